From an optimization exercise on the open Yosys and OpenROAD flow, aimed at small area; shortcuts taken in it are not production practice. Function was checked by simulation only, so behaviour that the tests miss may differ from the original. Runs are listed by start time; runs that overlapped did not see each other's results, and the first one shown may already differ from the original design. The series may have gaps, and a smaller design here may also do less where the tests do not look. No driver is modelled on the clock port, so clocking that relies on it looks cheaper here than on a real chip. Power figures rest on the tool's default switching activity, not on a simulated workload.

==> flow/design.v <==
module decode_writeback #(
    parameter logic [63:0] RSP_RESET = 64'h0000_0000_0000_0200
) (
    input  logic         clock,
    input  logic         reset,
    input  logic [3:0]   icode,
    input  logic [3:0]   rA,
    input  logic [3:0]   rB,
    input  logic         halt_in,
    input  logic         cnd,
    input  logic [63:0]  valE,
    input  logic [63:0]  valM,
    output logic [3:0]   srcA,
    output logic [3:0]   srcB,
    output logic [3:0]   dstE,
    output logic [3:0]   dstM,
    output logic [63:0]  valA,
    output logic [63:0]  valB,
    output logic [1:0]   stat
);
    localparam logic [3:0] RegNone = 4'hF;
    localparam logic [3:0] RegRsp  = 4'h4;
    localparam logic [3:0] IHalt  = 4'h0;
    localparam logic [3:0] ICmov  = 4'h2;
    localparam logic [3:0] IIrmov = 4'h3;
    localparam logic [3:0] IRmmov = 4'h4;
    localparam logic [3:0] IMrmov = 4'h5;
    localparam logic [3:0] IOp    = 4'h6;
    localparam logic [3:0] ICall  = 4'h8;
    localparam logic [3:0] IRet   = 4'h9;
    localparam logic [3:0] IPush  = 4'hA;
    localparam logic [3:0] IPop   = 4'hB;
    typedef enum logic [1:0] {
        StatAok = 2'b00,
        StatHlt = 2'b01,
        StatIns = 2'b10
    } statT;
    statT        statReg;
    statT        nextStat;
    logic        commit;
    logic [63:0] regs [0:14];
    always_comb begin
        srcA = RegNone;
        srcB = RegNone;
        dstE = RegNone;
        dstM = RegNone;
        case (icode)
            ICmov:  begin srcA = rA; dstE = cnd ? rB : RegNone; end
            IIrmov: begin dstE = rB; end
            IRmmov: begin srcA = rA; srcB = rB; end
            IMrmov: begin srcB = rB; dstM = rA; end
            IOp:    begin srcA = rA; srcB = rB; dstE = rB; end
            ICall:  begin srcB = RegRsp; dstE = RegRsp; end
            IRet:   begin srcA = RegRsp; srcB = RegRsp; dstE = RegRsp; end
            IPush:  begin srcA = rA; srcB = RegRsp; dstE = RegRsp; end
            IPop:   begin srcA = RegRsp; srcB = RegRsp; dstE = RegRsp; dstM = rA; end
            default: ;
        endcase
    end
    always_comb begin
        valA = (srcA == RegNone) ? 64'd0 : regs[srcA];
        valB = (srcB == RegNone) ? 64'd0 : regs[srcB];
    end
    always_comb begin
        nextStat = statReg;
        if (statReg == StatAok) begin
            if (icode > 4'hB)
                nextStat = StatIns;
            else if (halt_in || icode == IHalt)
                nextStat = StatHlt;
        end
    end
    assign commit = (statReg == StatAok) && (nextStat == StatAok);
    assign stat   = statReg;
    always_ff @(posedge clock) begin
        if (reset)
            statReg <= StatAok;
        else
            statReg <= nextStat;
    end
    always_ff @(posedge clock) begin
        if (reset) begin
            for (int i = 0; i < 15; i++)
                regs[i] <= (i == 4) ? RSP_RESET : 64'd0;
        end else if (commit) begin
            if (dstE != RegNone)
                regs[dstE] <= valE;
            if (dstM != RegNone)
                regs[dstM] <= valM;
        end
    end
endmodule
==> flow/run.sh <==
#!/bin/bash
# synth_recipe.tcl (not shown) runs the flow's synth.tcl, then flattens the netlist and writes it again
# the make line also repeats each setting of config.mk as NAME=value (left out here)
make -C /OpenROAD-flow-scripts/flow DESIGN_CONFIG=/design/flow/config.mk WORK_HOME=/design/flow/orfs CLKGATE_MAP_FILE= SYNTH_SCRIPT=/design/flow/synth_recipe.tcl finish
==> flow/config.mk <==
export PLATFORM = sky130hd
export DESIGN_NAME = decode_writeback
export DESIGN_NICKNAME = decode_writeback
export VERILOG_FILES = /design/flow/design.v
export SDC_FILE = /design/flow/constraint.sdc
export NUM_CORES = 4
export LEC_CHECK = 0
export CAP_MARGIN = 20
export CORE_MARGIN = 2
export CORE_UTILIZATION = 30
export SLEW_MARGIN = 20
==> flow/constraint.sdc <==
create_clock -name core_clock -period 8.0 [get_ports {clock}]
set_input_delay 1.6000 -clock core_clock [delete_from_list [all_inputs] [get_ports {clock}]]
set_output_delay 1.6000 -clock core_clock [all_outputs]
set_load 0.01 [all_outputs]
==> flow_metrics.env, run 1 <==
export IMPL_outcome="timing/DRC/antenna clean"
export IMPL_synth_top_area_share_pct=52.26
export IMPL_synth_edf_count=1024
export IMPL_syn_to_final_growth_pct=16.37
export IMPL_swShare_pct=27.88
export IMPL_die_area_um2=199700
export IMPL_ant_nets=0
export IMPL_drive_above_1_share_pct=8.284
export IMPL_cts_htree_levels=3
export IMPL_crit_type="primary input to primary output"
export IMPL_globalRouteOverflowTotal=0
export IMPL_hold_class="flip-flop to flip-flop"
export IMPL_antenna_found_initial=47
export IMPL_rsz0062_at_grt="false"
export IMPL_fmax_mhz=132.4
export IMPL_period_needed_ns=7.553
export IMPL_grt_pass1_wl_um=389100
export IMPL_start_kind="primary input"
export IMPL_place_inst=7973
export IMPL_avgViaCountPerCell=6.668
export IMPL_wl_met3_um=38810
export IMPL_core_um2=195000
export IMPL_start_util_pct=30.18
export IMPL_yosysSeqAreaShare_pct=52.33
export IMPL_p_seq_share_pct=47.4
export IMPL_insertion_delay_ns=0.79
export IMPL_critPathMaxFanout=40
export IMPL_wirelength_um=283900
export IMPL_p_per_area_nw_per_um2=193.3
export IMPL_fin_crit_sh_pct=94.41
export IMPL_cp_required_ns=6.40
export IMPL_clkSinkCount=1026
export IMPL_fin_nets=5606
export IMPL_die_width_um=446.9
export IMPL_drt_met1_wl_um=100700
export IMPL_p_leak_nw=24.29
export IMPL_synth_area_leader_cell="edfxtp_1"
export IMPL_worst_slew_pin_transition_ns=1.285
export IMPL_holdWs_ns=0.5700
export IMPL_ctsResizeCount=0
export IMPL_comb_power_share_pct=13.6
export IMPL_p_int_mw=9.547
export IMPL_place_port_buffers=289
export IMPL_synthTopCellsByArea="edfxtp_1 52%, a22o_1 15%, mux2i_1 4.7%"
export IMPL_power_frac_clock_pct=39.0
export IMPL_wire_per_inst_um=34.62
export IMPL_netlist_instances=5531
export IMPL_ir_drop_mv=0.1686
export IMPL_dr_wl_met2_um=122700
export IMPL_synthTopCellsByCount="1024 x edfxtp_1, 1021 x a22o_1, 608 x clkbuf_1, 598 x nand2_1, 379 x a21oi_1"
export IMPL_ys_ff_latch=1026
export IMPL_synth_area_um2=58840
export IMPL_num_vias=54680
export IMPL_finalClockSkew_ns=0.02763
export IMPL_cts_root_buf="clkbuf_16"
export IMPL_total_power_mw=13.24
export IMPL_grt_pass1_vias=51400
export IMPL_setup_viol=0
export IMPL_gr_usage_all_layers_pct=27.13
export IMPL_crit_path_end_kind="primary output"
export IMPL_yosysMostFrequentCell="edfxtp_1"
export IMPL_drv_slew=0
export IMPL_drc_errors=0
export IMPL_p_switching_mw=3.690
export IMPL_path_clk_slew_ns=0.06
export IMPL_post_cts_buffers=0
export IMPL_ys_warn_count=1
export IMPL_rows=162
export IMPL_cp_arrival_ns=5.95
export IMPL_fin_cells=8201
export IMPL_place_hpwl_um=163400
export IMPL_tns_ns=0
export IMPL_place_gp_congestion=0.9265
export IMPL_synthArstFlopShare_pct=0
export IMPL_first_pass_iters=9
export IMPL_synth_cell_type_count=59
export IMPL_drtIter0Drc=8940
export IMPL_synth_flop_cell="edfxtp_1"
export IMPL_postCtsHoldBufs=0
export IMPL_clockBufferDepth=3
export IMPL_numCtsBuffers=111
export IMPL_tritoncts="done"
export IMPL_hold_violations=0
export IMPL_avgSynthCellArea_um2=10.64
export IMPL_max_cap_violations=0
export IMPL_ioPinCount=290
export IMPL_top_layer_used="met5"
export IMPL_die_h_um=446.9
export IMPL_grt_max_degree=148
export IMPL_max_slew_margin_rel_pct=14.11
kinds of logic (layout without fill, tap and decap cells):
group	count (synthesis)	after routing	synth area share (%)
AO/OA/AOI/OAI	2081	2081	27.31
buffers and inverters	771	730	5.131
flip-flops	1026	1026	52.33
multiplexers	278	278	4.733
other	1	88	0.006373
AND/OR/NAND/NOR	1374	1374	10.49
final timing paths:
check | startpoint | to | slack [ns] | cells after the start
worst max register to register | statReg[0] | regs[3][50] | 3.78 | 7
worst max-delay path | icode[1] | valA[18] | 0.45 | 10
worst min register to register | statReg[0] | statReg[0] | 0.57 | 2
worst min-delay path | statReg[0] | statReg[0] | 0.57 | 2
power by group through the flow:
| stage | registers, mW | clock network (mW) | logic [mW] |
|---|---|---|---|
| after global routing | 6.29 | 5.36 | 1.85 |
| after floorplan | 6.34 | 0 | 0.890 |
| after detailed placement | 6.38 | 0 | 1.73 |
| final | 6.27 | 5.16 | 1.80 |
| after global placement | 6.37 | 0 | 1.72 |
| after CTS | 6.26 | 5.14 | 1.74 |
critical path: stages:
cell             delay [ns]
clkdlybuf4s50_1        0.67
nor2_1                 0.64
o31ai_4                0.22
inv_8                  0.36
buf_4                  0.48
mux2i_1                0.25
o22ai_1                0.11
or3_1                  0.37
or4_1                  0.55
clkdlybuf4s50_1        0.64
final cells by class:
type                       instances  area [um^2]
fill                           19150       126500
sequential                      1026        30790
multi-input combinational       3797        25780
timing repair buffer             507         4965
tap                             2624         3283
clock buffer                     142         2894
clock inverter                    62        616.8
inverter                          19        87.58
antenna                           24        60.06
per-layer routing:
| layer | vias up | global-route usage [%] |
|---|---|---|
| li1 | 21730 | - |
| met1 | 26830 | 33.28 |
| met2 | 4919 | 40.80 |
| met3 | 1175 | 8.141 |
| met4 | 36 | 18.82 |
| met5 | - | 0 |
sequential cells by signal (all words and copies together) (netlist names):
| signal | count |
|---|---|
| regs | 1024 |
| statReg | 2 |
cells in the final DEF, fill, tap and decap left out, types with 5 or more instances in the layout:
master           instances
mux2i_1                276
nor4_1                  60
clkinv_2                24
clkinv_1                22
buf_4                  184
nor2_1                 257
o21ai_0                 30
or4_1                   61
nor3_1                 115
nand2_1                591
or3_1                   65
nor2_4                  28
conb_1                  64
clkdlybuf4s50_1        287
edfxtp_1              1024
o22ai_1                153
inv_1                   15
clkbuf_1                31
a21oi_1                375
nand2b_1                 5
a31oi_1                 63
nand3_1                135
buf_12                  33
a22o_1                1021
nand2_4                  8
diode_2                 24
or3_4                   11
bufinv_16                9
a221o_1                108
a221oi_1               118
clkbuf_16              111
a22oi_1                181
nor3_2                   8
metrics by stage:
stage,util (%),setup slack [ns],area (um^2)
floorplan,-,0.04397,59080
global route,35.11,0.4112,68450
finish,35.12,0.4475,68470
detailed placement,33.28,0.6378,64900
CTS,35.08,0.6519,68410
global placement,33.26,0.6743,64850
==> run 2, diff against run 1 <==
--- a/flow/design.v
+++ b/flow/design.v
@@ -32,9 +32,4 @@
     localparam logic [3:0] IPop   = 4'hB;
-    typedef enum logic [1:0] {
-        StatAok = 2'b00,
-        StatHlt = 2'b01,
-        StatIns = 2'b10
-    } statT;
-    statT        statReg;
-    statT        nextStat;
+    logic [1:0]  statReg;
+    logic [1:0]  nextStat;
     logic        commit;
@@ -59,5 +54,16 @@
     end
+    logic [14:0] selA, selB;
     always_comb begin
-        valA = (srcA == RegNone) ? 64'd0 : regs[srcA];
-        valB = (srcB == RegNone) ? 64'd0 : regs[srcB];
+        for (int r = 0; r < 15; r++) begin
+            selA[r] = (srcA == 4'(r));
+            selB[r] = (srcB == 4'(r));
+        end
+    end
+    for (genvar b = 0; b < 64; b++) begin : gRead
+        logic [14:0] col;
+        for (genvar r = 0; r < 15; r++) begin : gCol
+            assign col[r] = regs[r][b];
+        end
+        dw_read15 uRdA (.d(col), .s(selA), .y(valA[b]));
+        dw_read15 uRdB (.d(col), .s(selB), .y(valB[b]));
     end
@@ -65,10 +71,10 @@
         nextStat = statReg;
-        if (statReg == StatAok) begin
+        if (statReg == 2'b00) begin
             if (icode > 4'hB)
-                nextStat = StatIns;
+                nextStat = 2'b10;
             else if (halt_in || icode == IHalt)
-                nextStat = StatHlt;
+                nextStat = 2'b01;
         end
     end
-    assign commit = (statReg == StatAok) && (nextStat == StatAok);
+    assign commit = (statReg == 2'b00) && (nextStat == 2'b00);
     assign stat   = statReg;
@@ -76,3 +82,3 @@
         if (reset)
-            statReg <= StatAok;
+            statReg <= 2'b00;
         else
@@ -80,13 +86,76 @@
     end
-    always_ff @(posedge clock) begin
-        if (reset) begin
-            for (int i = 0; i < 15; i++)
-                regs[i] <= (i == 4) ? RSP_RESET : 64'd0;
-        end else if (commit) begin
-            if (dstE != RegNone)
-                regs[dstE] <= valE;
-            if (dstM != RegNone)
-                regs[dstM] <= valM;
+    logic [63:0] wData;
+    assign wData = (dstM != RegNone) ? valM : valE;
+    logic [14:0] wrE, wrM, ld, hold, ldE, ldM;
+    always_comb begin
+        for (int r = 0; r < 15; r++) begin
+            wrE[r]  = commit && (dstE == 4'(r));
+            wrM[r]  = commit && (dstM == 4'(r));
+            ld[r]   = !reset && (wrE[r] || wrM[r]);
+            hold[r] = !reset && !(wrE[r] || wrM[r]);
+            ldM[r]  = !reset && wrM[r];
+            ldE[r]  = !reset && wrE[r] && !wrM[r];
         end
     end
+    logic [63:0] nxt [0:14];
+    for (genvar r = 0; r < 15; r++) begin : gReg
+        for (genvar b = 0; b < 64; b++) begin : gBit
+            if (r == 4 && RSP_RESET[b]) begin : gRspOne
+                dw_ao2221 uNx (.a1(regs[r][b]), .a2(hold[r]), .b1(valE[b]), .b2(ldE[r]),
+                               .c1(valM[b]), .c2(ldM[r]), .d(reset), .x(nxt[r][b]));
+            end else if (r == 4) begin : gRsp
+                dw_ao222 uNx (.a1(regs[r][b]), .a2(hold[r]), .b1(valE[b]), .b2(ldE[r]),
+                              .c1(valM[b]), .c2(ldM[r]), .x(nxt[r][b]));
+            end else begin : gGen
+                dw_ao22 uNx (.a1(regs[r][b]), .a2(hold[r]), .b1(wData[b]), .b2(ld[r]),
+                             .x(nxt[r][b]));
+            end
+        end
+    end
+    always_ff @(posedge clock) begin
+        for (int r = 0; r < 15; r++)
+            regs[r] <= nxt[r];
+    end
 endmodule
+module dw_ao22 (
+    input  logic a1, a2, b1, b2,
+    output logic x
+);
+    assign x = (a1 & a2) | (b1 & b2);
+endmodule
+module dw_ao222 (
+    input  logic a1, a2, b1, b2, c1, c2,
+    output logic x
+);
+    assign x = (a1 & a2) | (b1 & b2) | (c1 & c2);
+endmodule
+module dw_ao2221 (
+    input  logic a1, a2, b1, b2, c1, c2, d,
+    output logic x
+);
+    assign x = (a1 & a2) | (b1 & b2) | (c1 & c2) | d;
+endmodule
+module dw_aoi222 (
+    input  logic a1, a2, b1, b2, c1, c2,
+    output logic y
+);
+    assign y = ~((a1 & a2) | (b1 & b2) | (c1 & c2));
+endmodule
+module dw_nand5 (
+    input  logic a, b, c, d, e,
+    output logic y
+);
+    assign y = ~(a & b & c & d & e);
+endmodule
+module dw_read15 (
+    input  logic [14:0] d,
+    input  logic [14:0] s,
+    output logic        y
+);
+    logic [4:0] n;
+    for (genvar g = 0; g < 5; g++) begin : gGrp
+        dw_aoi222 uG (.a1(d[3*g]), .a2(s[3*g]), .b1(d[3*g+1]), .b2(s[3*g+1]),
+                      .c1(d[3*g+2]), .c2(s[3*g+2]), .y(n[g]));
+    end
+    dw_nand5 uOr (.a(n[0]), .b(n[1]), .c(n[2]), .d(n[3]), .e(n[4]), .y(y));
+endmodule
--- a/flow/config.mk
+++ b/flow/config.mk
@@ -11 +11,3 @@
 export SLEW_MARGIN = 20
+export SYNTH_HIERARCHICAL = 1
+export SYNTH_MINIMUM_KEEP_SIZE = 0
==> flow_metrics.env, run 2 <==
export IMPL_fmax_mhz=137.3
export IMPL_drv_slew=0
export IMPL_total_power_mw=10.80
export IMPL_drive_above_1_share_pct=10.92
export IMPL_crit_type="primary input to primary output"
export IMPL_worst_path_buf_inv=3
export IMPL_fin_util_pct=38.69
export IMPL_postLayoutCellArea_um2=48020
export IMPL_start_util_pct=30.33
export IMPL_period_needed_ns=7.284
export IMPL_max_slew_margin_rel_pct=18.50
export IMPL_p_per_area_nw_per_um2=224.8
export IMPL_placed_area_um2=44200
export IMPL_place_port_buffers=289
export IMPL_fin_crit_sh_pct=91.05
export IMPL_holdWs_ns=0.5049
export IMPL_fin_cells=5339
export IMPL_die_h_um=358.3
export IMPL_drtIter0Drc=8412
export IMPL_ctsResizeCount=0
export IMPL_ys_warn_count=10
export IMPL_ioPinCount=290
export IMPL_ant_nets=0
export IMPL_antenna_found_initial=7
export IMPL_grt_max_degree=65
export IMPL_insertion_delay_ns=0.68
export IMPL_critPathMaxFanout=22
export IMPL_yosysSeqAreaShare_pct=51.15
export IMPL_hold_depth=2
export IMPL_hold_class="flip-flop to flip-flop"
export IMPL_avgViaCountPerCell=7.042
export IMPL_tritoncts="done"
export IMPL_ff2ff_path_depth=7
export IMPL_crit_chain="clkdlybuf4s50_1 -> nand2b_1 -> or2_2 -> o22a_1 -> or2_2 -> nor2_4 -> buf_12 -> a222oi_1 -> nand3_1 -> clkdlybuf4s50_1"
export IMPL_regMostFlops="regs"
export IMPL_regToRegStartpoint="statReg[0]"
export IMPL_avgSynthCellArea_um2=11.99
export IMPL_drc_errors=0
export IMPL_die_area_um2=128400
export IMPL_synth_area_um2=37650
export IMPL_synth_flop_cell="dfxtp_1"
export IMPL_ys_ff_latch=962
export IMPL_place_hpwl_um=96860
export IMPL_start_kind="primary input"
export IMPL_seqCellArea_um2=19260
export IMPL_place_inst=5145
export IMPL_outcome="timing/DRC/antenna clean"
export IMPL_wire_per_inst_um=32.85
export IMPL_dpl_worst_slack_ns=0.8788
export IMPL_ir_drop_mv=0.1779
export IMPL_numCtsBuffers=102
export IMPL_fin_nets=3758
export IMPL_rsz0062_at_grt="false"
export IMPL_globalRouteOverflowTotal=0
export IMPL_die_width_um=358.3
export IMPL_reg2reg_setup_slack_ns=4.24
export IMPL_tns_ns=0
export IMPL_first_pass_iters=14
export IMPL_clkSinkCount=962
export IMPL_layout_common_cells="962 x dfxtp_1, 896 x a22o_1, 703 x a222oi_1"
export IMPL_synthArstFlopShare_pct=0
export IMPL_cp_slowest_cell="nor2_4"
export IMPL_cp_arrival_ns=5.68
export IMPL_cts_htree_levels=3
export IMPL_rr_endpoint="regs[9][53]"
export IMPL_cp_required_ns=6.40
export IMPL_core_um2=124100
export IMPL_max_cap_violations=0
export IMPL_clockBufferDepth=3
export IMPL_postCtsHoldBufs=0
export IMPL_path_clk_slew_ns=0.06
export IMPL_grt_pass1_wl_um=250800
export IMPL_worst_slew_pin_transition_ns=1.223
export IMPL_netlist_instances=3140
export IMPL_place_gp_congestion=0.8036
export IMPL_hold_start="statReg[0]"
export IMPL_final_common_cell="dfxtp_1"
export IMPL_min_to="statReg[0]"
export IMPL_reg_largest_list="regs x960, statReg x2"
export IMPL_yosysMostFrequentCell="dfxtp_1"
export IMPL_syn_to_final_growth_pct=27.55
export IMPL_critPathMaxStageDelay_ns=0.86
export IMPL_largest_reg_flops=960
export IMPL_path_delay_family="simple AND/OR/NAND/NOR gates"
export IMPL_synthTopCellsByCount="962 x dfxtp_1, 896 x a22o_1, 703 x a222oi_1, 133 x nand3_1, 128 x and3_1"
export IMPL_post_cts_buffers=0
export IMPL_synth_area_leader_cell="dfxtp_1"
export IMPL_num_vias=37600
export IMPL_setup_viol=0
export IMPL_grt_pass1_vias=35780
export IMPL_rows=129
export IMPL_hold_violations=0
export IMPL_synth_edf_count=0
export IMPL_cts_root_buf="clkbuf_16"
export IMPL_nFillCells=11820
export IMPL_synth_cell_type_count=47
export IMPL_finalClockSkew_ns=0.01959
export IMPL_p_leak_nw=16.87
export IMPL_synth_top_area_share_pct=51.15
export IMPL_synthTopCellsByArea="dfxtp_1 51%, a22o_1 21%, a222oi_1 19%"
export IMPL_multi_input_area_um2=18560
export IMPL_timing_final_ws_setup_ns=0.7163
export IMPL_gr_usage_all_layers_pct=25.87
export IMPL_crit_path_end_kind="primary output"
export IMPL_wirelength_um=175400
-- run 2: worst max-delay path by stage --
| stage | slack, ns | startpoint | depth (start not counted) | to |
|---|---|---|---|---|
| after floorplan | 0.13 | icode[2] | 9 | valA[0] |
| after global routing | 0.66 | icode[3] | 10 | valA[52] |
| after detailed placement | 0.88 | icode[3] | 10 | valA[50] |
| after CTS | 0.87 | icode[3] | 10 | valA[52] |
| after global placement | 0.90 | icode[3] | 10 | valA[52] |
| final | 0.72 | icode[3] | 10 | valA[50] |
-- run 2: tightest hold or removal path, stage by stage (launching register included) --
cell	delay [ns]
dfxtp_1	0.32
inv_1	0.08
a21oi_1	0.06
-- run 2: kinds of logic after synthesis --
family          count (synthesis)  synth area share [%]
flops                         962                 51.15
compound gates               1657                 40.60
simple gates                  369                 5.397
buf+inv                        88                0.9371
mux                            64                 1.914
-- run 2: final cells by class --
| cell class | instances | share of cell area [%] |
|---|---|---|
| diodes | 2 | 0.01042 |
| repair buffers | 390 | 8.614 |
| clock buffers | 148 | 6.370 |
| multi-input cells | 2090 | 38.64 |
| well taps | 1637 | 4.265 |
| flip-flops and latches | 962 | 40.10 |
| clock inverters | 42 | 1.462 |
| inverters | 68 | 0.5315 |
-- run 2: per-module statistics from Yosys, one instance, submodules excluded, a selection --
| module | area (um^2) | cells inside | times used |
|---|---|---|---|
| dw_ao22 | 8.758 | 1 | 896 |
| dw_ao2221 | 16.27 | 3 | 1 |
| dw_ao222 | 13.76 | 2 | 63 |
| dw_nand5 | 11.26 | 2 | 128 |
| decode_writeback | 21070 | 1219 | 1 |
| dw_aoi222 | 10.01 | 1 | 640 |
-- run 2: layer usage --
metal / wire length [um] / vias up / track usage (%) / share of wire (%)
met5: 53 / - / 0 / 0.030
met4: 7929 / 8 / 11.80 / 4.5
met3: 22210 / 493 / 7.081 / 13
met2: 74480 / 2922 / 38.32 / 42
met1: 70710 / 18620 / 34.89 / 40
li1: - / 15560 / - / -
-- run 2: power by group --
| part | total [mW] | leakage (nW) | switching [mW] | internal, mW |
|---|---|---|---|---|
| clock | 5.27 | 1.84 | 2.09 | 3.18 |
| sequential | 4.86 | 7.75 | 0.0307 | 4.83 |
| combinational | 0.675 | 7.28 | 0.485 | 0.190 |
| total | 10.8 | 16.9 | 2.61 | 8.19 |
==> run 3, diff against run 2 <==
==> flow/flow/run.sh (new file) <==
#!/bin/bash
# Standard ORFS layout (standard.sh, unchanged synthesis) with port buffers of the
# smallest buffer cell and a clock tree built without dummy loads.
set -e
export BUFFER_PORTS_ARGS="-buffer_cell sky130_fd_sc_hd__buf_1"
export CTS_ARGS="-sink_clustering_enable -repair_clock_nets -dont_use_dummy_load"
bash standard.sh > standard.log 2>&1
==> flow/standard.sh (new file) <==
#!/bin/bash
# synth_recipe.tcl (not shown) runs the flow's synth.tcl, then flattens the netlist and writes it again
# the make line also repeats each setting of config.mk as NAME=value (left out here)
make -C /OpenROAD-flow-scripts/flow DESIGN_CONFIG=/design/flow/config.mk WORK_HOME=/design/flow/orfs CLKGATE_MAP_FILE= SYNTH_SCRIPT=/design/flow/synth_recipe.tcl "${@:-finish}"
--- a/flow/config.mk
+++ b/flow/config.mk
@@ -9,3 +9,4 @@
 export CORE_MARGIN = 2
-export CORE_UTILIZATION = 30
+export CORE_UTILIZATION = 65
+export PLACE_DENSITY = 0.75
 export SLEW_MARGIN = 20
removed: flow/run.sh
==> flow_metrics.env, run 3 <==
export IMPL_p_switching_mw=2.281
export IMPL_first_pass_iters=13
export IMPL_insertion_delay_ns=0.68
export IMPL_path_clk_slew_ns=0.05
export IMPL_synth_area_leader_cell="dfxtp_1"
export IMPL_crit_chain="buf_1 -> nand2b_1 -> or2_2 -> o22a_1 -> or2_2 -> nor2_4 -> buf_4 -> a222oi_1 -> nand3_1 -> buf_1"
export IMPL_nFillCells=3931
export IMPL_crit_type="primary input to primary output"
export IMPL_hold_class="flip-flop to flip-flop"
export IMPL_tritoncts="done"
export IMPL_ys_warn_count=10
export IMPL_yosysSeqAreaShare_pct=51.15
export IMPL_largest_reg_flops=960
export IMPL_seqCellArea_um2=19260
export IMPL_numCtsBuffers=95
export IMPL_swShare_pct=24.49
export IMPL_p_seq_share_pct=52.2
export IMPL_fin_crit_sh_pct=86.11
export IMPL_synthTopCellsByArea="dfxtp_1 51%, a22o_1 21%, a222oi_1 19%"
export IMPL_start_kind="primary input"
export IMPL_num_vias=40080
export IMPL_p_int_mw=7.033
export IMPL_cp_slowest_cell="nor2_4"
export IMPL_p_per_area_nw_per_um2=213.6
export IMPL_antenna_found_initial=1
export IMPL_avgSynthCellArea_um2=11.99
export IMPL_dpl_worst_slack_ns=1.394
export IMPL_clkSinkCount=962
export IMPL_p_leak_nw=15.43
export IMPL_max_cap_violations=0
export IMPL_fin_util_pct=75.87
export IMPL_fmax_mhz=145.2
export IMPL_worst_slew_pin_transition_ns=1.283
export IMPL_final_common_cell="dfxtp_1"
export IMPL_drtIter0Drc=11020
export IMPL_netlist_instances=3140
export IMPL_cp_required_ns=6.40
export IMPL_die_area_um2=59870
export IMPL_drc_errors=0
export IMPL_timing_final_ws_setup_ns=1.111
export IMPL_holdWs_ns=0.5034
export IMPL_crit_path_end_kind="primary output"
export IMPL_yosysMostFrequentCell="dfxtp_1"
export IMPL_reg_largest_list="regs x960, statReg x2"
export IMPL_place_hpwl_um=84720
export IMPL_comb_power_share_pct=6.8
export IMPL_synth_flop_cell="dfxtp_1"
export IMPL_ctsResizeCount=0
export IMPL_gr_usage_all_layers_pct=53.00
export IMPL_multi_input_area_um2=18560
export IMPL_regMostFlops="regs"
export IMPL_tns_ns=0
export IMPL_synthTopCellsByCount="962 x dfxtp_1, 896 x a22o_1, 703 x a222oi_1, 133 x nand3_1, 128 x and3_1"
export IMPL_post_cts_buffers=0
export IMPL_synth_edf_count=0
export IMPL_period_needed_ns=6.889
export IMPL_synth_cell_type_count=47
export IMPL_cp_arrival_ns=5.29
export IMPL_critPathLaunch="icode[2]"
export IMPL_synth_area_um2=37650
export IMPL_postCtsHoldBufs=0
export IMPL_cts_htree_levels=3
export IMPL_avgViaCountPerCell=9.178
export IMPL_setup_viol=0
export IMPL_synthArstFlopShare_pct=0
export IMPL_clockBufferDepth=3
export IMPL_wirelength_um=166900
export IMPL_start_util_pct=65.51
export IMPL_regToRegStartpoint="statReg[0]"
export IMPL_grt_pass1_vias=39110
export IMPL_globalRouteOverflowTotal=0
export IMPL_hold_start="statReg[0]"
export IMPL_cts_root_buf="clkbuf_16"
export IMPL_critPathMaxStageDelay_ns=0.91
export IMPL_rows=88
export IMPL_fin_nets=3746
export IMPL_outcome="timing/DRC/antenna clean"
export IMPL_wire_per_inst_um=38.22
export IMPL_place_gp_congestion=0.8747
export IMPL_drive_above_1_share_pct=8.889
export IMPL_path_delay_family="simple AND/OR/NAND/NOR gates"
export IMPL_drv_slew=0
export IMPL_place_port_buffers=289
export IMPL_core_um2=57480
export IMPL_hold_violations=0
export IMPL_power_frac_clock_pct=41.1
export IMPL_ir_drop_mv=0.1838
export IMPL_critPathMaxFanout=23
export IMPL_syn_to_final_growth_pct=15.81
export IMPL_finalClockSkew_ns=0.04424
export IMPL_die_width_um=244.7
export IMPL_rsz0062_at_grt="false"
export IMPL_max_slew_margin_rel_pct=14.30
export IMPL_ant_nets=0
export IMPL_synth_top_area_share_pct=51.15
export IMPL_die_h_um=244.7
export IMPL_ys_ff_latch=962
export IMPL_worst_path_buf_inv=3
export IMPL_layout_common_cells="962 x dfxtp_1, 896 x a22o_1, 703 x a222oi_1"
export IMPL_ioPinCount=290
export IMPL_grt_max_degree=65
export IMPL_grt_pass1_wl_um=242700
[run 3: worst paths after layout]
| check | cells after the start | to | slack, ns |
|---|---|---|---|
| setup / recovery | 10 | valA[19] | 1.11 |
| hold / removal | 2 | statReg[0] | 0.50 |
| setup reg to reg | 6 | regs[14][3] | 3.54 |
| hold reg to reg | 2 | statReg[0] | 0.50 |
[run 3: cell type report]
cell class | count | area share (%)
inverters | 68 | 0.5853
flip-flops and latches | 962 | 44.17
multi-input cells | 2090 | 42.56
clock buffers | 95 | 5.452
well taps | 765 | 2.195
repair buffers | 385 | 5.033
diodes | 2 | 0.01148
[run 3: stage by stage]
step                instance area, um^2  power (mW)  instances
finish                            43610       9.314       4367
CTS                               43450       9.216       4359
detailed placement                41070       5.531       4264
floorplan                         37670       5.244       3140
global route                      43600       9.459       4365
global placement                  41050       5.510       4263
[run 3: modules after synthesis, one instance, submodules excluded, a selection]
module	cells inside	flip-flops and latches	cell area (um^2)	times used
dw_ao222	2	0	13.76	63
dw_ao2221	3	0	16.27	1
dw_aoi222	1	0	10.01	640
dw_ao22	1	0	8.758	896
dw_nand5	2	0	11.26	128
decode_writeback	1219	962	21070	1
[run 3: routing by layer]
metal	wire length (um)	GRT usage, %	share of wire, %	up-vias
li1	-	-	-	15420
met1	54100	66.02	32	18820
met2	67700	74.59	41	4631
met3	31390	21.38	19	1215
met4	13710	37.03	8.2	0
met5	0	0	0	-
[run 3: worst min-delay path, stage by stage (launching register included)]
cell,delay [ns]
dfxtp_1,0.32
inv_1,0.08
a21oi_1,0.06
[run 3: cells by family (layout without fill, tap and decap cells)]
| family | count (synthesis) | count (layout) | share of synthesized area (%) |
|---|---|---|---|
| mux | 64 | 64 | 1.914 |
| other cells | 0 | 2 | 0 |
| buf+inv | 88 | 548 | 0.9371 |
| simple gates | 369 | 369 | 5.397 |
| compound gates | 1657 | 1657 | 40.60 |
| flops | 962 | 962 | 51.15 |
[run 3: power groups by stage]
stage | clock, mW | sequential (mW) | combinational (mW)
2_1_floorplan | 0 | 4.95 | 0.292
3_3_place_gp | 0 | 4.96 | 0.553
3_5_place_dp | 0 | 4.96 | 0.570
4_1_cts | 3.79 | 4.86 | 0.572
5_1_grt | 3.98 | 4.86 | 0.624
6_report | 3.83 | 4.86 | 0.629
==> run 4, diff against run 3 <==
==> flow/flow/run.sh (replaced) <==
#!/bin/bash
# Standard ORFS layout (standard.sh, unchanged synthesis) with:
#  - port buffers of the smallest buffer cell,
#  - a clock tree of clkbuf_2 cells without dummy loads,
#  - an area-recovery sizing pass after CTS.
set -e
export BUFFER_PORTS_ARGS="-buffer_cell sky130_fd_sc_hd__buf_1"
export CTS_ARGS="-sink_clustering_enable -repair_clock_nets -dont_use_dummy_load -buf_list sky130_fd_sc_hd__clkbuf_2"
export POST_CTS_TCL="$PWD/flow/post_cts.tcl"
bash standard.sh > standard.log 2>&1
==> flow/flow/post_cts.tcl (new file) <==
# Downsize cells off the critical paths to recover area.
estimate_parasitics -placement
repair_timing -recover_power 100
detailed_placement
check_placement -verbose
--- a/flow/config.mk
+++ b/flow/config.mk
@@ -9,4 +9,4 @@
 export CORE_MARGIN = 2
-export CORE_UTILIZATION = 65
-export PLACE_DENSITY = 0.75
+export CORE_UTILIZATION = 45
+export PLACE_DENSITY = 0.65
 export SLEW_MARGIN = 20
==> flow_metrics.env, run 4 <==
export IMPL_path_clk_slew_ns=0.09
export IMPL_max_cap_violations=0
export IMPL_layout_common_cells="962 x dfxtp_1, 896 x a22o_1, 703 x a222oi_1"
export IMPL_outcome="timing/DRC/antenna clean"
export IMPL_rr_endpoint="regs[1][16]"
export IMPL_avgSynthCellArea_um2=11.99
export IMPL_ff2ff_path_depth=7
export IMPL_gr_usage_all_layers_pct=37.37
export IMPL_yosysMostFrequentCell="dfxtp_1"
export IMPL_finalClockSkew_ns=0.1462
export IMPL_wire_per_inst_um=34.72
export IMPL_die_h_um=293.3
export IMPL_critPathMaxFanout=32
export IMPL_cp_arrival_ns=5.53
export IMPL_period_needed_ns=7.129
export IMPL_cp_required_ns=6.40
export IMPL_wirelength_um=167800
export IMPL_worst_slew_pin_transition_ns=1.290
export IMPL_die_width_um=293.3
export IMPL_drtIter0Drc=8164
export IMPL_regMostFlops="regs"
export IMPL_crit_type="primary input to primary output"
export IMPL_ys_ff_latch=962
export IMPL_rsz0062_at_grt="false"
export IMPL_endpoint="valA[1]"
export IMPL_drv_slew=0
export IMPL_synthTopCellsByCount="962 x dfxtp_1, 896 x a22o_1, 703 x a222oi_1, 133 x nand3_1, 128 x and3_1"
export IMPL_fmax_mhz=140.3
export IMPL_start_kind="primary input"
export IMPL_drive_above_1_share_pct=10.91
export IMPL_synth_flop_cell="dfxtp_1"
export IMPL_yosysSeqAreaShare_pct=51.15
export IMPL_antenna_found_initial=3
export IMPL_num_vias=38500
export IMPL_grt_pass1_vias=37560
export IMPL_clkSinkCount=962
export IMPL_fin_nets=3896
export IMPL_seqCellArea_um2=19260
export IMPL_final_common_cell="dfxtp_1"
export IMPL_ys_warn_count=10
export IMPL_grt_max_degree=65
export IMPL_hold_depth=3
export IMPL_synthArstFlopShare_pct=0
export IMPL_ant_nets=0
export IMPL_synth_area_leader_cell="dfxtp_1"
export IMPL_reg2reg_setup_slack_ns=3.64
export IMPL_place_port_buffers=289
export IMPL_core_um2=83290
export IMPL_hold_start="valE[52]"
export IMPL_reg_largest_list="regs x960, statReg x2"
export IMPL_die_area_um2=86000
export IMPL_synth_cell_type_count=47
export IMPL_critPathLaunch="icode[2]"
export IMPL_synthTopCellsByArea="dfxtp_1 51%, a22o_1 21%, a222oi_1 19%"
export IMPL_multi_input_area_um2=18540
export IMPL_synth_area_um2=37650
export IMPL_ir_drop_mv=0.1357
export IMPL_nFillCells=7663
export IMPL_hold_class="primary input to flip-flop"
export IMPL_first_pass_iters=14
export IMPL_syn_to_final_growth_pct=13.79
export IMPL_start_util_pct=45.20
export IMPL_synth_top_area_share_pct=51.15
export IMPL_globalRouteOverflowTotal=0
export IMPL_crit_path_end_kind="primary output"
export IMPL_place_hpwl_um=88710
export IMPL_place_gp_congestion=0.8468
export IMPL_netlist_instances=3140
export IMPL_tns_ns=0
export IMPL_grt_pass1_wl_um=243100
export IMPL_p_per_area_nw_per_um2=187.3
export IMPL_setup_viol=0
export IMPL_largest_reg_flops=960
export IMPL_holdWs_ns=0.2516
export IMPL_regToRegStartpoint="statReg[0]"
export IMPL_p_leak_nw=15.28
export IMPL_hold_violations=0
export IMPL_insertion_delay_ns=1.59
export IMPL_drc_errors=0
export IMPL_synth_edf_count=0
export IMPL_rows=106
export IMPL_avgViaCountPerCell=7.967
export IMPL_ioPinCount=290
export IMPL_max_slew_margin_rel_pct=13.99
export IMPL_fin_crit_sh_pct=89.12
export IMPL_tritoncts="done"
## run 4: worst min path at each step
stage,slack [ns],end
floorplan,0.46,regs[4][9]
global placement,0.48,statReg[0]
detailed placement,0.48,statReg[1]
global route,0.20,regs[4][31]
finish,0.25,regs[4][52]
## run 4: metal layers
layer / up-vias / routed length, um / GRT usage, %
li1: 15750 / - / -
met1: 18860 / 63760 / 49.09
met2: 3343 / 70810 / 53.92
met3: 539 / 25840 / 13.25
met4: 4 / 7339 / 19.19
met5: - / 38 / 0
## run 4: layout make-up
type / instances / area share (%)
well taps: 1080 / 3.154
diodes: 2 / 0.01168
clock buffers: 236 / 2.757
repair buffers: 394 / 5.248
inverters: 68 / 0.5958
flip-flops and latches: 962 / 44.95
multi-input cells: 2090 / 43.28
## run 4: per-module statistics from Yosys, one instance, submodules excluded, excerpt
module / cell area (um^2) / cells inside
dw_nand5: 11.26 / 2
dw_ao22: 8.758 / 1
dw_ao2221: 16.27 / 3
decode_writeback: 21070 / 1219
dw_ao222: 13.76 / 2
dw_aoi222: 10.01 / 1
## run 4: metrics by stage
| step | setup slack, ns | cell area [um^2] | utilization [%] | cells | total power [mW] |
|---|---|---|---|---|---|
| 3_5_place_dp | 1.559 | 41540 | 49.87 | 4585 | 5.546 |
| 2_1_floorplan | 0.1255 | 37670 | - | 3140 | 5.244 |
| 3_3_place_gp | 1.602 | 41480 | 49.81 | 4583 | 5.540 |
| 5_1_grt | 0.8029 | 42840 | 51.44 | 4832 | 8.297 |
| 6_report | 0.8708 | 42840 | 51.44 | 4832 | 8.026 |
## run 4: report_power, final
group / internal, mW / switching [mW]
clock: 0.765 / 1.80
combinational: 0.122 / 0.488
sequential: 4.82 / 0.0297
## run 4: critical path, cell delays in order
cell,delay (ns)
clkbuf_1,0.62
nand2b_1,0.19
or2_2,0.36
o22a_1,0.20
or2_0,0.44
nor3_4,0.23
clkbuf_2,0.91
a222oi_1,0.25
and3_1,0.24
nand3_1,0.26
buf_1,0.20
## run 4: logic make-up after synthesis
logic type	Yosys count	share of synthesized area (%)
flip-flops	962	51.15
AO/OA/AOI/OAI	1657	40.60
multiplexers	64	1.914
buffers and inverters	88	0.9371
AND/OR/NAND/NOR	369	5.397
==> run 5, diff against run 4 <==
--- a/flow/flow/run.sh
+++ b/flow/flow/run.sh
@@ -4,3 +4,4 @@
 #  - a clock tree of clkbuf_2 cells without dummy loads,
-#  - an area-recovery sizing pass after CTS.
+#  - no timing-driven upsizing at floorplan (before placement, wires unknown),
+#  - ORFS's area/power recovery sizing pass after global routing.
 set -e
@@ -8,3 +9,4 @@
 export CTS_ARGS="-sink_clustering_enable -repair_clock_nets -dont_use_dummy_load -buf_list sky130_fd_sc_hd__clkbuf_2"
-export POST_CTS_TCL="$PWD/flow/post_cts.tcl"
+export REMOVE_ABC_BUFFERS=1
+export RECOVER_POWER=100
 bash standard.sh > standard.log 2>&1
removed: flow/flow/post_cts.tcl
==> flow_metrics.env, run 5 <==
export IMPL_outcome="complete, but fails checks"
export IMPL_check_failures="max-capacitance violations, max-slew violations"
export IMPL_place_gp_congestion=0.8451
export IMPL_grt_pass1_wl_um=242300
export IMPL_postLayoutCellArea_um2=42650
export IMPL_hold_class="primary input to flip-flop"
export IMPL_reg2reg_setup_slack_ns=1.71
export IMPL_avgSynthCellArea_um2=11.99
export IMPL_rr_endpoint="regs[5][7]"
export IMPL_rsz0062_at_grt="false"
export IMPL_path_clk_slew_ns=0.11
export IMPL_clkSinkCount=962
export IMPL_synthArstFlopShare_pct=0
export IMPL_start_kind="primary input"
export IMPL_hold_start="valE[60]"
export IMPL_die_area_um2=86000
export IMPL_wirelength_um=168000
export IMPL_fin_nets=3889
export IMPL_worst_slew_pin_transition_ns=5.399
export IMPL_final_common_cell="dfxtp_1"
export IMPL_drc_errors=0
export IMPL_clockBufferDepth=3
export IMPL_path_delay_family="buffers and inverters"
export IMPL_ys_ff_latch=962
export IMPL_numCtsBuffers=231
export IMPL_ys_warn_count=10
export IMPL_regToRegStartpoint="statReg[0]"
export IMPL_synth_edf_count=0
export IMPL_max_slew_margin_rel_pct=-259.9
export IMPL_num_vias=38490
export IMPL_rows=106
export IMPL_ctsResizeCount=0
export IMPL_critPathMaxStageDelay_ns=3.77
export IMPL_ff2ff_path_depth=7
export IMPL_cp_slowest_cell="clkbuf_1"
export IMPL_die_h_um=293.3
export IMPL_post_cts_buffers=0
export IMPL_first_pass_iters=14
export IMPL_regMostFlops="regs"
export IMPL_yosysSeqAreaShare_pct=51.15
export IMPL_setup_viol=0
export IMPL_drtIter0Drc=8670
export IMPL_finalClockSkew_ns=0.1831
export IMPL_p_leak_nw=15.18
export IMPL_insertion_delay_ns=1.52
export IMPL_fmax_mhz=131.9
export IMPL_ir_drop_mv=0.1073
export IMPL_drv_slew=862
export IMPL_reg_largest_list="regs x960, statReg x2"
export IMPL_synth_top_area_share_pct=51.15
export IMPL_crit_path_end_kind="flip-flop"
export IMPL_total_power_mw=7.996
export IMPL_die_width_um=293.3
export IMPL_synth_area_leader_cell="dfxtp_1"
export IMPL_start_util_pct=45.20
export IMPL_place_port_buffers=289
export IMPL_gr_usage_all_layers_pct=37.19
export IMPL_cp_arrival_ns=8.85
export IMPL_syn_to_final_growth_pct=13.29
export IMPL_critPathMaxFanout=64
export IMPL_p_per_area_nw_per_um2=187.5
export IMPL_layout_common_cells="962 x dfxtp_1, 896 x a22o_1, 703 x a222oi_1"
export IMPL_fin_crit_sh_pct=94.76
export IMPL_cts_root_buf="clkbuf_2"
export IMPL_worst_path_buf_inv=3
export IMPL_grt_pass1_vias=37070
export IMPL_crit_type="primary input to flip-flop"
export IMPL_nFillCells=7625
export IMPL_core_um2=83290
export IMPL_min_to="regs[4][60]"
export IMPL_synthTopCellsByArea="dfxtp_1 51%, a22o_1 21%, a222oi_1 19%"
export IMPL_yosysMostFrequentCell="dfxtp_1"
export IMPL_globalRouteOverflowTotal=0
export IMPL_postCtsHoldBufs=0
export IMPL_period_needed_ns=7.581
export IMPL_path_common_cell="clkbuf_1"
export IMPL_netlist_instances=3140
export IMPL_crit_chain="buf_1 -> clkbuf_1 -> nand2b_1 -> o21ai_0 -> nand2_1 -> o32ai_1 -> nor2b_4 -> clkbuf_1 -> a22o_1"
export IMPL_hold_depth=3
export IMPL_hold_violations=0
export IMPL_ant_nets=0
export IMPL_drive_above_1_share_pct=11.76
export IMPL_synth_flop_cell="dfxtp_1"
export IMPL_cp_required_ns=9.26
export IMPL_tritoncts="done"
export IMPL_synth_cell_type_count=47
export IMPL_grt_max_degree=65
export IMPL_cts_htree_levels=4
export IMPL_place_hpwl_um=90940
export IMPL_synthTopCellsByCount="962 x dfxtp_1, 896 x a22o_1, 703 x a222oi_1, 133 x nand3_1, 128 x and3_1"
export IMPL_max_cap_violations=23
export IMPL_ioPinCount=290
export IMPL_synth_area_um2=37650
export IMPL_largest_reg_flops=960
export IMPL_placed_area_um2=41620
export IMPL_antenna_found_initial=3
export IMPL_wire_per_inst_um=34.81
export IMPL_holdWs_ns=0.3121
export IMPL_fin_util_pct=51.21
export IMPL_avgViaCountPerCell=7.972
==> run 5: changes by cell type in the layout (fill, tap and decap cells not counted), moves of 3 or more <==
cell	change
mux2_1	-56
buf_12	+3
clkbuf_2	-8
mux2_2	+56
nor2b_4	-5
clkbuf_1	+11
nor2b_1	+6
diode_2	+3
nor3_2	+3
buf_4	-7
==> run 5: cell families after synthesis <==
family,count (synthesis),share of synthesized area [%]
compound gates,1657,40.60
flops,962,51.15
simple gates,369,5.397
mux,64,1.914
buf+inv,88,0.9371
==> run 5: metal layers <==
layer | track usage (%) | share of wire, % | up-vias
met4 | 18.75 | 4.9 | 4
met3 | 12.00 | 15 | 598
li1 | - | - | 15750
met2 | 55.06 | 42 | 3441
met1 | 48.55 | 38 | 18690
met5 | 0.7374 | 0.052 | -
==> run 5: area by class of cell <==
cell class	count	area [um^2]	area share, %
multi-input cells	2090	18430	43.20
diodes	5	12.51	0.02933
flip-flops and latches	962	19260	45.15
repair buffers	392	2192	5.139
inverters	68	255.2	0.5984
clock buffers	231	1156	2.710
well taps	1080	1351	3.168
==> run 5: per-module statistics from Yosys (local to each module, per instance), excerpt <==
module	cells inside	cell area, um^2
dw_ao22	1	8.758
dw_ao222	2	13.76
decode_writeback	1219	21070
dw_ao2221	3	16.27
dw_nand5	2	11.26
dw_aoi222	1	10.01
==> run 5: report_power, final <==
group          leakage, nW  internal, mW  total, mW  switching, mW
clock                0.960         0.749       2.54           1.79
combinational         6.47         0.125      0.605          0.480
sequential            7.75          4.82       4.85         0.0303
total                 15.2          5.69       8.00           2.30
==> run 5: worst register-to-register path, cell delays in order, from the launching register on <==
cell and delay, ns:
dfxtp_1 0.32, a211oi_1 0.23, nor3b_2 0.21, buf_4 0.34, nand2b_1 0.56, nor2b_4 0.24, clkbuf_1 3.77, a22o_1 0.54
==> run 5: worst max-delay path by stage <==
stage,start,endpoint,slack [ns],cells after the start
5_1_grt,icode[2],regs[5][1],0.73,9
6_report,icode[2],regs[5][7],0.42,9
3_5_place_dp,icode[3],valA[53],1.50,10
3_3_place_gp,icode[3],valA[53],1.54,10
2_1_floorplan,icode[3],valB[0],-3.79,7
4_1_cts,icode[3],valA[3],1.49,11
==> run 5: metrics by stage <==
stage               TNS, ns  worst slack [ns]  instances
detailed placement        0             1.495       4591
global route              0            0.7265       4827
global placement          0             1.543       4590
floorplan           -247.84            -3.792       3120
CTS                       0             1.487       4822
finish                    0            0.4191       4828
==> run 6, diff against run 5 <==
==> flow/flow/run.sh (replaced) <==
#!/bin/bash
# Standard ORFS layout (standard.sh, unchanged synthesis) with:
#  - port buffers of the smallest buffer cell,
#  - a clock tree of clkbuf_4 cells without dummy loads,
#  - no timing-driven upsizing at floorplan (before placement, wires unknown).
set -e
export BUFFER_PORTS_ARGS="-buffer_cell sky130_fd_sc_hd__buf_1"
export CTS_ARGS="-sink_clustering_enable -repair_clock_nets -dont_use_dummy_load -buf_list sky130_fd_sc_hd__clkbuf_4"
export REMOVE_ABC_BUFFERS=1
bash standard.sh > standard.log 2>&1
==> flow_metrics.env, run 6 <==
export IMPL_outcome="timing/DRC/antenna clean"
export IMPL_grt_max_degree=65
export IMPL_max_cap_violations=0
export IMPL_antenna_found_initial=2
export IMPL_crit_path_end_kind="primary output"
export IMPL_drc_errors=0
export IMPL_critPathMaxStageDelay_ns=0.74
export IMPL_ys_ff_latch=962
export IMPL_ff2ff_path_depth=7
export IMPL_insertion_delay_ns=1.17
export IMPL_regToRegStartpoint="statReg[0]"
export IMPL_rr_endpoint="regs[10][10]"
export IMPL_p_leak_nw=15.38
export IMPL_crit_chain="buf_1 -> nand2b_1 -> or2_2 -> o22a_1 -> nand2b_1 -> nor2_4 -> buf_4 -> a222oi_1 -> and3_1 -> nand3_1 -> buf_1"
export IMPL_num_vias=38700
export IMPL_wire_per_inst_um=34.86
export IMPL_rows=106
export IMPL_p_switching_mw=2.331
export IMPL_synthArstFlopShare_pct=0
export IMPL_dpl_worst_slack_ns=1.495
export IMPL_netlist_instances=3140
export IMPL_largest_reg_flops=960
export IMPL_timing_final_ws_setup_ns=1.338
export IMPL_p_seq_share_pct=56.3
export IMPL_ioPinCount=290
export IMPL_yosysSeqAreaShare_pct=51.15
export IMPL_path_depth=11
export IMPL_ant_nets=0
export IMPL_hold_class="flip-flop to flip-flop"
export IMPL_avgSynthCellArea_um2=11.99
export IMPL_setup_viol=0
export IMPL_die_width_um=293.3
export IMPL_drv_slew=0
export IMPL_regMostFlops="regs"
export IMPL_postLayoutCellArea_um2=43450
export IMPL_fin_cells=4836
export IMPL_ctsResizeCount=0
export IMPL_cts_htree_levels=4
export IMPL_fmax_mhz=150.1
export IMPL_cp_slowest_cell="nor2_4"
export IMPL_power_frac_clock_pct=36.6
export IMPL_ys_warn_count=10
export IMPL_place_inst=4591
export IMPL_die_h_um=293.3
export IMPL_gr_usage_all_layers_pct=37.27
export IMPL_finalClockSkew_ns=0.1547
export IMPL_synth_cell_type_count=47
export IMPL_die_area_um2=86000
export IMPL_rsz0062_at_grt="false"
export IMPL_cts_root_buf="clkbuf_4"
export IMPL_globalRouteOverflowTotal=0
export IMPL_reg_largest_list="regs x960, statReg x2"
export IMPL_nFillCells=7513
export IMPL_start_util_pct=45.20
export IMPL_syn_to_final_growth_pct=15.41
export IMPL_total_power_mw=8.624
export IMPL_grt_pass1_vias=37320
export IMPL_placed_area_um2=41620
export IMPL_drtIter0Drc=8608
export IMPL_endpoint="valA[10]"
export IMPL_p_per_area_nw_per_um2=198.5
export IMPL_place_gp_congestion=0.8451
export IMPL_comb_power_share_pct=7.1
export IMPL_tritoncts="done"
export IMPL_fin_util_pct=52.17
export IMPL_postCtsHoldBufs=0
export IMPL_yosysMostFrequentCell="dfxtp_1"
export IMPL_max_slew_margin_rel_pct=15.18
export IMPL_worst_path_buf_inv=3
export IMPL_ir_drop_mv=0.1429
export IMPL_path_clk_slew_ns=0.04
export IMPL_start_kind="primary input"
export IMPL_synth_flop_cell="dfxtp_1"
export IMPL_critPathMaxFanout=19
export IMPL_hold_violations=0
export IMPL_fin_nets=3897
export IMPL_numCtsBuffers=239
export IMPL_synth_top_area_share_pct=51.15
export IMPL_post_cts_buffers=0
export IMPL_synth_area_um2=37650
export IMPL_clockBufferDepth=3
export IMPL_crit_type="primary input to primary output"
export IMPL_synthTopCellsByArea="dfxtp_1 51%, a22o_1 21%, a222oi_1 19%"
export IMPL_hold_start="statReg[0]"
export IMPL_reg2reg_setup_slack_ns=4.23
export IMPL_path_delay_family="simple AND/OR/NAND/NOR gates"
export IMPL_cp_required_ns=6.40
export IMPL_first_pass_iters=14
export IMPL_drive_above_1_share_pct=12.56
export IMPL_worst_slew_pin_transition_ns=1.272
export IMPL_layout_common_cells="962 x dfxtp_1, 896 x a22o_1, 703 x a222oi_1"
export IMPL_synthTopCellsByCount="962 x dfxtp_1, 896 x a22o_1, 703 x a222oi_1, 133 x nand3_1, 128 x and3_1"
export IMPL_fin_crit_sh_pct=83.27
export IMPL_critPathLaunch="icode[3]"
export IMPL_grt_pass1_wl_um=242900
export IMPL_swShare_pct=27.03
export IMPL_place_port_buffers=289
export IMPL_final_common_cell="dfxtp_1"
export IMPL_p_int_mw=6.293
export IMPL_wirelength_um=168600
export IMPL_period_needed_ns=6.662
export IMPL_synth_edf_count=0
export IMPL_cp_arrival_ns=5.06
export IMPL_core_um2=83290
export IMPL_synth_area_leader_cell="dfxtp_1"
export IMPL_avgViaCountPerCell=8.002
export IMPL_place_hpwl_um=90940
export IMPL_clkSinkCount=962
-- run 6: per-stage QoR --
stage               TNS (ns)  hold slack, ns
global route               0          0.5209
detailed placement         0          0.4831
finish                     0          0.4926
floorplan            -247.84          0.4572
CTS                        0          0.4890
global placement           0          0.4775
-- run 6: logic make-up (layout without fill, tap and decap cells) --
| kind of cell | Yosys count | in the layout | synth area share [%] |
|---|---|---|---|
| compound gates | 1657 | 1657 | 40.60 |
| flops | 962 | 962 | 51.15 |
| simple gates | 369 | 369 | 5.397 |
| buf+inv | 88 | 699 | 0.9371 |
| mux | 64 | 64 | 1.914 |
| other cells | 0 | 5 | 0 |
-- run 6: worst register-to-register path: stages (launching register included) --
cell      delay, ns
dfxtp_1        0.31
a211oi_1       0.24
nor3b_2        0.22
buf_4          0.36
nand2b_1       0.67
nor2b_4        0.97
buf_4          0.73
a22o_1         0.24
-- run 6: cell type report --
class                   count  area (um^2)  area share [%]
diodes                      5        12.51         0.02880
inverters                  68        255.2          0.5874
clock buffers             239         1794           4.129
well taps                1080         1351           3.110
repair buffers            392         2262           5.206
multi-input cells        2090        18520           42.62
flip-flops and latches    962        19260           44.32
-- run 6: Yosys stat by module, one instance, submodules excluded, a selection --
module            times used  cells  flops+latches
decode_writeback           1   1219            962
dw_ao22                  896      1              0
dw_ao222                  63      2              0
dw_ao2221                  1      3              0
dw_aoi222                640      1              0
dw_nand5                 128      2              0
-- run 6: power groups by stage --
stage / sequential (mW) / clock [mW] / combinational (mW)
2_1_floorplan: 4.95 / 0 / 0.283
3_3_place_gp: 4.96 / 0 / 0.575
3_5_place_dp: 4.96 / 0 / 0.579
4_1_cts: 4.85 / 3.19 / 0.581
5_1_grt: 4.86 / 3.41 / 0.620
6_report: 4.86 / 3.16 / 0.609
-- run 6: routing by layer --
layer  track usage [%]  part of all wire (%)
met5                 0                 0.050
met4             19.20                   4.8
met3             11.20                    15
met2             55.30                    42
met1             48.97                    38
-- run 6: worst min path at each step --
stage	to	slack, ns	cells after the start
final	statReg[0]	0.49	2
after global routing	regs[7][15]	0.52	1
after CTS	statReg[0]	0.49	2
after detailed placement	statReg[0]	0.48	2
after global placement	statReg[0]	0.48	2
after floorplan	regs[4][9]	0.46	2
==> run 7, diff against run 6 <==
--- a/flow/flow/run.sh
+++ b/flow/flow/run.sh
@@ -4,3 +4,4 @@
 #  - a clock tree of clkbuf_4 cells without dummy loads,
-#  - no timing-driven upsizing at floorplan (before placement, wires unknown).
+#  - no timing-driven upsizing at floorplan (before placement, wires unknown),
+#  - an area-recovery sizing pass after CTS, followed by slew/cap repair.
 set -e
@@ -9,2 +10,3 @@
 export REMOVE_ABC_BUFFERS=1
+export POST_CTS_TCL="$PWD/flow/post_cts.tcl"
 bash standard.sh > standard.log 2>&1
==> flow/flow/post_cts.tcl (new file) <==
# Downsize cells off the critical paths to recover area, then repair slew/cap.
estimate_parasitics -placement
repair_timing -setup -recover_power 100
repair_design -slew_margin 20 -cap_margin 20
detailed_placement
check_placement -verbose
==> flow_metrics.env, run 7 <==
export IMPL_outcome="timing/DRC/antenna clean"
export IMPL_fin_util_pct=52.65
export IMPL_synth_top_area_share_pct=51.15
export IMPL_core_um2=83290
export IMPL_drc_errors=0
export IMPL_synth_edf_count=0
export IMPL_avgViaCountPerCell=7.984
export IMPL_start_util_pct=45.20
export IMPL_hold_class="flip-flop to flip-flop"
export IMPL_drtIter0Drc=8514
export IMPL_largest_reg_flops=960
export IMPL_critPathMaxFanout=19
export IMPL_ioPinCount=290
export IMPL_globalRouteOverflowTotal=0
export IMPL_critPathMaxStageDelay_ns=0.73
export IMPL_yosysMostFrequentCell="dfxtp_1"
export IMPL_die_width_um=293.3
export IMPL_p_switching_mw=2.340
export IMPL_reg_largest_list="regs x960, statReg x2"
export IMPL_wirelength_um=169100
export IMPL_ys_warn_count=10
export IMPL_grt_pass1_wl_um=243700
export IMPL_num_vias=38750
export IMPL_nFillCells=7458
export IMPL_grt_pass1_vias=37370
export IMPL_rsz0062_at_grt="false"
export IMPL_p_int_mw=6.302
export IMPL_crit_chain="buf_1 -> clkbuf_1 -> nand2b_1 -> or2_2 -> o22a_1 -> nand2b_1 -> nor2_4 -> buf_4 -> a222oi_1 -> and3_1 -> nand3_1 -> buf_1"
export IMPL_first_pass_iters=14
export IMPL_postLayoutCellArea_um2=43850
export IMPL_place_hpwl_um=90940
export IMPL_crit_type="primary input to primary output"
export IMPL_clkSinkCount=962
export IMPL_cp_slowest_cell="nor2_4"
export IMPL_fin_crit_sh_pct=87.12
export IMPL_synth_cell_type_count=47
export IMPL_setup_viol=0
export IMPL_hold_violations=0
export IMPL_tritoncts="done"
export IMPL_synthTopCellsByArea="dfxtp_1 51%, a22o_1 21%, a222oi_1 19%"
export IMPL_wire_per_inst_um=34.83
export IMPL_place_port_buffers=289
export IMPL_tns_ns=0
export IMPL_final_common_cell="dfxtp_1"
export IMPL_cp_required_ns=6.40
export IMPL_syn_to_final_growth_pct=16.46
export IMPL_drive_above_1_share_pct=12.89
export IMPL_crit_path_end_kind="primary output"
export IMPL_power_frac_clock_pct=36.6
export IMPL_worst_slew_pin_transition_ns=1.248
export IMPL_dpl_worst_slack_ns=1.495
export IMPL_comb_power_share_pct=7.2
export IMPL_ys_ff_latch=962
export IMPL_synth_flop_cell="dfxtp_1"
export IMPL_start_kind="primary input"
export IMPL_yosysSeqAreaShare_pct=51.15
export IMPL_drv_slew=0
export IMPL_p_seq_share_pct=56.2
export IMPL_total_power_mw=8.642
export IMPL_regMostFlops="regs"
export IMPL_netlist_instances=3140
export IMPL_layout_common_cells="962 x dfxtp_1, 896 x a22o_1, 703 x a222oi_1"
export IMPL_swShare_pct=27.08
export IMPL_finalClockSkew_ns=0.1785
export IMPL_antenna_found_initial=3
export IMPL_worst_path_buf_inv=4
export IMPL_timing_final_ws_setup_ns=1.030
export IMPL_path_delay_family="simple AND/OR/NAND/NOR gates"
export IMPL_die_h_um=293.3
export IMPL_synthArstFlopShare_pct=0
export IMPL_cp_arrival_ns=5.37
export IMPL_ir_drop_mv=0.1339
export IMPL_p_per_area_nw_per_um2=197.1
export IMPL_max_cap_violations=0
export IMPL_place_gp_congestion=0.8451
export IMPL_gr_usage_all_layers_pct=37.38
export IMPL_reg2reg_setup_slack_ns=3.97
export IMPL_path_clk_slew_ns=0.04
export IMPL_rows=106
export IMPL_avgSynthCellArea_um2=11.99
export IMPL_fmax_mhz=143.5
export IMPL_grt_max_degree=65
export IMPL_ant_nets=0
export IMPL_period_needed_ns=6.970
export IMPL_p_leak_nw=15.56
export IMPL_insertion_delay_ns=1.17
export IMPL_max_slew_margin_rel_pct=16.83
export IMPL_placed_area_um2=41620
export IMPL_synth_area_um2=37650
export IMPL_fin_nets=3917
export IMPL_synthTopCellsByCount="962 x dfxtp_1, 896 x a22o_1, 703 x a222oi_1, 133 x nand3_1, 128 x and3_1"
export IMPL_synth_area_leader_cell="dfxtp_1"
export IMPL_die_area_um2=86000
## run 7: cell counts after synthesis
Identical to the previous run, type by type.
## run 7: power groups by stage
| stage | Sequential, mW | Clock, mW | Combinational (mW) |
|---|---|---|---|
| 2_1_floorplan | 4.95 | 0 | 0.283 |
| 3_3_place_gp | 4.96 | 0 | 0.575 |
| 3_5_place_dp | 4.96 | 0 | 0.579 |
| 5_1_grt | 4.86 | 3.41 | 0.631 |
| 6_report | 4.86 | 3.16 | 0.621 |
## run 7: cells by family after synthesis
group / count (synthesis) / share of synthesized area [%]
AO/OA/AOI/OAI: 1657 / 40.60
AND/OR/NAND/NOR: 369 / 5.397
flip-flops: 962 / 51.15
multiplexers: 64 / 1.914
buffers and inverters: 88 / 0.9371
## run 7: worst reg2reg max path, delay by kind of cell, from the launching register on
kind                   cells  cell delay, ns
DFF                        1            0.31
AOI/OAI and AO/OA          2            0.38
buffers and inverters      3            1.39
and+or+nand+nor            3            1.90
## run 7: Yosys stat by module, one instance, submodules excluded, excerpt
module	flops+latches	copies in the design	cell area [um^2]	cells
decode_writeback	962	1	21070	1219
dw_ao2221	0	1	16.27	3
dw_ao222	0	63	13.76	2
dw_nand5	0	128	11.26	2
dw_aoi222	0	640	10.01	1
dw_ao22	0	896	8.758	1
## run 7: cell type report
class                           count  area, um^2  area share, %
Antenna cell                        3       7.507        0.01712
Tap cell                         1080        1351          3.082
Sequential cell                   962       19260          43.92
Multi-Input combinational cell   2090       18500          42.19
Inverter                           68       255.2         0.5821
Timing Repair Buffer              412        2680          6.112
Clock buffer                      239        1794          4.092
## run 7: path summary, 6_finish.rpt
kind / cells after the start / endpoint / start
worst max-delay path: 12 / valA[3] / icode[2]
worst min-delay path: 2 / statReg[0] / statReg[0]
worst max register to register: 8 / regs[1][10] / statReg[0]
worst min register to register: 2 / statReg[0] / statReg[0]
## run 7: through the flow
step | hold WS [ns] | std cells
floorplan | 0.4572 | 3120
global placement | 0.4775 | 4590
detailed placement | 0.4831 | 4591
global route | 0.5209 | 4854
finish | 0.4906 | 4854
## run 7: metal layers
metal	track usage, %	share of wire [%]	wire (um)
met1	48.96	38	63950
met2	55.48	43	71980
met3	11.40	15	25020
met4	19.38	4.8	8103
met5	0	0.011	18
==> run 8, diff against run 7 <==
--- a/flow/flow/run.sh
+++ b/flow/flow/run.sh
@@ -4,4 +4,3 @@
 #  - a clock tree of clkbuf_4 cells without dummy loads,
-#  - no timing-driven upsizing at floorplan (before placement, wires unknown),
-#  - an area-recovery sizing pass after CTS, followed by slew/cap repair.
+#  - no timing-driven upsizing at floorplan (before placement, wires unknown).
 set -e
@@ -10,3 +9,2 @@
 export REMOVE_ABC_BUFFERS=1
-export POST_CTS_TCL="$PWD/flow/post_cts.tcl"
 bash standard.sh > standard.log 2>&1
--- a/flow/config.mk
+++ b/flow/config.mk
@@ -9,4 +9,4 @@
 export CORE_MARGIN = 2
-export CORE_UTILIZATION = 45
-export PLACE_DENSITY = 0.65
+export CORE_UTILIZATION = 55
+export PLACE_DENSITY = 0.7
 export SLEW_MARGIN = 20
removed: flow/flow/post_cts.tcl
==> flow_metrics.env, run 8 <==
export IMPL_ir_drop_mv=0.1245
export IMPL_layout_common_cells="962 x dfxtp_1, 896 x a22o_1, 703 x a222oi_1"
export IMPL_crit_path_end_kind="primary output"
export IMPL_clkSinkCount=962
export IMPL_ctsResizeCount=0
export IMPL_ys_ff_latch=962
export IMPL_gr_usage_all_layers_pct=45.38
export IMPL_synth_area_um2=37650
export IMPL_outcome="timing/DRC/antenna clean"
export IMPL_critPathMaxFanout=27
export IMPL_drtIter0Drc=9534
export IMPL_place_port_buffers=289
export IMPL_cts_htree_levels=4
export IMPL_final_common_cell="dfxtp_1"
export IMPL_synth_flop_cell="dfxtp_1"
export IMPL_total_power_mw=8.579
export IMPL_die_width_um=265.6
export IMPL_ys_warn_count=10
export IMPL_nFillCells=5408
export IMPL_cp_arrival_ns=5.30
export IMPL_drv_slew=0
export IMPL_syn_to_final_growth_pct=14.24
export IMPL_synthArstFlopShare_pct=0
export IMPL_cts_root_buf="clkbuf_4"
export IMPL_rsz0062_at_grt="false"
export IMPL_netlist_instances=3140
export IMPL_grt_pass1_wl_um=244700
export IMPL_avgSynthCellArea_um2=11.99
export IMPL_start_util_pct=55.77
export IMPL_fin_crit_sh_pct=86.26
export IMPL_first_pass_iters=22
export IMPL_rows=95
export IMPL_grt_pass1_vias=39770
export IMPL_postCtsHoldBufs=0
export IMPL_crit_type="primary input to primary output"
export IMPL_insertion_delay_ns=1.16
export IMPL_p_leak_nw=15.31
export IMPL_wirelength_um=169000
export IMPL_synthTopCellsByArea="dfxtp_1 51%, a22o_1 21%, a222oi_1 19%"
export IMPL_dpl_worst_slack_ns=1.297
export IMPL_yosysSeqAreaShare_pct=51.15
export IMPL_fmax_mhz=144.9
export IMPL_synthTopCellsByCount="962 x dfxtp_1, 896 x a22o_1, 703 x a222oi_1, 133 x nand3_1, 128 x and3_1"
export IMPL_globalRouteOverflowTotal=0
export IMPL_antenna_found_initial=2
export IMPL_finalClockSkew_ns=0.1432
export IMPL_ant_nets=0
export IMPL_synth_cell_type_count=47
export IMPL_place_hpwl_um=88840
export IMPL_path_clk_slew_ns=0.04
export IMPL_setup_viol=0
export IMPL_yosysMostFrequentCell="dfxtp_1"
export IMPL_regMostFlops="regs"
export IMPL_num_vias=39810
export IMPL_start_kind="primary input"
export IMPL_grt_max_degree=65
export IMPL_fin_nets=3888
export IMPL_multi_input_area_um2=18520
export IMPL_synth_top_area_share_pct=51.15
export IMPL_post_cts_buffers=0
export IMPL_ioPinCount=290
export IMPL_cp_required_ns=6.40
export IMPL_drc_errors=0
export IMPL_numCtsBuffers=237
export IMPL_core_um2=67510
export IMPL_drive_above_1_share_pct=12.35
export IMPL_avgViaCountPerCell=8.612
export IMPL_worst_slew_pin_transition_ns=1.266
export IMPL_max_slew_margin_rel_pct=15.60
export IMPL_hold_class="flip-flop to flip-flop"
export IMPL_tns_ns=0
export IMPL_largest_reg_flops=960
export IMPL_clockBufferDepth=3
export IMPL_p_per_area_nw_per_um2=199.4
export IMPL_die_h_um=265.6
export IMPL_tritoncts="done"
export IMPL_seqCellArea_um2=19260
export IMPL_max_cap_violations=0
export IMPL_hold_violations=0
export IMPL_reg_largest_list="regs x960, statReg x2"
export IMPL_place_gp_congestion=0.9142
export IMPL_wire_per_inst_um=36.55
export IMPL_synth_edf_count=0
export IMPL_die_area_um2=70560
export IMPL_period_needed_ns=6.901
export IMPL_synth_area_leader_cell="dfxtp_1"
export IMPL_timing_final_ws_setup_ns=1.099
-- run 8: cell families (layout without fill, tap and decap cells) --
kind of cell | count (synthesis) | after routing | share of synthesized area, %
and+or+nand+nor | 369 | 369 | 5.397
muxes | 64 | 64 | 1.914
buffers and inverters | 88 | 690 | 0.9371
other | 0 | 8 | 0
AOI/OAI and AO/OA | 1657 | 1657 | 40.60
DFF | 962 | 962 | 51.15
-- run 8: stage by stage --
step,instances,instance area [um^2],utilization [%],hold slack [ns]
2_1_floorplan,3120,37550,-,0.4572
3_3_place_gp,4373,41090,60.87,0.4836
3_5_place_dp,4375,41140,60.94,0.4927
4_1_cts,4612,42920,63.57,0.5039
5_1_grt,4623,43010,63.71,0.5134
6_report,4623,43010,63.71,0.5017
-- run 8: area by class of cell --
type	instances	share of cell area [%]
Antenna cell	8	0.04654
Clock buffer	237	4.136
Inverter	68	0.5934
Multi-Input combinational cell	2090	43.05
Sequential cell	962	44.77
Tap cell	873	2.539
Timing Repair Buffer	385	4.861
-- run 8: final timing paths --
check | from | end | slack (ns) | cells after the start
max | icode[2] | valA[56] | 1.10 | 10
max reg2reg | statReg[0] | regs[14][56] | 4.39 | 7
min | statReg[0] | statReg[0] | 0.50 | 2
min reg2reg | statReg[0] | statReg[0] | 0.50 | 2
-- run 8: modules after synthesis, one instance, submodules excluded, excerpt --
| module | cells | cell area [um^2] | flip-flops and latches |
|---|---|---|---|
| dw_ao2221 | 3 | 16.27 | 0 |
| dw_nand5 | 2 | 11.26 | 0 |
| dw_ao22 | 1 | 8.758 | 0 |
| decode_writeback | 1219 | 21070 | 962 |
| dw_ao222 | 2 | 13.76 | 0 |
| dw_aoi222 | 1 | 10.01 | 0 |
-- run 8: layer usage --
layer,wire length [um],GRT usage [%],up-vias
met5,38,0,-
met4,11670,29.09,2
met3,27260,14.35,968
met2,72270,68.47,3985
met1,57740,56.16,19070
li1,-,-,15790
-- run 8: report_power, final --
group | leakage (nW) | internal, mW | switching [mW]
logic | 6.47 | 0.130 | 0.486
registers | 7.75 | 4.83 | 0.0304
clock network | 1.09 | 1.33 | 1.78
total | 15.3 | 6.28 | 2.29
-- run 8: worst max-delay path, cell delays in order --
cell	delay [ns]
buf_1	0.54
nand2b_1	0.20
or2_2	0.36
o22a_1	0.23
nand2b_1	0.33
nor2_4	0.97
buf_4	0.43
a222oi_1	0.12
nand3_1	0.30
buf_1	0.19
==> run 9, diff against run 8 <==
==> flow/flow/run.sh (replaced) <==
#!/bin/bash
# Standard ORFS layout (standard.sh, unchanged synthesis) with:
#  - port buffers of the smallest buffer cell,
#  - no timing-driven upsizing at floorplan (before placement, wires unknown),
#  - a clock tree of clkbuf_4 cells on clusters of up to 12 flip-flops, without dummy
#    loads, whose leaf buffers are then upsized where their sinks' clock slew is high.
set -e
export BUFFER_PORTS_ARGS="-buffer_cell sky130_fd_sc_hd__buf_1"
export CTS_ARGS="-sink_clustering_enable -repair_clock_nets -dont_use_dummy_load -buf_list sky130_fd_sc_hd__clkbuf_4 -sink_clustering_size 12 -sink_clustering_max_diameter 35"
export REMOVE_ABC_BUFFERS=1
export POST_CTS_TCL="$PWD/flow/post_cts.tcl"
bash standard.sh > standard.log 2>&1
==> flow/flow/post_cts.tcl (new file) <==
# Upsize clock leaf buffers whose flip-flop sinks see a clock slew above the target
# (placement parasitics), then re-legalize.
proc fix_leaves {target} {
  set sizes {sky130_fd_sc_hd__clkbuf_1 sky130_fd_sc_hd__clkbuf_2 sky130_fd_sc_hd__clkbuf_4 sky130_fd_sc_hd__clkbuf_8 sky130_fd_sc_hd__clkbuf_16}
  set tot 0
  for {set it 0} {$it < 5} {incr it} {
    estimate_parasitics -placement
    set n 0
    foreach inst [get_cells clkbuf_leaf*] {
      set out [get_pins -of_objects $inst -filter "direction==output"]
      set net [get_nets -of_objects $out]
      set mx 0
      foreach p [get_pins -of_objects $net -filter "direction==input"] {
        set sl [expr {max([get_property $p slew_max_rise],[get_property $p slew_max_fall])}]
        if {$sl > $mx} { set mx $sl }
      }
      if {$mx > $target} {
        set m [get_property [get_lib_cells -of_objects $inst] name]
        set i [lsearch $sizes $m]
        if {$i >= 0 && $i < [llength $sizes] - 1} {
          replace_cell $inst [lindex $sizes [expr {$i + 1}]]
          incr n
        }
      }
    }
    incr tot $n
    if {$n == 0} { break }
  }
  puts "fix_leaves: upsized $tot leaf buffers"
}
fix_leaves 0.085
estimate_parasitics -placement
repair_timing -hold
detailed_placement
check_placement -verbose
==> flow_metrics.env, run 9 <==
export IMPL_outcome="timing/DRC/antenna clean"
export IMPL_start_util_pct=55.77
export IMPL_swShare_pct=26.41
export IMPL_synthTopCellsByArea="dfxtp_1 51%, a22o_1 21%, a222oi_1 19%"
export IMPL_ys_ff_latch=962
export IMPL_worst_slew_pin_transition_ns=1.274
export IMPL_insertion_delay_ns=1.11
export IMPL_synth_top_area_share_pct=51.15
export IMPL_synth_cell_type_count=47
export IMPL_rows=95
export IMPL_regMostFlops="regs"
export IMPL_fin_crit_sh_pct=85.73
export IMPL_reg_largest_list="regs x960, statReg x2"
export IMPL_rsz0062_at_grt="false"
export IMPL_p_leak_nw=15.04
export IMPL_drc_errors=0
export IMPL_p_switching_mw=2.185
export IMPL_reg2reg_setup_slack_ns=3.99
export IMPL_syn_to_final_growth_pct=13.38
export IMPL_critPathMaxFanout=33
export IMPL_comb_power_share_pct=7.4
export IMPL_num_vias=39410
export IMPL_period_needed_ns=6.858
export IMPL_hold_violations=0
export IMPL_setup_viol=0
export IMPL_netlist_instances=3140
export IMPL_die_h_um=265.6
export IMPL_tns_ns=0
export IMPL_clkSinkCount=962
export IMPL_globalRouteOverflowTotal=0
export IMPL_yosysMostFrequentCell="dfxtp_1"
export IMPL_gr_usage_all_layers_pct=45.21
export IMPL_ant_nets=0
export IMPL_critPathLaunch="icode[2]"
export IMPL_max_slew_margin_rel_pct=15.09
export IMPL_crit_type="primary input to primary output"
export IMPL_max_cap_violations=0
export IMPL_holdWs_ns=0.5017
export IMPL_place_gp_congestion=0.9142
export IMPL_ys_warn_count=10
export IMPL_synth_flop_cell="dfxtp_1"
export IMPL_die_area_um2=70560
export IMPL_wirelength_um=168100
export IMPL_wire_per_inst_um=37.13
export IMPL_synthArstFlopShare_pct=0
export IMPL_crit_path_end_kind="primary output"
export IMPL_synth_area_leader_cell="dfxtp_1"
export IMPL_finalClockSkew_ns=0.1315
export IMPL_fin_nets=3796
export IMPL_ff2ff_path_depth=7
export IMPL_first_pass_iters=14
export IMPL_antenna_found_initial=2
export IMPL_grt_pass1_wl_um=243100
export IMPL_total_power_mw=8.275
export IMPL_drtIter0Drc=9618
export IMPL_rr_endpoint="regs[14][41]"
export IMPL_drive_above_1_share_pct=10.14
export IMPL_grt_max_degree=65
export IMPL_grt_pass1_vias=39190
export IMPL_cp_arrival_ns=5.26
export IMPL_avgSynthCellArea_um2=11.99
export IMPL_ioPinCount=290
export IMPL_die_width_um=265.6
export IMPL_largest_reg_flops=960
export IMPL_power_frac_clock_pct=33.9
export IMPL_p_seq_share_pct=58.6
export IMPL_fmax_mhz=145.8
export IMPL_ir_drop_mv=0.1478
export IMPL_tritoncts="done"
export IMPL_place_hpwl_um=88840
export IMPL_drv_slew=0
export IMPL_hold_class="flip-flop to flip-flop"
export IMPL_avgViaCountPerCell=8.704
export IMPL_layout_common_cells="962 x dfxtp_1, 896 x a22o_1, 703 x a222oi_1"
export IMPL_endpoint="valA[27]"
export IMPL_final_common_cell="dfxtp_1"
export IMPL_synthTopCellsByCount="962 x dfxtp_1, 896 x a22o_1, 703 x a222oi_1, 133 x nand3_1, 128 x and3_1"
export IMPL_p_int_mw=6.089
export IMPL_yosysSeqAreaShare_pct=51.15
export IMPL_p_per_area_nw_per_um2=193.8
export IMPL_place_port_buffers=289
export IMPL_cp_required_ns=6.40
export IMPL_path_clk_slew_ns=0.04
export IMPL_core_um2=67510
export IMPL_synth_area_um2=37650
export IMPL_regToRegStartpoint="statReg[0]"
export IMPL_start_kind="primary input"
export IMPL_synth_edf_count=0
run 9: worst min-delay path by stage:
| stage | start | to | slack [ns] | cells after the start |
|---|---|---|---|---|
| floorplan | regs[4][9] | regs[4][9] | 0.46 | 2 |
| global placement | statReg[0] | statReg[0] | 0.48 | 2 |
| detailed placement | regs[6][59] | regs[6][59] | 0.49 | 1 |
| global route | regs[10][18] | regs[10][18] | 0.52 | 1 |
| finish | statReg[0] | statReg[0] | 0.50 | 2 |
run 9: through the flow:
step	instance area (um^2)	setup slack, ns	utilization (%)	cells
finish	42690	1.142	63.23	4528
floorplan	37550	-3.792	-	3120
global placement	41090	1.480	60.87	4373
detailed placement	41140	1.297	60.94	4375
global route	42690	1.170	63.23	4528
run 9: Yosys stat by module (local to each module, per instance), a selection:
module            cells  copies in the design  area, um^2
decode_writeback   1219                     1       21070
dw_ao22               1                   896       8.758
dw_ao222              2                    63       13.76
dw_ao2221             3                     1       16.27
dw_aoi222             1                   640       10.01
dw_nand5              2                   128       11.26
run 9: cells by family (layout without fill, tap and decap cells):
family          after synthesis  after routing  share of synthesized area, %
mux                          64             64                         1.914
simple gates                369            369                         5.397
other cells                   0              5                             0
compound gates             1657           1657                         40.60
buf+inv                      88            598                        0.9371
flops                       962            962                         51.15
run 9: cell type report:
type,count,area (um^2)
Fill cell,5412,24830
Sequential cell,962,19260
Multi-Input combinational cell,2090,18520
Timing Repair Buffer,385,2096
Clock buffer,145,1458
Tap cell,873,1092
Inverter,68,255.2
Antenna cell,5,12.51
run 9: power groups by stage:
stage | clock network (mW) | logic, mW | registers (mW)
6_report | 2.81 | 0.616 | 4.85
5_1_grt | 3.00 | 0.618 | 4.85
3_5_place_dp | 0 | 0.573 | 4.96
3_3_place_gp | 0 | 0.554 | 4.96
2_1_floorplan | 0 | 0.283 | 4.95
run 9: worst max-delay path, cell delays in order:
cell and delay, ns:
buf_1 0.55, nand2b_1 0.20, or2_2 0.36, o22a_1 0.23, or2_2 0.37, nor2_4 0.77, buf_12 0.37, buf_4 0.31
a222oi_1 0.14, nand3_1 0.13, buf_1 0.19
run 9: routing by layer:
metal / GRT usage, % / wire [um] / part of all wire [%] / up-vias
li1: - / - / - / 15550
met1: 56.01 / 57090 / 34 / 18840
met2: 68.31 / 72110 / 43 / 4034
met3: 14.43 / 27170 / 16 / 988
met4: 28.33 / 11760 / 7.0 / 0
met5: 0 / 0 / 0 / -
==> run 10, diff against run 9 <==
--- a/flow/config.mk
+++ b/flow/config.mk
@@ -9,4 +9,4 @@
 export CORE_MARGIN = 2
-export CORE_UTILIZATION = 55
-export PLACE_DENSITY = 0.7
+export CORE_UTILIZATION = 65
+export PLACE_DENSITY = 0.75
 export SLEW_MARGIN = 20
==> flow_metrics.env, run 10 <==
export IMPL_comb_power_share_pct=7.4
export IMPL_start_util_pct=65.51
export IMPL_synth_area_leader_cell="dfxtp_1"
export IMPL_grt_pass1_wl_um=241000
export IMPL_wirelength_um=165800
export IMPL_final_common_cell="dfxtp_1"
export IMPL_placed_area_um2=40880
export IMPL_place_gp_congestion=0.9178
export IMPL_ant_nets=0
export IMPL_synth_flop_cell="dfxtp_1"
export IMPL_holdWs_ns=0.5162
export IMPL_hold_class="flip-flop to flip-flop"
export IMPL_finalClockSkew_ns=0.09164
export IMPL_max_cap_violations=0
export IMPL_globalRouteOverflowTotal=0
export IMPL_crit_type="primary input to primary output"
export IMPL_num_vias=40540
export IMPL_layout_common_cells="962 x dfxtp_1, 896 x a22o_1, 703 x a222oi_1"
export IMPL_p_per_area_nw_per_um2=194.7
export IMPL_fmax_mhz=146.0
export IMPL_core_um2=57480
export IMPL_ioPinCount=290
export IMPL_largest_reg_flops=960
export IMPL_postLayoutCellArea_um2=42390
export IMPL_fin_crit_sh_pct=85.60
export IMPL_synthTopCellsByCount="962 x dfxtp_1, 896 x a22o_1, 703 x a222oi_1, 133 x nand3_1, 128 x and3_1"
export IMPL_synthArstFlopShare_pct=0
export IMPL_rsz0062_at_grt="false"
export IMPL_p_int_mw=6.064
export IMPL_synthTopCellsByArea="dfxtp_1 51%, a22o_1 21%, a222oi_1 19%"
export IMPL_avgSynthCellArea_um2=11.99
export IMPL_synth_edf_count=0
export IMPL_die_width_um=244.7
export IMPL_place_port_buffers=289
export IMPL_synth_area_um2=37650
export IMPL_syn_to_final_growth_pct=12.59
export IMPL_swShare_pct=26.54
export IMPL_rows=88
export IMPL_crit_path_end_kind="primary output"
export IMPL_ys_ff_latch=962
export IMPL_path_clk_slew_ns=0.06
export IMPL_cp_arrival_ns=5.25
export IMPL_die_area_um2=59870
export IMPL_p_seq_share_pct=58.8
export IMPL_power_frac_clock_pct=33.8
export IMPL_place_hpwl_um=83780
export IMPL_avgViaCountPerCell=9.196
export IMPL_grt_pass1_vias=39660
export IMPL_setup_viol=0
export IMPL_outcome="timing/DRC/antenna clean"
export IMPL_period_needed_ns=6.848
export IMPL_critPathMaxFanout=28
export IMPL_drv_slew=0
export IMPL_drc_errors=0
export IMPL_start_kind="primary input"
export IMPL_first_pass_iters=17
export IMPL_ir_drop_mv=0.1693
export IMPL_drive_above_1_share_pct=9.741
export IMPL_die_h_um=244.7
export IMPL_tritoncts="done"
export IMPL_max_slew_margin_rel_pct=12.97
export IMPL_fin_util_pct=73.75
export IMPL_hold_violations=0
export IMPL_worst_slew_pin_transition_ns=1.305
export IMPL_yosysMostFrequentCell="dfxtp_1"
export IMPL_p_leak_nw=14.94
export IMPL_yosysSeqAreaShare_pct=51.15
export IMPL_wire_per_inst_um=37.59
export IMPL_netlist_instances=3140
export IMPL_clkSinkCount=962
export IMPL_reg_largest_list="regs x960, statReg x2"
export IMPL_regMostFlops="regs"
export IMPL_synth_top_area_share_pct=51.15
export IMPL_insertion_delay_ns=1.12
export IMPL_gr_usage_all_layers_pct=52.67
export IMPL_ys_warn_count=10
export IMPL_synth_cell_type_count=47
export IMPL_grt_max_degree=65
export IMPL_drtIter0Drc=10520
export IMPL_fin_nets=3780
export IMPL_p_switching_mw=2.191
export IMPL_antenna_found_initial=4
export IMPL_cp_required_ns=6.40
==> run 10: cell counts after synthesis <==
Identical to the previous run, type by type.
==> run 10: cell families (layout without fill, tap and decap cells) <==
kind of cell	Yosys count	count (layout)	share of synthesized area [%]
flip-flops	962	962	51.15
buffers and inverters	88	582	0.9371
AO/OA/AOI/OAI	1657	1657	40.60
AND/OR/NAND/NOR	369	369	5.397
other	0	10	0
multiplexers	64	64	1.914
==> run 10: final timing paths <==
kind	from	end	slack, ns	cells past startpoint
worst max-delay path	icode[2]	valA[31]	1.15	10
worst min-delay path	regs[12][54]	regs[12][54]	0.52	1
worst max register to register	statReg[0]	regs[12][26]	3.87	8
worst min register to register	regs[12][54]	regs[12][54]	0.52	1
==> run 10: per-layer routing <==
layer,routed length (um),track usage (%),up-vias
met5,70,0.7353,-
met4,14240,37.36,4
met3,30930,20.49,1389
met2,67320,75.68,4684
met1,53190,64.48,18960
li1,-,-,15510
==> run 10: per-module statistics from Yosys, one instance, submodules excluded, a selection <==
module            area, um^2  cells
dw_ao2221              16.27      3
decode_writeback       21070   1219
dw_nand5               11.26      2
dw_aoi222              10.01      1
dw_ao222               13.76      2
dw_ao22                8.758      1
==> run 10: critical path, stage by stage <==
cell and delay [ns]:
buf_1 0.55, nand2b_1 0.20, or2_2 0.36, o22a_1 0.24, nand2b_1 0.35, nor2_4 0.70, buf_4 0.62, a222oi_1 0.23
nand3_1 0.19, buf_1 0.17
==> run 10: final cells by class <==
type                       instances  area, um^2
tap                              765       957.2
inverter                          68       255.2
multi-input combinational       2090       18520
timing repair buffer             372        1948
antenna                           10       25.02
clock buffer                     142        1429
sequential                       962       19260
fill                            4111       15080
==> run 10: stage by stage <==
stage	cells	worst slack, ns	TNS, ns	power (mW)
6_report	4409	1.152	0	8.255
5_1_grt	4405	1.137	0	8.425
3_5_place_dp	4255	1.426	0	5.525
3_3_place_gp	4254	1.596	0	5.503
2_1_floorplan	3120	-3.792	-247.84	5.234
==> run 10: power groups by stage <==
stage               Sequential, mW  Combinational (mW)  Clock (mW)
finish                        4.85               0.614        2.79
global route                  4.85               0.611        2.96
detailed placement            4.96               0.565           0
global placement              4.96               0.546           0
floorplan                     4.95               0.283           0
==> run 11, diff against run 10 <==
==> flow/flow/run.sh (replaced) <==
#!/bin/bash
# Standard ORFS layout (standard.sh, unchanged synthesis) with:
#  - port buffers of the smallest buffer cell,
#  - no timing-driven upsizing at floorplan (before placement, wires unknown),
#  - a clock tree of clkbuf_4 cells on clusters of up to 24 flip-flops, without dummy
#    loads, whose leaf buffers are then upsized where their sinks' clock slew is high.
set -e
export BUFFER_PORTS_ARGS="-buffer_cell sky130_fd_sc_hd__buf_1"
export CTS_ARGS="-sink_clustering_enable -repair_clock_nets -dont_use_dummy_load -buf_list sky130_fd_sc_hd__clkbuf_4 -sink_clustering_size 24 -sink_clustering_max_diameter 60"
export REMOVE_ABC_BUFFERS=1
export POST_CTS_TCL="$PWD/flow/post_cts.tcl"
bash standard.sh > standard.log 2>&1
--- a/flow/flow/post_cts.tcl
+++ b/flow/flow/post_cts.tcl
@@ -30,3 +30,3 @@
 }
-fix_leaves 0.085
+fix_leaves 0.09
 estimate_parasitics -placement
==> flow_metrics.env, run 11 <==
export IMPL_outcome="timing/DRC/antenna clean"
export IMPL_globalRouteOverflowTotal=0
export IMPL_grt_pass1_vias=38960
export IMPL_drtIter0Drc=10440
export IMPL_rows=88
export IMPL_regMostFlops="regs"
export IMPL_first_pass_iters=15
export IMPL_synth_area_leader_cell="dfxtp_1"
export IMPL_setup_viol=0
export IMPL_grt_pass1_wl_um=238500
export IMPL_p_leak_nw=14.74
export IMPL_fin_util_pct=73.32
export IMPL_yosysMostFrequentCell="dfxtp_1"
export IMPL_final_common_cell="dfxtp_1"
export IMPL_ys_ff_latch=962
export IMPL_layout_common_cells="962 x dfxtp_1, 896 x a22o_1, 703 x a222oi_1"
export IMPL_fin_crit_sh_pct=85.64
export IMPL_place_hpwl_um=83780
export IMPL_synthArstFlopShare_pct=0
export IMPL_multi_input_area_um2=18520
export IMPL_worst_slew_pin_transition_ns=1.294
export IMPL_critPathLaunch="icode[2]"
export IMPL_fin_cells=4311
export IMPL_postLayoutCellArea_um2=42140
export IMPL_largest_reg_flops=960
export IMPL_netlist_instances=3140
export IMPL_path_clk_slew_ns=0.06
export IMPL_tritoncts="done"
export IMPL_period_needed_ns=6.851
export IMPL_max_cap_violations=0
export IMPL_place_port_buffers=289
export IMPL_regToRegStartpoint="statReg[0]"
export IMPL_max_slew_margin_rel_pct=13.72
export IMPL_ant_nets=0
export IMPL_seqCellArea_um2=19260
export IMPL_crit_path_end_kind="primary output"
export IMPL_drive_above_1_share_pct=7.475
export IMPL_antenna_found_initial=1
export IMPL_synthTopCellsByArea="dfxtp_1 51%, a22o_1 21%, a222oi_1 19%"
export IMPL_place_inst=4255
export IMPL_yosysSeqAreaShare_pct=51.15
export IMPL_fmax_mhz=146.0
export IMPL_syn_to_final_growth_pct=11.92
export IMPL_nFillCells=4100
export IMPL_ys_warn_count=10
export IMPL_num_vias=39660
export IMPL_total_power_mw=8.060
export IMPL_rsz0062_at_grt="false"
export IMPL_synthTopCellsByCount="962 x dfxtp_1, 896 x a22o_1, 703 x a222oi_1, 133 x nand3_1, 128 x and3_1"
export IMPL_core_um2=57480
export IMPL_grt_max_degree=65
export IMPL_cp_required_ns=6.40
export IMPL_ir_drop_mv=0.2072
export IMPL_drc_errors=0
export IMPL_hold_violations=0
export IMPL_ioPinCount=290
export IMPL_wirelength_um=164400
export IMPL_wire_per_inst_um=38.13
export IMPL_endpoint="valA[15]"
export IMPL_crit_type="primary input to primary output"
export IMPL_die_h_um=244.7
export IMPL_die_width_um=244.7
export IMPL_gr_usage_all_layers_pct=51.80
export IMPL_synth_flop_cell="dfxtp_1"
export IMPL_start_util_pct=65.51
export IMPL_synth_area_um2=37650
export IMPL_reg_largest_list="regs x960, statReg x2"
export IMPL_start_kind="primary input"
export IMPL_insertion_delay_ns=1.09
export IMPL_ff2ff_path_depth=8
export IMPL_rr_endpoint="regs[12][42]"
export IMPL_cp_arrival_ns=5.25
export IMPL_placed_area_um2=40880
export IMPL_reg2reg_setup_slack_ns=3.82
export IMPL_synth_cell_type_count=47
export IMPL_place_gp_congestion=0.9178
export IMPL_die_area_um2=59870
export IMPL_drv_slew=0
export IMPL_p_per_area_nw_per_um2=191.3
export IMPL_synth_edf_count=0
export IMPL_avgSynthCellArea_um2=11.99
export IMPL_hold_class="flip-flop to flip-flop"
export IMPL_avgViaCountPerCell=9.200
export IMPL_clkSinkCount=962
export IMPL_synth_top_area_share_pct=51.15
export IMPL_finalClockSkew_ns=0.09039
export IMPL_fin_nets=3691
export IMPL_critPathMaxFanout=31
[run 11: metal layers]
metal  track usage, %  up-vias  routed length (um)
li1                 -    15310                   -
met1            64.35    18540               52440
met4            34.88        0               13570
met3            18.80     1250               31110
met2            75.29     4557               67250
met5                0        -                   0
[run 11: area by class of cell]
cell class | instances | share of cell area [%]
inverters | 68 | 0.6057
well taps | 765 | 2.272
flip-flops and latches | 962 | 45.70
diodes | 1 | 0.005939
repair buffers | 372 | 4.596
multi-input cells | 2090 | 43.95
clock buffers | 53 | 2.871
[run 11: cell families after synthesis]
family                 after synthesis  synth area share, %
AOI/OAI and AO/OA                 1657                40.60
DFF                                962                51.15
and+or+nand+nor                    369                5.397
muxes                               64                1.914
buffers and inverters               88               0.9371
[run 11: through the flow]
step	TNS, ns	worst slack, ns	hold slack, ns
finish	0	1.149	0.5145
floorplan	-247.84	-3.792	0.4572
detailed placement	0	1.426	0.4961
global route	0	1.146	0.5277
global placement	0	1.596	0.4719
[run 11: worst min-delay path by stage]
stage / start / endpoint / slack, ns / depth (start not counted)
floorplan: regs[4][9] / regs[4][9] / 0.46 / 2
global route: regs[14][13] / regs[14][13] / 0.53 / 1
finish: statReg[0] / statReg[0] / 0.51 / 2
global placement: statReg[0] / statReg[0] / 0.47 / 2
detailed placement: statReg[0] / statReg[0] / 0.50 / 2
[run 11: critical path: stages]
cell,delay [ns]
buf_1,0.55
nand2b_1,0.20
or2_2,0.36
o22a_1,0.24
nand2b_1,0.35
nor2_4,0.81
buf_4,0.56
a222oi_1,0.17
nand3_1,0.17
buf_1,0.16
[run 11: per-module statistics from Yosys (local to each module, per instance), excerpt]
module            cells  flip-flops and latches  times used
dw_aoi222             1                       0         640
decode_writeback   1219                     962           1
dw_ao222              2                       0          63
dw_nand5              2                       0         128
dw_ao22               1                       0         896
dw_ao2221             3                       0           1
[run 11: where the power goes]
part           switching, mW  internal, mW
Sequential            0.0309          4.82
Clock                   1.55          1.04
Combinational          0.488         0.125
Total                   2.07          5.99

[afterwards: timing with drivers on the ports]
No port has a modelled driver above. Below, the same layouts with a new extraction and two added sets of constraints. Step 1 (the two cells are an assumption about what drives the block):
set clk [get_ports {clock}]
set_driving_cell -lib_cell sky130_fd_sc_hd__clkbuf_16 $clk
set_driving_cell -lib_cell sky130_fd_sc_hd__buf_2 [delete_from_list [all_inputs] $clk]
Step 2 adds t to the input delays and takes it off the output delays; t is the mean of the earliest and latest rising clock arrival at the registers after step 1. Input paths then give back, and output paths get back, about the clock's delay inside the block. Three values: ideal, step 1, step 2; two values: the first two.
run	shift t [ns]	setup slack, ns	worst slew at a driven data input, ns
run 1	0.856	0.447 / 0.420 / 0.420	0.29
run 2	0.757	0.716 / 0.693 / 0.693	0.13
run 3	0.718	1.111 / 1.086 / 1.086	0.06
run 4	1.554	0.871 / 0.839 / 0.839	0.06
run 5	1.476	0.419 / 0.457 / -1.019	0.07
run 6	1.155	1.338 / 1.310 / 1.310	0.07
run 7	1.147	1.030 / 1.004 / 1.004	0.07
run 8	1.153	1.099 / 1.073 / 1.073	0.05
run 9	1.114	1.142 / 1.116 / 1.116	0.05
run 10	1.134	1.152 / 1.127 / 1.127	0.05
run 11	1.104	1.149 / 1.124 / 1.124	0.05
For run 5, which loses most, drivers alone change the setup slack by +0.038 ns; drivers and shift together by -1.438 ns.
